Source: an optimization exercise on an open RTL-to-GDS flow (aim: a short achievable clock period and few clock cycles). Production flows keep margins and buffers that such runs may drop.
Function was checked by simulation only, so behaviour that the tests miss may differ from the original.
Order is by start time. A run may have started before the one above it ended, and the first run may already hold edits.
Not every run is shown, and edits may drop behaviour that the tests do not exercise.
Power and IR drop assume default switching activity.

### flow/design.v
package rv_pkg;
    typedef logic [31:0] word_t;
    typedef logic [15:0] half_t;
    typedef logic [4:0] reg_idx_t;
    typedef logic [1:0] mem_size_t;
    localparam mem_size_t SIZE_BYTE = 2'd0;
    localparam mem_size_t SIZE_HALF = 2'd1;
    localparam mem_size_t SIZE_WORD = 2'd2;
    localparam logic [6:0] OP_LUI     = 7'b0110111;
    localparam logic [6:0] OP_AUIPC   = 7'b0010111;
    localparam logic [6:0] OP_JAL     = 7'b1101111;
    localparam logic [6:0] OP_JALR    = 7'b1100111;
    localparam logic [6:0] OP_BRANCH  = 7'b1100011;
    localparam logic [6:0] OP_LOAD    = 7'b0000011;
    localparam logic [6:0] OP_STORE   = 7'b0100011;
    localparam logic [6:0] OP_ALU_IMM = 7'b0010011;
    localparam logic [6:0] OP_ALU_REG = 7'b0110011;
    typedef enum logic [2:0] {
        fetch,
        exec,
        load_wait,
        store_wait,
        writeback_load
    } core_state_e;
    typedef enum logic [2:0] {
        idle,
        addr_lo,
        addr_hi,
        data_lo,
        addr_lo2,
        data_hi,
        done
    } bus_state_e;
endpackage
`timescale 1ns/10ps
import rv_pkg::*;
module rv_regfile (
    input  logic             clk,
    input  rv_pkg::reg_idx_t rs1_idx,
    input  rv_pkg::reg_idx_t rs2_idx,
    output rv_pkg::word_t    rs1_val,
    output rv_pkg::word_t    rs2_val,
    input  logic             rd_we,
    input  rv_pkg::reg_idx_t rd_idx,
    input  rv_pkg::word_t    rd_val
);
    logic [31:0] regs [0:31];
    always_ff @(posedge clk) begin
        if (rd_we && (rd_idx != '0)) begin
            regs[rd_idx] <= rd_val;
        end
    end
    assign rs1_val = (rs1_idx == '0) ? '0 : regs[rs1_idx];
    assign rs2_val = (rs2_idx == '0) ? '0 : regs[rs2_idx];
endmodule
`timescale 1ns/10ps
import rv_pkg::*;
module rv_alu (
    input  rv_pkg::word_t alu_a,
    input  rv_pkg::word_t alu_b,
    input  logic [2:0]    funct3,
    input  logic          alt,
    input  logic          is_reg,
    output rv_pkg::word_t alu_result,
    output logic          take_branch
);
    rv_pkg::word_t       sum;
    logic [32:0] diff;
    rv_pkg::word_t       x_or;
    logic        eq;
    logic        lt_u;
    logic        lt_s;
    rv_pkg::word_t       shift_in;
    logic        shift_fill;
    logic [32:0] shift_wide;
    rv_pkg::word_t       shift_out;
    function automatic logic [31:0] bit_reverse(input logic [31:0] v);
        logic [31:0] r;
        for (int i = 0; i < 32; i++) begin
            r[i] = v[31 - i];
        end
        bit_reverse = r;
    endfunction
    assign sum  = alu_a + alu_b;
    assign diff = {1'b0, alu_a} - {1'b0, alu_b};
    assign x_or = alu_a ^ alu_b;
    assign eq   = (x_or == '0);
    assign lt_u = diff[32];
    assign lt_s = (alu_a[31] ^ alu_b[31]) ? alu_a[31] : diff[32];
    assign shift_in   = (funct3 == 3'b001) ? bit_reverse(alu_a) : alu_a;
    assign shift_fill = alt && (funct3 == 3'b101) && alu_a[31];
    assign shift_wide = $signed({shift_fill, shift_in}) >>> alu_b[4:0];
    assign shift_out  = shift_wide[31:0];
    always_comb begin
        case (funct3)
            3'b000: begin
                if (is_reg && alt) begin
                    alu_result = diff[31:0];
                end else begin
                    alu_result = sum;
                end
            end
            3'b001: begin
                alu_result = bit_reverse(shift_out);
            end
            3'b010: begin
                alu_result = {31'd0, lt_s};
            end
            3'b011: begin
                alu_result = {31'd0, lt_u};
            end
            3'b100: begin
                alu_result = x_or;
            end
            3'b101: begin
                alu_result = shift_out;
            end
            3'b110: begin
                alu_result = alu_a | alu_b;
            end
            default: begin
                alu_result = alu_a & alu_b;
            end
        endcase
    end
    always_comb begin
        case (funct3)
            3'b000: take_branch = eq;
            3'b001: take_branch = !eq;
            3'b100: take_branch = lt_s;
            3'b101: take_branch = !lt_s;
            3'b110: take_branch = lt_u;
            3'b111: take_branch = !lt_u;
            default: take_branch = 1'b0;
        endcase
    end
endmodule
`timescale 1ns/10ps
import rv_pkg::*;
module rv_bus_seq (
    input  logic              clk,
    input  logic              rst_n,
    input  logic              mem_req,
    input  rv_pkg::word_t     mem_addr,
    input  rv_pkg::mem_size_t mem_size,
    input  logic              mem_write,
    input  rv_pkg::word_t     mem_wdata,
    output logic              mem_ack,
    output rv_pkg::word_t     mem_rdata,
    output rv_pkg::half_t     bus_out,
    input  rv_pkg::half_t     bus_in,
    output logic              le_lo,
    output logic              le_hi,
    output logic              oe_n,
    output logic              we_lo_n,
    output logic              we_hi_n,
    output logic              bus_dir
);
    rv_pkg::bus_state_e state;
    logic       data_phase;
    logic       is_byte;
    always_ff @(posedge clk) begin
        if (!rst_n) begin
            state <= idle;
        end else begin
            case (state)
                idle: begin
                    if (mem_req) begin
                        state <= addr_lo;
                    end
                end
                addr_lo:  state <= addr_hi;
                addr_hi:  state <= data_lo;
                data_lo:  state <= (mem_size == SIZE_WORD) ? addr_lo2 : done;
                addr_lo2: state <= data_hi;
                data_hi:  state <= done;
                done: begin
                    if (!mem_req) begin
                        state <= idle;
                    end
                end
                default: state <= idle;
            endcase
        end
    end
    always_ff @(posedge clk) begin
        if (state == data_lo && !mem_write) begin
            if (is_byte) begin
                mem_rdata <= {24'd0, mem_addr[0] ? bus_in[15:8] : bus_in[7:0]};
            end else begin
                mem_rdata <= {16'd0, bus_in};
            end
        end else if (state == data_hi && !mem_write) begin
            mem_rdata[31:16] <= bus_in;
        end
    end
    always_comb begin
        case (state)
            addr_lo:  bus_out = mem_addr[16:1];
            addr_hi:  bus_out = {1'b0, mem_addr[31:17]};
            data_lo: begin
                if (is_byte) begin
                    bus_out = mem_addr[0] ? {mem_wdata[7:0], 8'h00} : {8'h00, mem_wdata[7:0]};
                end else begin
                    bus_out = mem_wdata[15:0];
                end
            end
            addr_lo2: bus_out = mem_addr[16:1] | 16'h0001;
            data_hi:  bus_out = mem_wdata[31:16];
            default:  bus_out = 16'h0000;
        endcase
    end
    assign is_byte    = (mem_size == SIZE_BYTE);
    assign data_phase = (state == data_lo) || (state == data_hi);
    assign mem_ack = (state == done);
    assign le_lo   = (state == addr_lo) || (state == addr_lo2);
    assign le_hi   = (state == addr_hi);
    assign oe_n    = !(data_phase && !mem_write);
    assign we_lo_n = !(data_phase && mem_write && (!is_byte || !mem_addr[0]));
    assign we_hi_n = !(data_phase && mem_write && (!is_byte || mem_addr[0]));
    assign bus_dir = !(le_lo || le_hi || (data_phase && mem_write));
endmodule
`timescale 1ns/10ps
import rv_pkg::*;
module rv_core_ctrl #(
    parameter rv_pkg::word_t reset_pc = '0
) (
    input  logic              clk,
    input  logic              rst_n,
    output logic              mem_req,
    output rv_pkg::word_t     mem_addr,
    output rv_pkg::mem_size_t mem_size,
    output logic              mem_write,
    output rv_pkg::word_t     mem_wdata,
    input  logic              mem_ack,
    input  rv_pkg::word_t     mem_rdata,
    output rv_pkg::reg_idx_t  rs1_idx,
    output rv_pkg::reg_idx_t  rs2_idx,
    input  rv_pkg::word_t     rs1_val,
    input  rv_pkg::word_t     rs2_val,
    output rv_pkg::word_t     alu_a,
    output rv_pkg::word_t     alu_b,
    output logic [2:0]        funct3,
    output logic              alt,
    output logic              is_reg,
    input  rv_pkg::word_t     alu_result,
    input  logic              take_branch,
    output logic              rd_we,
    output rv_pkg::reg_idx_t  rd_idx,
    output rv_pkg::word_t     rd_val
);
    rv_pkg::core_state_e state;
    rv_pkg::word_t       pc;
    rv_pkg::word_t       ir;
    rv_pkg::word_t       ld_data;
    logic [2:0]  ir_funct3;
    logic        is_lui, is_auipc, is_jal, is_jalr, is_branch;
    logic        is_load, is_store, is_alu_imm, is_alu_reg;
    rv_pkg::word_t       i_imm, s_imm, b_imm, u_imm, j_imm;
    rv_pkg::word_t       pc_plus4;
    logic        bus_wait;
    logic        req_start;
    logic        xfer_done;
    logic        ld_sign;
    assign ir_funct3  = ir[14:12];
    assign is_lui     = (ir[6:0] == OP_LUI);
    assign is_auipc   = (ir[6:0] == OP_AUIPC);
    assign is_jal     = (ir[6:0] == OP_JAL);
    assign is_jalr    = (ir[6:0] == OP_JALR);
    assign is_branch  = (ir[6:0] == OP_BRANCH);
    assign is_load    = (ir[6:0] == OP_LOAD);
    assign is_store   = (ir[6:0] == OP_STORE);
    assign is_alu_imm = (ir[6:0] == OP_ALU_IMM);
    assign is_alu_reg = (ir[6:0] == OP_ALU_REG);
    assign i_imm = {{21{ir[31]}}, ir[30:20]};
    assign s_imm = {{21{ir[31]}}, ir[30:25], ir[11:7]};
    assign b_imm = {{20{ir[31]}}, ir[7], ir[30:25], ir[11:8], 1'b0};
    assign u_imm = {ir[31:12], 12'h000};
    assign j_imm = {{12{ir[31]}}, ir[19:12], ir[20], ir[30:21], 1'b0};
    assign pc_plus4 = pc + 32'd4;
    assign rs1_idx  = ir[19:15];
    assign rs2_idx  = ir[24:20];
    assign alu_a  = is_jal ? pc : rs1_val;
    assign alu_b  = is_jal ? j_imm :
                    is_store ? s_imm :
                    (is_alu_reg || is_branch) ? rs2_val : i_imm;
    assign funct3 = (is_alu_reg || is_alu_imm || is_branch) ? ir_funct3 : 3'b000;
    assign alt    = ir[30];
    assign is_reg = is_alu_reg;
    assign bus_wait  = (state == fetch) || (state == load_wait) || (state == store_wait);
    assign req_start = bus_wait && !mem_req && !mem_ack;
    assign xfer_done = mem_req && mem_ack;
    assign ld_sign = !ir_funct3[2] &&
                     ((ir_funct3[1:0] == SIZE_BYTE) ? ld_data[7] : ld_data[15]);
    assign rd_idx = ir[11:7];
    assign rd_we  = (state == writeback_load) ||
                    ((state == exec) &&
                     (is_lui || is_auipc || is_jal || is_jalr || is_alu_imm || is_alu_reg));
    always_comb begin
        if (state == writeback_load) begin
            case (ir_funct3[1:0])
                SIZE_BYTE: rd_val = {{24{ld_sign}}, ld_data[7:0]};
                SIZE_HALF: rd_val = {{16{ld_sign}}, ld_data[15:0]};
                default:   rd_val = ld_data;
            endcase
        end else if (is_lui) begin
            rd_val = u_imm;
        end else if (is_auipc) begin
            rd_val = pc + u_imm;
        end else if (is_jal || is_jalr) begin
            rd_val = pc_plus4;
        end else begin
            rd_val = alu_result;
        end
    end
    always_ff @(posedge clk) begin
        if (!rst_n) begin
            state   <= fetch;
            pc      <= reset_pc;
            mem_req <= 1'b0;
        end else begin
            if (req_start) begin
                mem_req <= 1'b1;
            end else if (xfer_done) begin
                mem_req <= 1'b0;
            end
            case (state)
                fetch: begin
                    if (xfer_done) begin
                        state <= exec;
                    end
                end
                exec: begin
                    if (is_jal) begin
                        pc <= alu_result;
                    end else if (is_jalr) begin
                        pc <= {alu_result[31:1], 1'b0};
                    end else if (is_branch && take_branch) begin
                        pc <= pc + b_imm;
                    end else begin
                        pc <= pc_plus4;
                    end
                    if (is_load) begin
                        state <= load_wait;
                    end else if (is_store) begin
                        state <= store_wait;
                    end else begin
                        state <= fetch;
                    end
                end
                load_wait: begin
                    if (xfer_done) begin
                        state <= writeback_load;
                    end
                end
                store_wait: begin
                    if (xfer_done) begin
                        state <= fetch;
                    end
                end
                default: state <= fetch;
            endcase
        end
    end
    always_ff @(posedge clk) begin
        if (state == fetch && req_start) begin
            mem_addr  <= pc;
            mem_size  <= SIZE_WORD;
            mem_write <= 1'b0;
        end else if (state == exec) begin
            mem_addr  <= alu_result;
            mem_size  <= ir_funct3[1:0];
            mem_write <= is_store;
            mem_wdata <= rs2_val;
        end
        if (state == fetch && xfer_done) begin
            ir <= mem_rdata;
        end
        if (state == load_wait && xfer_done) begin
            ld_data <= mem_rdata;
        end
    end
endmodule
`timescale 1ns/10ps
import rv_pkg::*;
module rv_top #(
    parameter rv_pkg::word_t reset_pc = '0
) (
    input  logic          clk,
    input  logic          rst_n,
    output rv_pkg::half_t bus_out,
    input  rv_pkg::half_t bus_in,
    output logic          le_lo,
    output logic          le_hi,
    output logic          oe_n,
    output logic          we_lo_n,
    output logic          we_hi_n,
    output logic          bus_dir
);
    logic      mem_req;
    rv_pkg::word_t     mem_addr;
    rv_pkg::mem_size_t mem_size;
    logic      mem_write;
    rv_pkg::word_t     mem_wdata;
    logic      mem_ack;
    rv_pkg::word_t     mem_rdata;
    rv_pkg::reg_idx_t  rs1_idx;
    rv_pkg::reg_idx_t  rs2_idx;
    rv_pkg::word_t     rs1_val;
    rv_pkg::word_t     rs2_val;
    rv_pkg::word_t     alu_a;
    rv_pkg::word_t     alu_b;
    logic [2:0] funct3;
    logic      alt;
    logic      is_reg;
    rv_pkg::word_t     alu_result;
    logic      take_branch;
    logic      rd_we;
    rv_pkg::reg_idx_t  rd_idx;
    rv_pkg::word_t     rd_val;
    rv_core_ctrl #(
        .reset_pc(reset_pc)
    ) u_ctrl (
        .clk(clk), .rst_n(rst_n),
        .mem_req(mem_req), .mem_addr(mem_addr), .mem_size(mem_size),
        .mem_write(mem_write), .mem_wdata(mem_wdata),
        .mem_ack(mem_ack), .mem_rdata(mem_rdata),
        .rs1_idx(rs1_idx), .rs2_idx(rs2_idx), .rs1_val(rs1_val), .rs2_val(rs2_val),
        .alu_a(alu_a), .alu_b(alu_b), .funct3(funct3), .alt(alt), .is_reg(is_reg),
        .alu_result(alu_result), .take_branch(take_branch),
        .rd_we(rd_we), .rd_idx(rd_idx), .rd_val(rd_val)
    );
    rv_regfile u_regfile (
        .clk(clk),
        .rs1_idx(rs1_idx), .rs2_idx(rs2_idx), .rs1_val(rs1_val), .rs2_val(rs2_val),
        .rd_we(rd_we), .rd_idx(rd_idx), .rd_val(rd_val)
    );
    rv_alu u_alu (
        .alu_a(alu_a), .alu_b(alu_b), .funct3(funct3), .alt(alt), .is_reg(is_reg),
        .alu_result(alu_result), .take_branch(take_branch)
    );
    rv_bus_seq u_bus (
        .clk(clk), .rst_n(rst_n),
        .mem_req(mem_req), .mem_addr(mem_addr), .mem_size(mem_size),
        .mem_write(mem_write), .mem_wdata(mem_wdata),
        .mem_ack(mem_ack), .mem_rdata(mem_rdata),
        .bus_out(bus_out), .bus_in(bus_in), .le_lo(le_lo), .le_hi(le_hi),
        .oe_n(oe_n), .we_lo_n(we_lo_n), .we_hi_n(we_hi_n), .bus_dir(bus_dir)
    );
endmodule
### flow/run.sh
#!/bin/bash
# synth_recipe.tcl (not shown) runs the flow's synth.tcl, then flattens the netlist and writes it again
# the make line also repeats each setting of config.mk as NAME=value (left out here)
make -C /OpenROAD-flow-scripts/flow DESIGN_CONFIG=/design/flow/config.mk WORK_HOME=/design/flow/orfs CLKGATE_MAP_FILE= SYNTH_SCRIPT=/design/flow/synth_recipe.tcl finish
### flow/config.mk
export PLATFORM = sky130hd
export DESIGN_NAME = rv_top
export DESIGN_NICKNAME = rv_top
export VERILOG_FILES = /design/flow/design.v
export SDC_FILE = /design/flow/constraint.sdc
export NUM_CORES = 4
export LEC_CHECK = 0
export CAP_MARGIN = 20
export CORE_MARGIN = 2
export CORE_UTILIZATION = 40
export SLEW_MARGIN = 20
### flow/constraint.sdc
create_clock -name core_clock -period 10.0 [get_ports {clk}]
set_input_delay 2.0000 -clock core_clock [delete_from_list [all_inputs] [get_ports {clk}]]
set_output_delay 2.0000 -clock core_clock [all_outputs]
set_load 0.01 [all_outputs]
==> metrics.md, run 1 <==
| Metric | Value |
|---|---|
| Status | finished clean |
| Hold_ws | 0.460 ns |
| Largest delay share family, worst path | compound AO/OA/AOI/OAI gates |
| Critical path data required time | 10.56 ns |
| Max cap viols | 0 |
| CP Capture Type | flip-flop |
| Post-CTS Hold Fix Bufs | 0 |
| Sw frac | 22.5% |
| Net switching power | 2.53 mW |
| Clock share of power | 44.7% |
| Placeable core region | 174000 sq um |
| Most frequent cells in the layout | 1168 x edfxtp_1, 422 x mux4_2, 375 x nand2_1 |
| Routed vias | 51548 |
| Share of cells above drive strength 1 | 21.9% |
| Row Count | 153 |
| Initial antenna violation count | 14 |
| Synth Cell Area | 69800 sq um |
| Dpl cell area | 73700 sq um |
| Achievable Freq | 116 MHz |
| PortBufs | 39 |
| Yosys reg bits | 1236 |
| Die area | 178000 sq um |
| Cts bufs inserted | 137 |
| Clk pin slew, worst setup/hold paths | 0.06 ns |
| Final Hold Viols | 0 |
| Arr. time, crit path | 9.22 ns |
| Post-synthesis sequential area ratio | 52.2% |
| Worst vdd ir | 185 uV |
| Filler instances | 15571 |
| Post-synth EDFFs | 1168 |
| Multi-input gate area in the final layout | 31600 sq um |
| Synth Flop Type | edfxtp_1 |
| # nets final | 5456 |
| Yosys cell types | 116 |
| Slowest cell on crit path | dfxtp_4 |
| Leak | 27.0 nW |
| Design internal power | 8.73 mW |
| Clock latency (worst-skew pair) | 0.81 ns |
| Grt ovf | 0 |
| TritonCTS clock tree | built |
| Post-CTS Setup Inserts | 0 |
| Max-slew headroom | 13.9% |
| Part of the power in combinational logic | 4.1% |
| Min-Delay Startpoint | u_bus.mem_rdata[8] |
| Final Skew | 0.0347 ns |
| H-tree depth | 4 |
| Post-route design area | 78200 sq um |
| # DRC | 0 |
| Routability cong. | 1.05 |
| Worst hold path type | flip-flop to flip-flop |
| First-pass GRT wire length | 391 mm |
| Die span in y | 422 microns |
| Overall routed net length | 284 mm |
| Total GRT Usage | 31.2% |
| Buffer and inverter count on the worst path | 3 |
| Storage cell area | 36500 sq um |
| Post-route ant nets | 0 |
| I/O Pins | 40 |
| Post-route core utilization | 45.0% |
| Final Setup Violations | 0 |
| Synth area leaders | edfxtp_1 50%, mux4_2 14%, mux2i_1 4.5%, ha_1 2.6%, mux2_2 2.4% |
| Vias in the first global route | 49249 |
| Syn Inst Count | 5218 |
| Post-cts resize count | 0 |
| Tmin final | 8.66 ns |
| Total negative slack | 0 ns |
| Clock Root Buffer | clkbuf_16 |
| CP peak stage delay | 0.85 ns |
| Layout area overhead | 12.0% |
| Longest Clk Path Bufs | 3 |
| Largest net degree at the start of global routing | 90 |
| Sequential power share | 51.1% |
| Least-Margin Pin Slew | 1.29 ns |
| Vias per std cell | 6.67 |
| Final HPWL DP | 191 mm |
| RSZ-0062 raised after global routing | false |
| Syn avg cell area | 13.4 sq um |
| Number of DRC markers in iteration 0 | 7683 |
| CTS sink cnt | 1236 |
| Initial Util | 40.2% |
| Horiz. Die Dim | 422 microns |
| Commonest non-fill, non-tap cell in the layout | edfxtp_1 |
| Share of the clock period used by the worst path | 86.6% |
| Drt pass-1 iters | 6 |
| Area leader, netlist | edfxtp_1 |
| Max-slew violations | 0 |
| Worst setup SP type | flip-flop |
| Ys Warns | 4 |
| DR WL/cell | 36.7 microns |
| P per Cell Area | 144 nW/um^2 |
| Crit path max fanout | 46 |
| Area fraction of the dominant cell type after synthesis | 50.3% |
| Critical path type | flip-flop to flip-flop |
| Critical path cell sequence | buf_12 -> buf_4 -> mux4_2 -> mux4_2 -> mux2i_1 -> nor2_1 -> a21oi_1 -> nand2_1 -> o21ai_0 -> ha_1 -> a21oi_1 -> nor2b_1 -> nor2_1 -> o21ai_0 -> and3_1 -> a221oi_1 -> nor3_1 -> and3_1 -> o31a_1 -> nor3_1 -> o21ai_1 -> a311oi_4 -> buf_4 |
| Asr flop ratio synth | 0% |
per-layer routing:
layer / routed length, microns / track usage (%)
met1: 105000 / 39.5
met2: 129000 / 48.7
met3: 28200 / 6.64
met4: 21500 / 20.3
met5: 75 / 0
path summary, 6_finish.rpt:
check / depth (start not counted) / to / slack [ns]
worst max-delay path: 23 / u_regfile.regs[17][26] / 1.34
worst min-delay path: 0 / u_ctrl.ir[8] / 0.46
worst max register to register: 23 / u_regfile.regs[17][26] / 1.34
worst min register to register: 0 / u_ctrl.ir[8] / 0.46
per-stage QoR:
stage                     power, mW  instances  worst slack, ns
final                          11.3       7731             1.34
after global placement         6.31       7472             1.71
after CTS                      11.3       7724             1.68
after floorplan                6.09       5249             1.74
after detailed placement       6.32       7472             1.75
after global routing           11.5       7726             1.13
synth_stat cells (all sizes together), types with 40 or more instances:
master  instances
o211ai         40
xnor2          55
inv           120
ha            146
edfxtp       1168
o21ai         236
a21oi         279
dfxtp          68
mux4          424
nand2b         46
o22ai          50
nor3           79
a21o           45
mux2i         312
a22o           46
a211oi         58
mux2          153
nand3          86
nor4           47
nand2         377
buf           167
clkbuf        208
nor2          302
a22oi         115
power by group through the flow:
stage               Sequential [mW]  Combinational (mW)  Clock, mW
floorplan                      5.84               0.253          0
global placement               5.86               0.448          0
detailed placement             5.87               0.451          0
CTS                            5.76               0.453       5.09
global route                   5.76               0.483       5.29
finish                         5.76               0.467       5.04
final cells by class:
cell class / instances / area share [%]
repair buffers: 275 / 3.00
flip-flops and latches: 1236 / 46.6
inverters: 120 / 0.576
diodes: 5 / 0.0160
well taps: 2325 / 3.72
clock buffers: 171 / 4.71
clock inverters: 81 / 0.960
multi-input cells: 3518 / 40.4
registers in the layout (all words and copies together), names as in the netlist, named ones only:
name / flops
u_ctrl.pc: 32
u_ctrl.mem_size: 2
u_ctrl.mem_write: 1
u_regfile.regs: 1024
u_ctrl.ir: 32
u_ctrl.mem_wdata: 32
u_bus.state: 3
u_bus.mem_rdata: 32
u_ctrl.mem_addr: 32
u_ctrl.state: 3
u_ctrl.mem_req: 1
u_ctrl.ld_data: 32
cell families after synthesis:
logic type               count (synthesis)  synth area share (%)
AO/OA/AOI/OAI                         1188                  11.6
adder cells (fa/ha/maj)                150                  2.73
other                                    1               0.00537
buffers and inverters                  495                  3.47
AND/OR/NAND/NOR                       1178                  8.32
multiplexers                           889                  20.7
XOR/XNOR                                81                  1.02
flip-flops                            1236                  52.2
Testbench counts, summed over its fixed seeds: cycles 428,356.
==> run 2, diff against run 1 <==
==> flow/design.v (replaced) <==
package rv_pkg;
    typedef logic [31:0] word_t;
    typedef logic [15:0] half_t;
    typedef logic [4:0] reg_idx_t;
    typedef logic [1:0] mem_size_t;
    localparam mem_size_t SIZE_BYTE = 2'd0;
    localparam mem_size_t SIZE_HALF = 2'd1;
    localparam mem_size_t SIZE_WORD = 2'd2;
    localparam logic [6:0] OP_LUI     = 7'b0110111;
    localparam logic [6:0] OP_AUIPC   = 7'b0010111;
    localparam logic [6:0] OP_JAL     = 7'b1101111;
    localparam logic [6:0] OP_JALR    = 7'b1100111;
    localparam logic [6:0] OP_BRANCH  = 7'b1100011;
    localparam logic [6:0] OP_LOAD    = 7'b0000011;
    localparam logic [6:0] OP_STORE   = 7'b0100011;
    localparam logic [6:0] OP_ALU_IMM = 7'b0010011;
    localparam logic [6:0] OP_ALU_REG = 7'b0110011;
    typedef enum logic [2:0] {
        fetch,
        exec,
        load_wait,
        store_wait,
        writeback_load
    } core_state_e;
    typedef enum logic [2:0] {
        idle,
        addr_lo,
        addr_hi,
        data_lo,
        addr_lo2,
        data_hi,
        done
    } bus_state_e;
endpackage
`timescale 1ns/10ps
import rv_pkg::*;
module rv_regfile (
    input  logic             clk,
    input  logic [31:0]      rs1_oh,
    input  logic [31:0]      rs2_oh,
    output rv_pkg::word_t    rs1_val,
    output rv_pkg::word_t    rs2_val,
    input  logic             rd_we,
    input  rv_pkg::reg_idx_t rd_idx,
    input  rv_pkg::word_t    rd_val
);
    logic [31:0] regs [1:31];
    always_ff @(posedge clk) begin
        if (rd_we && (rd_idx != '0)) begin
            regs[rd_idx] <= rd_val;
        end
    end
    always_comb begin
        rs1_val = '0;
        rs2_val = '0;
        for (int i = 1; i < 32; i++) begin
            rs1_val = rs1_val | ({32{rs1_oh[i]}} & regs[i]);
            rs2_val = rs2_val | ({32{rs2_oh[i]}} & regs[i]);
        end
    end
endmodule
`timescale 1ns/10ps
import rv_pkg::*;
module rv_alu (
    input  logic [31:0] alu_a,
    input  logic [31:0] alu_b,
    input  logic [2:0]  funct3,
    input  logic        alt,        
    input  logic        is_reg,
    output logic [31:0] alu_result,
    output logic        take_branch
);
    logic [31:0] sum;
    logic [32:0] diff;
    logic        eq;
    logic        lt_u;
    logic        lt_s;
    logic [31:0] sh_l;
    logic [31:0] sh_r;
    logic [4:0]  shamt;
    assign shamt = alu_b[4:0];
    assign sum   = alu_a + alu_b;
    assign diff  = {1'b0, alu_a} - {1'b0, alu_b};
    assign eq    = (alu_a == alu_b);
    assign lt_u  = diff[32];
    assign lt_s  = (alu_a[31] ^ alu_b[31]) ? alu_a[31] : diff[32];
    assign sh_l  = alu_a << shamt;
    assign sh_r  = $signed({alt & alu_a[31], alu_a}) >>> shamt;
    always_comb begin
        case (funct3)
            3'b000:  alu_result = (is_reg && alt) ? diff[31:0] : sum;
            3'b001:  alu_result = sh_l;
            3'b010:  alu_result = {31'd0, lt_s};
            3'b011:  alu_result = {31'd0, lt_u};
            3'b100:  alu_result = alu_a ^ alu_b;
            3'b101:  alu_result = sh_r;
            3'b110:  alu_result = alu_a | alu_b;
            default: alu_result = alu_a & alu_b;
        endcase
    end
    always_comb begin
        case (funct3)
            3'b000:  take_branch = eq;
            3'b001:  take_branch = !eq;
            3'b100:  take_branch = lt_s;
            3'b101:  take_branch = !lt_s;
            3'b110:  take_branch = lt_u;
            3'b111:  take_branch = !lt_u;
            default: take_branch = 1'b0;
        endcase
    end
endmodule
`timescale 1ns/10ps
import rv_pkg::*;
module rv_bus_seq #(
    parameter logic [31:0] reset_pc = '0
) (
    input  logic        clk,
    input  logic        rst_n,
    output logic        ir_valid,
    output logic [31:0] ir,
    output logic [31:0] ir_pc,
    output logic [31:0] rs1_oh,     
    output logic [31:0] rs2_oh,
    input  logic        ir_take,
    input  logic        redirect,
    input  logic [31:0] redirect_pc,
    input  logic        dreq,
    output logic        dreq_ready,
    input  logic        dreq_we,
    input  logic [1:0]  dreq_size,
    input  logic [31:0] dreq_addr,
    input  logic [31:0] dreq_wdata,
    output logic        ld_valid,
    output logic [31:0] ld_data,
    output logic [15:0] bus_out,
    input  logic [15:0] bus_in,
    output logic        le_lo,
    output logic        le_hi,
    output logic        oe_n,
    output logic        we_lo_n,
    output logic        we_hi_n,
    output logic        bus_dir
);
    localparam int NL = 16;    
    logic [31:0] c_data [0:NL-1];
    logic [25:0] c_tag  [0:NL-1];
    logic [NL-1:0] c_val;
    logic [31:0] pc_f;         
    logic [31:0] fpc;          
    logic [3:0]  ahead;        
    logic        rd_if;
    logic        rd_ld;
    logic        rd_last;
    logic [31:0] rd_pc;
    logic [15:0] lo_tmp;
    logic [1:0]  rd_size;
    logic        fill;
    logic [31:0] fill_data;
    assign fill      = rd_if && rd_last;
    assign fill_data = {bus_in, lo_tmp};
    logic        hit_f;
    logic        hit_p;
    logic        in_win;
    assign hit_f  = c_val[pc_f[5:2]] && (c_tag[pc_f[5:2]] == pc_f[31:6]);
    assign hit_p  = (c_val[fpc[5:2]] && (c_tag[fpc[5:2]] == fpc[31:6])) ||
                    (fill && (rd_pc[31:2] == fpc[31:2]));
    assign in_win = !ahead[3];
    logic        dq_val;
    logic        dq_we;
    logic [1:0]  dq_size;
    logic [31:0] dq_addr;
    logic [31:0] dq_wdata;
    assign dreq_ready = !dq_val;
    logic        job_act;
    logic        job_if;
    logic        job_we;
    logic [1:0]  job_size;
    logic        job_second;
    logic [31:0] job_addr;
    logic [31:0] job_wdata;
    logic        hi_known;
    logic [14:0] hi_val;
    logic        lo_known;
    logic [15:0] lo_val;
    logic        kill_q;       
    logic        job_live;
    assign job_live = job_act && !(job_if && kill_q);
    logic [30:0] j_ha, d_ha, p_ha;
    logic        j_nhi, d_nhi, p_nhi;
    logic        j_nlo, d_nlo, p_nlo;
    assign j_ha  = {job_addr[31:2], job_addr[1] | job_second};
    assign d_ha  = dq_addr[31:1];
    assign p_ha  = {fpc[31:2], 1'b0};
    assign j_nhi = !(hi_known && (hi_val == j_ha[30:16]));
    assign d_nhi = !(hi_known && (hi_val == d_ha[30:16]));
    assign p_nhi = !(hi_known && (hi_val == p_ha[30:16]));
    assign j_nlo = !(lo_known && (lo_val == j_ha[15:0]));
    assign d_nlo = !(lo_known && (lo_val == d_ha[15:0]));
    assign p_nlo = !(lo_known && (lo_val == p_ha[15:0]));
    logic        take_dq;
    logic        take_x;
    logic        take_pf;
    logic        s_act;
    logic        s_if;
    logic        s_we;
    logic [1:0]  s_size;
    logic        s_second;
    logic [31:0] s_addr;
    logic [31:0] s_wdata;
    logic [30:0] s_ha;
    logic        need_hi;
    logic        need_lo;
    assign take_dq = !job_live && dq_val;
    assign take_x  = !job_live && !dq_val && dreq;
    assign take_pf = !job_live && !dq_val && !dreq && in_win && !hit_p;
    assign s_act   = job_live || dq_val || dreq || take_pf;
    always_comb begin
        if (job_live) begin
            s_if     = job_if;
            s_we     = job_we;
            s_size   = job_size;
            s_second = job_second;
            s_addr   = job_addr;
            s_wdata  = job_wdata;
            s_ha     = j_ha;
            need_hi  = j_nhi;
            need_lo  = j_nlo;
        end else if (dq_val) begin
            s_if     = 1'b0;
            s_we     = dq_we;
            s_size   = dq_size;
            s_second = 1'b0;
            s_addr   = dq_addr;
            s_wdata  = dq_wdata;
            s_ha     = d_ha;
            need_hi  = d_nhi;
            need_lo  = d_nlo;
        end else if (dreq) begin
            s_if     = 1'b0;
            s_we     = dreq_we;
            s_size   = dreq_size;
            s_second = 1'b0;
            s_addr   = dreq_addr;
            s_wdata  = dreq_wdata;
            s_ha     = dreq_addr[31:1];
            need_hi  = 1'b0;
            need_lo  = 1'b1;
        end else begin
            s_if     = 1'b1;
            s_we     = 1'b0;
            s_size   = 2'd2;
            s_second = 1'b0;
            s_addr   = fpc;
            s_wdata  = '0;
            s_ha     = p_ha;
            need_hi  = p_nhi;
            need_lo  = p_nlo;
        end
    end
    logic        s_word;
    logic        do_data;
    logic        s_done;
    assign s_word  = (s_size == 2'd2);
    assign do_data = s_act && !need_hi && !need_lo;
    assign s_done  = do_data && !(s_word && !s_second);
    logic [15:0] wr_data;
    always_comb begin
        if (s_size == 2'd0)
            wr_data = {s_wdata[7:0], s_wdata[7:0]};
        else if (s_second)
            wr_data = s_wdata[31:16];
        else
            wr_data = s_wdata[15:0];
    end
    always_ff @(posedge clk) begin
        if (!rst_n) begin
            le_lo    <= 1'b0;
            le_hi    <= 1'b0;
            oe_n     <= 1'b1;
            we_lo_n  <= 1'b1;
            we_hi_n  <= 1'b1;
            bus_dir  <= 1'b1;
            hi_known <= 1'b0;
            lo_known <= 1'b0;
            job_act  <= 1'b0;
            dq_val   <= 1'b0;
            rd_if    <= 1'b0;
            rd_ld    <= 1'b0;
            kill_q   <= 1'b0;
        end else begin
            kill_q  <= redirect;
            le_lo   <= 1'b0;
            le_hi   <= 1'b0;
            oe_n    <= 1'b1;
            we_lo_n <= 1'b1;
            we_hi_n <= 1'b1;
            bus_dir <= 1'b1;
            rd_if   <= 1'b0;
            rd_ld   <= 1'b0;
            if (s_act) begin
                if (need_hi) begin
                    le_hi    <= 1'b1;
                    bus_dir  <= 1'b0;
                    hi_known <= 1'b1;
                end else if (need_lo) begin
                    le_lo    <= 1'b1;
                    bus_dir  <= 1'b0;
                    lo_known <= 1'b1;
                end else if (s_we) begin
                    we_lo_n  <= !((s_size != 2'd0) || !s_addr[0]);
                    we_hi_n  <= !((s_size != 2'd0) || s_addr[0]);
                    bus_dir  <= 1'b0;
                end else begin
                    oe_n     <= 1'b0;
                    rd_if    <= s_if;
                    rd_ld    <= !s_if;
                end
            end
            if (take_dq) begin
                dq_val <= 1'b0;
            end
            if (dreq && !take_x) begin
                dq_val <= 1'b1;
            end
            job_act <= s_act && !s_done;
        end
    end
    always_ff @(posedge clk) begin
        if (need_hi) begin
            bus_out <= {1'b0, s_ha[30:16]};
            if (s_act) hi_val <= s_ha[30:16];
        end else if (need_lo) begin
            bus_out <= s_ha[15:0];
            if (s_act) lo_val <= s_ha[15:0];
        end else begin
            bus_out <= wr_data;
        end
        job_if     <= s_if;
        job_we     <= s_we;
        job_size   <= s_size;
        job_second <= s_second | (do_data && s_word);
        job_addr   <= s_addr;
        job_wdata  <= s_wdata;
        if (dreq) begin
            dq_we    <= dreq_we;
            dq_size  <= dreq_size;
            dq_addr  <= dreq_addr;
            dq_wdata <= dreq_wdata;
        end
        rd_last <= s_done;
        rd_pc   <= s_addr;
        rd_size <= s_size;
        if ((rd_if || rd_ld) && !rd_last) begin
            lo_tmp <= bus_in;
        end
    end
    assign ld_valid = rd_ld && rd_last;
    assign ld_data  = (rd_size == 2'd2) ? {bus_in, lo_tmp} : {16'd0, bus_in};
    logic        byp;
    logic        if_load;
    logic        f_adv;        
    logic        p_adv;        
    logic [31:0] ir_next;
    assign byp     = fill && (rd_pc[31:2] == pc_f[31:2]);
    assign if_load = !ir_valid || ir_take;
    assign f_adv   = if_load && (hit_f || byp);
    assign p_adv   = take_pf || (hit_p && in_win) || (f_adv && (ahead == 4'd0));
    assign ir_next = hit_f ? c_data[pc_f[5:2]] : fill_data;
    always_ff @(posedge clk) begin
        if (fill) begin
            c_data[rd_pc[5:2]] <= fill_data;
            c_tag[rd_pc[5:2]]  <= rd_pc[31:6];
        end
    end
    always_ff @(posedge clk) begin
        if (!rst_n) begin
            c_val    <= '0;
            pc_f     <= reset_pc;
            fpc      <= reset_pc;
            ahead    <= 4'd0;
            ir_valid <= 1'b0;
        end else begin
            if (fill) begin
                c_val[rd_pc[5:2]] <= 1'b1;
            end
            if (redirect) begin
                pc_f     <= redirect_pc;
                fpc      <= redirect_pc;
                ahead    <= 4'd0;
                ir_valid <= 1'b0;
            end else begin
                if (p_adv) begin
                    fpc <= fpc + 32'd4;
                end
                if (p_adv && !f_adv) begin
                    ahead <= ahead + 4'd1;
                end else if (!p_adv && f_adv) begin
                    ahead <= ahead - 4'd1;
                end
                if (if_load) begin
                    ir_valid <= hit_f || byp;
                end
                if (f_adv) begin
                    pc_f <= pc_f + 32'd4;
                end
            end
        end
    end
    always_ff @(posedge clk) begin
        if (if_load && !redirect) begin
            ir    <= ir_next;
            ir_pc <= pc_f;
            for (int i = 0; i < 32; i++) begin
                rs1_oh[i] <= (i != 0) && (ir_next[19:15] == i);
                rs2_oh[i] <= (i != 0) && (ir_next[24:20] == i);
            end
        end
    end
endmodule
`timescale 1ns/10ps
import rv_pkg::*;
module rv_core_ctrl (
    input  logic        clk,
    input  logic        rst_n,
    input  logic        ir_valid,
    input  logic [31:0] ir,
    input  logic [31:0] ir_pc,
    output logic        ir_take,
    output logic        redirect,
    output logic [31:0] redirect_pc,
    output logic        dreq,
    input  logic        dreq_ready,
    output logic        dreq_we,
    output logic [1:0]  dreq_size,
    output logic [31:0] dreq_addr,
    output logic [31:0] dreq_wdata,
    input  logic        ld_valid,
    input  logic [31:0] ld_data,
    output logic [4:0]  rs1_idx,
    output logic [4:0]  rs2_idx,
    input  logic [31:0] rs1_val,
    input  logic [31:0] rs2_val,
    output logic [31:0] alu_a,
    output logic [31:0] alu_b,
    output logic [2:0]  funct3,
    output logic        alt,
    output logic        is_reg,
    input  logic [31:0] alu_result,
    input  logic        take_branch,
    output logic        rd_we,
    output logic [4:0]  rd_idx,
    output logic [31:0] rd_val
);
    logic        d_lui, d_auipc, d_jal, d_jalr, d_branch;
    logic        d_load, d_store, d_alu_imm, d_alu_reg;
    logic [31:0] d_i_imm, d_s_imm, d_b_imm, d_u_imm, d_j_imm;
    logic [31:0] d_a, d_b;
    logic [31:0] d_tgt;
    logic [31:0] d_link;
    logic        d_pred;
    logic        d_wr;
    assign d_lui     = (ir[6:0] == 7'b0110111);
    assign d_auipc   = (ir[6:0] == 7'b0010111);
    assign d_jal     = (ir[6:0] == 7'b1101111);
    assign d_jalr    = (ir[6:0] == 7'b1100111);
    assign d_branch  = (ir[6:0] == 7'b1100011);
    assign d_load    = (ir[6:0] == 7'b0000011);
    assign d_store   = (ir[6:0] == 7'b0100011);
    assign d_alu_imm = (ir[6:0] == 7'b0010011);
    assign d_alu_reg = (ir[6:0] == 7'b0110011);
    assign d_i_imm = {{21{ir[31]}}, ir[30:20]};
    assign d_s_imm = {{21{ir[31]}}, ir[30:25], ir[11:7]};
    assign d_b_imm = {{20{ir[31]}}, ir[7], ir[30:25], ir[11:8], 1'b0};
    assign d_u_imm = {ir[31:12], 12'h000};
    assign d_j_imm = {{12{ir[31]}}, ir[19:12], ir[20], ir[30:21], 1'b0};
    assign rs1_idx = ir[19:15];
    assign rs2_idx = ir[24:20];
    assign d_tgt  = ir_pc + (d_jal ? d_j_imm : d_auipc ? d_u_imm : d_b_imm);
    assign d_link = ir_pc + 32'd4;
    assign d_pred = d_jal || (d_branch && ir[31]);
    assign d_wr   = (ir[11:7] != 5'd0) &&
                    (d_lui || d_auipc || d_jal || d_jalr || d_load || d_alu_imm || d_alu_reg);
    logic        ex_valid;
    logic        ex_alu;
    logic        ex_branch;
    logic        ex_jalr;
    logic        ex_load;
    logic        ex_store;
    logic        ex_pred;
    logic        ex_wr;
    logic [4:0]  ex_rd;
    logic [2:0]  ex_f3;
    logic        ex_alt;
    logic        ex_isreg;
    logic [31:0] ex_a;
    logic [31:0] ex_b;
    logic [31:0] ex_s;        
    logic [31:0] ex_imm;      
    logic [31:0] ex_pre;      
    logic [31:0] ex_tgt;      
    logic        ld_wait;
    logic        ld_a0;
    logic [31:0] ex_res;
    logic        ex_fwd;
    assign ex_fwd = ex_valid && ex_wr;
    assign d_a = (ex_fwd && ex_rd == ir[19:15]) ? ex_res : rs1_val;
    assign d_b = (ex_fwd && ex_rd == ir[24:20]) ? ex_res : rs2_val;
    logic [31:0] agu;
    logic        ex_done;
    logic        ex_redirect;
    logic [31:0] ex_redirect_pc;
    logic        ld_sign;
    logic [31:0] ld_ext;
    assign alu_a  = ex_a;
    assign alu_b  = ex_b;
    assign funct3 = ex_f3;
    assign alt    = ex_alt;
    assign is_reg = ex_isreg;
    assign agu = ex_a + ex_imm;
    assign dreq       = ex_valid && (ex_store || (ex_load && !ld_wait)) && dreq_ready;
    assign dreq_we    = ex_store;
    assign dreq_size  = ex_f3[1:0];
    assign dreq_addr  = agu;
    assign dreq_wdata = ex_s;
    always_comb begin
        if (ex_load)
            ex_done = ld_wait && ld_valid;
        else if (ex_store)
            ex_done = dreq_ready;
        else
            ex_done = 1'b1;
    end
    always_comb begin
        ld_sign = !ex_f3[2] && (ex_f3[1:0] == 2'd0 ? (ld_a0 ? ld_data[15] : ld_data[7]) : ld_data[15]);
        case (ex_f3[1:0])
            2'd0:    ld_ext = {{24{ld_sign}}, ld_a0 ? ld_data[15:8] : ld_data[7:0]};
            2'd1:    ld_ext = {{16{ld_sign}}, ld_data[15:0]};
            default: ld_ext = ld_data;
        endcase
    end
    assign ex_res = ex_load ? ld_ext : ex_alu ? alu_result : ex_pre;
    assign rd_we  = ex_valid && ex_wr && ex_done;
    assign rd_idx = ex_rd;
    assign rd_val = ex_res;
    assign ex_redirect = ex_valid && (ex_jalr || (ex_branch && (take_branch != ex_pred)));
    assign ex_redirect_pc = ex_jalr ? {agu[31:1], 1'b0} : take_branch ? ex_tgt : ex_pre;
    logic ex_free;
    assign ex_free = !ex_valid || ex_done;
    assign ir_take = ir_valid && ex_free && !ex_redirect;
    assign redirect    = ex_redirect || (ir_take && d_pred);
    assign redirect_pc = ex_redirect ? ex_redirect_pc : d_tgt;
    always_ff @(posedge clk) begin
        if (!rst_n) begin
            ex_valid <= 1'b0;
            ld_wait  <= 1'b0;
        end else begin
            if (ex_free || ex_redirect) begin
                ex_valid <= ir_take;
            end
            if (ex_valid && ex_load) begin
                if (!ld_wait) begin
                    ld_wait <= dreq_ready;
                end else if (ld_valid) begin
                    ld_wait <= 1'b0;
                end
            end
        end
    end
    always_ff @(posedge clk) begin
        if (ex_free) begin
            ex_alu   <= d_alu_imm || d_alu_reg;
            ex_branch<= d_branch;
            ex_jalr  <= d_jalr;
            ex_load  <= d_load;
            ex_store <= d_store;
            ex_pred  <= d_pred;
            ex_wr    <= d_wr;
            ex_rd    <= ir[11:7];
            ex_f3    <= ir[14:12];
            ex_alt   <= ir[30];
            ex_isreg <= d_alu_reg;
            ex_a     <= d_a;
            ex_b     <= (d_alu_reg || d_branch) ? d_b : d_i_imm;
            ex_s     <= d_b;
            ex_imm   <= d_store ? d_s_imm : d_i_imm;
            ex_pre   <= d_lui ? d_u_imm : d_auipc ? d_tgt : d_link;
            ex_tgt   <= d_tgt;
        end
        if (dreq) begin
            ld_a0 <= agu[0];
        end
    end
endmodule
`timescale 1ns/10ps
import rv_pkg::*;
module rv_top #(
    parameter rv_pkg::word_t reset_pc = '0
) (
    input  logic          clk,
    input  logic          rst_n,
    output rv_pkg::half_t bus_out,
    input  rv_pkg::half_t bus_in,
    output logic          le_lo,
    output logic          le_hi,
    output logic          oe_n,
    output logic          we_lo_n,
    output logic          we_hi_n,
    output logic          bus_dir
);
    logic        ir_valid;
    logic [31:0] ir;
    logic [31:0] ir_pc;
    logic        ir_take;
    logic        redirect;
    logic [31:0] redirect_pc;
    logic        dreq;
    logic        dreq_ready;
    logic        dreq_we;
    logic [1:0]  dreq_size;
    logic [31:0] dreq_addr;
    logic [31:0] dreq_wdata;
    logic        ld_valid;
    logic [31:0] ld_data;
    logic [4:0]  rs1_idx;
    logic [4:0]  rs2_idx;
    logic [31:0] rs1_oh;
    logic [31:0] rs2_oh;
    logic [31:0] rs1_val;
    logic [31:0] rs2_val;
    logic [31:0] alu_a;
    logic [31:0] alu_b;
    logic [2:0]  funct3;
    logic        alt;
    logic        is_reg;
    logic [31:0] alu_result;
    logic        take_branch;
    logic        rd_we;
    logic [4:0]  rd_idx;
    logic [31:0] rd_val;
    rv_bus_seq #(
        .reset_pc(reset_pc)
    ) u_bus (
        .clk(clk), .rst_n(rst_n),
        .ir_valid(ir_valid), .ir(ir), .ir_pc(ir_pc), .ir_take(ir_take),
        .rs1_oh(rs1_oh), .rs2_oh(rs2_oh),
        .redirect(redirect), .redirect_pc(redirect_pc),
        .dreq(dreq), .dreq_ready(dreq_ready), .dreq_we(dreq_we), .dreq_size(dreq_size),
        .dreq_addr(dreq_addr), .dreq_wdata(dreq_wdata),
        .ld_valid(ld_valid), .ld_data(ld_data),
        .bus_out(bus_out), .bus_in(bus_in), .le_lo(le_lo), .le_hi(le_hi),
        .oe_n(oe_n), .we_lo_n(we_lo_n), .we_hi_n(we_hi_n), .bus_dir(bus_dir)
    );
    rv_core_ctrl u_ctrl (
        .clk(clk), .rst_n(rst_n),
        .ir_valid(ir_valid), .ir(ir), .ir_pc(ir_pc), .ir_take(ir_take),
        .redirect(redirect), .redirect_pc(redirect_pc),
        .dreq(dreq), .dreq_ready(dreq_ready), .dreq_we(dreq_we), .dreq_size(dreq_size),
        .dreq_addr(dreq_addr), .dreq_wdata(dreq_wdata),
        .ld_valid(ld_valid), .ld_data(ld_data),
        .rs1_idx(rs1_idx), .rs2_idx(rs2_idx), .rs1_val(rs1_val), .rs2_val(rs2_val),
        .alu_a(alu_a), .alu_b(alu_b), .funct3(funct3), .alt(alt), .is_reg(is_reg),
        .alu_result(alu_result), .take_branch(take_branch),
        .rd_we(rd_we), .rd_idx(rd_idx), .rd_val(rd_val)
    );
    rv_regfile u_regfile (
        .clk(clk),
        .rs1_oh(rs1_oh), .rs2_oh(rs2_oh), .rs1_val(rs1_val), .rs2_val(rs2_val),
        .rd_we(rd_we), .rd_idx(rd_idx), .rd_val(rd_val)
    );
    rv_alu u_alu (
        .alu_a(alu_a), .alu_b(alu_b), .funct3(funct3), .alt(alt), .is_reg(is_reg),
        .alu_result(alu_result), .take_branch(take_branch)
    );
endmodule
--- a/flow/config.mk
+++ b/flow/config.mk
@@ -6,6 +6,8 @@
 export NUM_CORES = 4
 export LEC_CHECK = 0
-export CAP_MARGIN = 20
+export ABC_CLOCK_PERIOD_IN_PS = 3000
+export CAP_MARGIN = 35
 export CORE_MARGIN = 2
 export CORE_UTILIZATION = 40
-export SLEW_MARGIN = 20
+export SETUP_SLACK_MARGIN = 5
+export SLEW_MARGIN = 30
==> metrics.md, run 2 <==
| Metric | Value |
|---|---|
| Critical path data required time | 10.75 ns |
| Status | finished clean |
| Final Skew | 0.113 ns |
| Least-Margin Pin Slew | 1.13 ns |
| Horiz. Die Dim | 557 microns |
| Sw frac | 25.8% |
| DR WL/cell | 39.4 microns |
| Initial Util | 40.3% |
| RSZ-0062 raised after global routing | true |
| Max-slew headroom | 24.9% |
| CP endpoint | u_ctrl.ex_b[0] |
| CTS sink cnt | 2542 |
| Net switching power | 6.40 mW |
| Syn Inst Count | 8797 |
| Design internal power | 18.4 mW |
| Die area | 310000 sq um |
| Number of DRC markers in iteration 0 | 18809 |
| Post-synth EDFFs | 2379 |
| Area fraction of the dominant cell type after synthesis | 58.5% |
| # DRC | 0 |
| Critical path cell sequence | inv_2 -> ha_4 -> inv_1 -> fa_1 -> nor3b_2 -> o31a_1 -> o31ai_4 -> a311oi_2 -> buf_4 -> buf_4 -> nor3b_2 -> mux2i_1 -> o21ai_0 -> a31oi_1 -> o21ai_2 -> buf_4 -> o21a_1 -> mux2_2 |
| Die span in y | 557 microns |
| P per Cell Area | 178 nW/um^2 |
| Achievable Freq | 196 MHz |
| Part of the power in combinational logic | 10.9% |
| Filler instances | 26488 |
| Min-Delay Path Depth | 0 |
| Post-CTS Hold Fix Bufs | 0 |
| Max reg flops | 992 |
| Crit path max fanout | 33 |
| Final HPWL DP | 311 mm |
| # nets final | 9136 |
| Asr flop ratio synth | 0% |
| Total GRT Usage | 32.3% |
| Clock latency (worst-skew pair) | 0.96 ns |
| Routed vias | 92678 |
| Commonest non-fill, non-tap cell in the layout | edfxtp_1 |
| Vias per std cell | 7.04 |
| Max cap viols | 0 |
| R2R depth | 18 |
| Leak | 46.5 nW |
| H-tree depth | 5 |
| Share of the clock period used by the worst path | 51.1% |
| Largest net degree at the start of global routing | 76 |
| Overall routed net length | 518 mm |
| Synth Cell Area | 122000 sq um |
| Grt ovf | 0 |
| Yosys reg bits | 2542 |
| Setup crit start | u_ctrl.ex_a[0] |
| Ys Warns | 4 |
| Total negative slack | 0 ns |
| Syn avg cell area | 13.9 sq um |
| First-pass GRT wire length | 703 mm |
| TritonCTS clock tree | built |
| Worst hold path type | flip-flop to flip-flop |
| Arr. time, crit path | 5.86 ns |
| Routability cong. | 0.988 |
| Reg-to-Reg Start | u_ctrl.ex_a[0] |
| R2R Path End | u_ctrl.ex_b[0] |
| Critical path type | flip-flop to flip-flop |
| Final Setup Violations | 0 |
| Clk pin slew, worst setup/hold paths | 0.06 ns |
| Drt pass-1 iters | 14 |
| CP peak stage delay | 0.50 ns |
| Post-route ant nets | 0 |
| Most common library cells after synthesis | 2379 x edfxtp_1, 538 x nor2_1, 455 x a22oi_1 |
| Placeable core region | 303000 sq um |
| Clock Root Buffer | clkbuf_16 |
| Sequential power share | 48.1% |
| I/O Pins | 40 |
| Final Hold Viols | 0 |
| Max-slew violations | 0 |
| CP most frequent cell | buf_4 |
| Area leader, netlist | edfxtp_1 |
| Yosys cell types | 100 |
| Most frequent cells in the layout | 2379 x edfxtp_1, 500 x nor2_1, 454 x a22oi_1 |
| Slowest cell on crit path | o21a_1 |
| Worst setup SP type | flip-flop |
| Synth area leaders | edfxtp_1 58%, mux4_2 7.7%, a22oi_1 2.8%, dfxtp_1 2.7%, mux2i_1 2.2% |
| Cell with the most instances after synthesis | edfxtp_1 |
| Vias in the first global route | 87109 |
| Synth Flop Type | edfxtp_1 |
| Cts bufs inserted | 273 |
| Share of cells above drive strength 1 | 18.3% |
| Clock share of power | 40.9% |
| Post-synthesis sequential area ratio | 61.2% |
| Longest Clk Path Bufs | 4 |
| Row Count | 202 |
| Layout area overhead | 14.1% |
| Tmin final | 5.11 ns |
| Setup slack, reg-to-reg | 4.89 ns |
| Worst vdd ir | 154 uV |
| CP Capture Type | flip-flop |
| Initial antenna violation count | 31 |
| PortBufs | 39 |
| Final Non-Filler Cells | 13159 |
| Cells after DPL | 12527 |
-- run 2: changes by cell type after synthesis, sizes merged, moves of 164 or more --
cell    delta
a221oi   +252
nor2     +239
a22o     +224
a22oi    +340
edfxtp  +1211
nand4    +164
clkbuf   +222
-- run 2: logic make-up after synthesis --
| kind of cell | count (synthesis) | share of synthesized area (%) |
|---|---|---|
| compound gates | 2290 | 13.7 |
| xor+xnor | 315 | 2.26 |
| fa+ha+maj | 174 | 1.81 |
| buf+inv | 826 | 2.68 |
| flops | 2542 | 61.2 |
| mux | 815 | 11.1 |
| simple gates | 1835 | 7.30 |
-- run 2: routing by layer --
metal  GRT usage, %  part of all wire (%)  up-vias
li1               -                     -    35919
met1           41.4                    36    46214
met2           47.6                    42     8384
met3           11.7                    15     2133
met4           17.3                   7.0       28
met5          0.219                 0.075        -
-- run 2: worst min-delay path by stage --
stage	startpoint	endpoint
after floorplan	u_bus.pc_f[10]	u_bus.ir_pc[10]
after global placement	u_ctrl.ex_s[22]	u_bus.dq_wdata[22]
after detailed placement	u_bus.pc_f[0]	u_bus.ir_pc[0]
after CTS	u_ctrl.ex_s[17]	u_bus.dq_wdata[17]
after global routing	u_ctrl.ex_s[17]	u_bus.dq_wdata[17]
final	u_ctrl.ex_s[17]	u_bus.dq_wdata[17]
-- run 2: stage by stage --
step           utilization, %  setup WS [ns]  instance area [sq um]  hold slack (ns)  power, mW
2_1_floorplan               -           4.07                 122000            0.406       13.5
3_3_place_gp             42.2           3.13                 128000            0.431       14.6
3_5_place_dp             42.3           3.17                 128000            0.429       14.6
4_1_cts                  45.7           5.00                 139000            0.437       24.7
5_1_grt                  46.0           4.79                 139000            0.452       25.3
6_report                 46.0           4.89                 139000            0.442       24.8
-- run 2: repair_timing --
action | in CTS | in global routing
cloned | 10 | 6
pin swaps | 23 | 16
endpoints found under the setup margin | 795 | 376
setup buffers | 78 | 12
resized for setup | 141 | 53
-- run 2: area by class of cell --
class	instances	area [sq um]	area share, %
antenna	23	57.6	0.0413
inverter	209	811	0.582
timing repair inverter	3	20.0	0.0144
clock buffer	348	7440	5.34
multi-input combinational	5432	45400	32.5
timing repair buffer	483	4650	3.34
tap	3978	4980	3.57
sequential	2542	74700	53.6
clock inverter	141	1360	0.973
-- run 2: critical path: cells and delay by family (launching register included) --
family	cells	cell delay, ns
DFF	1	0.48
and+or+nand+nor	2	0.57
adders and majority gates	2	0.51
buffers and inverters	5	0.85
AOI/OAI and AO/OA	7	1.99
muxes	2	0.52
-- run 2: power by group through the flow --
stage	logic, mW	registers (mW)	clock network, mW
floorplan	1.46	12.1	0
global placement	2.30	12.3	0
detailed placement	2.34	12.3	0
CTS	2.55	12.0	10.2
global route	2.80	11.9	10.6
finish	2.72	11.9	10.2
Testbench counts for the RTL of run 2, summed over its fixed seeds: cycles 135,265.
==> run 3, diff against run 2 <==
--- a/flow/design.v
+++ b/flow/design.v
@@ -125,4 +125,5 @@
     input  logic        ir_take,
     input  logic        redirect,
+    input  logic        redirect_back,   
     input  logic [31:0] redirect_pc,
     input  logic        dreq,
@@ -143,11 +144,13 @@
     output logic        bus_dir
 );
-    localparam int NL = 16;    
+    localparam int NL = 32;    
+    localparam int IW = 5;     
+    localparam int WIN = 28;   
     logic [31:0] c_data [0:NL-1];
-    logic [25:0] c_tag  [0:NL-1];
+    logic [29-IW:0] c_tag [0:NL-1];
     logic [NL-1:0] c_val;
     logic [31:0] pc_f;         
     logic [31:0] fpc;          
-    logic [3:0]  ahead;        
+    logic [4:0]  ahead;        
     logic        rd_if;
     logic        rd_ld;
@@ -163,8 +166,8 @@
     logic        hit_p;
     logic        in_win;
-    assign hit_f  = c_val[pc_f[5:2]] && (c_tag[pc_f[5:2]] == pc_f[31:6]);
-    assign hit_p  = (c_val[fpc[5:2]] && (c_tag[fpc[5:2]] == fpc[31:6])) ||
+    assign hit_f  = c_val[pc_f[IW+1:2]] && (c_tag[pc_f[IW+1:2]] == pc_f[31:IW+2]);
+    assign hit_p  = (c_val[fpc[IW+1:2]] && (c_tag[fpc[IW+1:2]] == fpc[31:IW+2])) ||
                     (fill && (rd_pc[31:2] == fpc[31:2]));
-    assign in_win = !ahead[3];
+    assign in_win = (ahead < WIN);
     logic        dq_val;
     logic        dq_we;
@@ -187,4 +190,10 @@
     logic        job_live;
     assign job_live = job_act && !(job_if && kill_q);
+    logic [12:0] back_off;
+    logic [11:0] back_dist;
+    logic        keep;
+    assign back_off  = 13'd0 - {ir[31], ir[7], ir[30:25], ir[11:8], 1'b0};
+    assign back_dist = {1'b0, back_off[12:2]} + {7'd0, ahead} + 12'd1;
+    assign keep      = redirect_back && (back_dist < WIN);
     logic [30:0] j_ha, d_ha, p_ha;
     logic        j_nhi, d_nhi, p_nhi;
@@ -290,5 +299,5 @@
             kill_q   <= 1'b0;
         end else begin
-            kill_q  <= redirect;
+            kill_q  <= redirect && !keep;
             le_lo   <= 1'b0;
             le_hi   <= 1'b0;
@@ -366,10 +375,15 @@
     assign if_load = !ir_valid || ir_take;
     assign f_adv   = if_load && (hit_f || byp);
-    assign p_adv   = take_pf || (hit_p && in_win) || (f_adv && (ahead == 4'd0));
-    assign ir_next = hit_f ? c_data[pc_f[5:2]] : fill_data;
+    assign p_adv   = take_pf || (hit_p && in_win) || (f_adv && (ahead == 5'd0));
+    logic pcf_pending;
+    logic recover;
+    assign pcf_pending = (job_live && job_if && (job_addr[31:2] == pc_f[31:2])) ||
+                         (rd_if && (rd_pc[31:2] == pc_f[31:2]));
+    assign recover = !hit_f && !byp && !pcf_pending && (ahead != 5'd0);
+    assign ir_next = hit_f ? c_data[pc_f[IW+1:2]] : fill_data;
     always_ff @(posedge clk) begin
         if (fill) begin
-            c_data[rd_pc[5:2]] <= fill_data;
-            c_tag[rd_pc[5:2]]  <= rd_pc[31:6];
+            c_data[rd_pc[IW+1:2]] <= fill_data;
+            c_tag[rd_pc[IW+1:2]]  <= rd_pc[31:IW+2];
         end
     end
@@ -379,15 +393,28 @@
             pc_f     <= reset_pc;
             fpc      <= reset_pc;
-            ahead    <= 4'd0;
+            ahead    <= 5'd0;
             ir_valid <= 1'b0;
         end else begin
             if (fill) begin
-                c_val[rd_pc[5:2]] <= 1'b1;
+                c_val[rd_pc[IW+1:2]] <= 1'b1;
             end
-            if (redirect) begin
+            if (redirect && keep) begin
+                pc_f     <= redirect_pc;
+                ir_valid <= 1'b0;
+                if (p_adv) begin
+                    fpc <= fpc + 32'd4;
+                end
+                ahead <= back_dist[4:0] + {4'd0, p_adv};
+            end else if (redirect) begin
                 pc_f     <= redirect_pc;
                 fpc      <= redirect_pc;
-                ahead    <= 4'd0;
+                ahead    <= 5'd0;
                 ir_valid <= 1'b0;
+            end else if (recover) begin
+                fpc      <= pc_f;
+                ahead    <= 5'd0;
+                if (if_load) begin
+                    ir_valid <= 1'b0;
+                end
             end else begin
                 if (p_adv) begin
@@ -395,7 +422,7 @@
                 end
                 if (p_adv && !f_adv) begin
-                    ahead <= ahead + 4'd1;
+                    ahead <= ahead + 5'd1;
                 end else if (!p_adv && f_adv) begin
-                    ahead <= ahead - 4'd1;
+                    ahead <= ahead - 5'd1;
                 end
                 if (if_load) begin
@@ -429,4 +456,5 @@
     output logic        ir_take,
     output logic        redirect,
+    output logic        redirect_back,
     output logic [31:0] redirect_pc,
     output logic        dreq,
@@ -551,4 +579,5 @@
     assign redirect    = ex_redirect || (ir_take && d_pred);
     assign redirect_pc = ex_redirect ? ex_redirect_pc : d_tgt;
+    assign redirect_back = !ex_redirect && ir_take && d_branch && ir[31];
     always_ff @(posedge clk) begin
         if (!rst_n) begin
@@ -614,4 +643,5 @@
     logic        ir_take;
     logic        redirect;
+    logic        redirect_back;
     logic [31:0] redirect_pc;
     logic        dreq;
@@ -645,5 +675,5 @@
         .ir_valid(ir_valid), .ir(ir), .ir_pc(ir_pc), .ir_take(ir_take),
         .rs1_oh(rs1_oh), .rs2_oh(rs2_oh),
-        .redirect(redirect), .redirect_pc(redirect_pc),
+        .redirect(redirect), .redirect_back(redirect_back), .redirect_pc(redirect_pc),
         .dreq(dreq), .dreq_ready(dreq_ready), .dreq_we(dreq_we), .dreq_size(dreq_size),
         .dreq_addr(dreq_addr), .dreq_wdata(dreq_wdata),
@@ -655,5 +685,5 @@
         .clk(clk), .rst_n(rst_n),
         .ir_valid(ir_valid), .ir(ir), .ir_pc(ir_pc), .ir_take(ir_take),
-        .redirect(redirect), .redirect_pc(redirect_pc),
+        .redirect(redirect), .redirect_back(redirect_back), .redirect_pc(redirect_pc),
         .dreq(dreq), .dreq_ready(dreq_ready), .dreq_we(dreq_we), .dreq_size(dreq_size),
         .dreq_addr(dreq_addr), .dreq_wdata(dreq_wdata),
==> flow/flow/run.sh (new file) <==
#!/bin/bash
set -euo pipefail
bash standard.sh SETUP_SLACK_MARGIN=6.3 finish > standard.log 2>&1
==> flow/standard.sh (new file) <==
#!/bin/bash
# synth_recipe.tcl (not shown) runs the flow's synth.tcl, then flattens the netlist and writes it again
# the make line also repeats each setting of config.mk as NAME=value (left out here)
make -C /OpenROAD-flow-scripts/flow DESIGN_CONFIG=/design/flow/config.mk WORK_HOME=/design/flow/orfs CLKGATE_MAP_FILE= SYNTH_SCRIPT=/design/flow/synth_recipe.tcl "${@:-finish}"
removed: flow/run.sh
==> metrics.md, run 3 <==
| Metric | Value |
|---|---|
| First-pass GRT wire length | 927 mm |
| Part of the power in combinational logic | 13.1% |
| Area fraction of the dominant cell type after synthesis | 61.7% |
| Ys Warns | 4 |
| Worst vdd ir | 152 uV |
| Net switching power | 8.56 mW |
| Largest delay share family, worst path | simple AND/OR/NAND/NOR gates |
| Final Skew | 0.0967 ns |
| Yosys cell types | 91 |
| Die area | 404000 sq um |
| Horiz. Die Dim | 635 microns |
| CP peak stage delay | 0.71 ns |
| Tmin final | 4.97 ns |
| DR WL/cell | 39.8 microns |
| Most frequent cells in the layout | 3275 x edfxtp_1, 710 x mux4_2, 702 x buf_4 |
| Max-slew violations | 0 |
| Final Hold Viols | 0 |
| Grt met2 use | 48.2% |
| RSZ-0062 raised after global routing | true |
| Leak | 66.7 nW |
| CP endpoint | u_bus.fpc[23] |
| Post-synthesis sequential area ratio | 63.9% |
| Sw frac | 25.2% |
| P per Cell Area | 169 nW/um^2 |
| Vias in the first global route | 114139 |
| CP most frequent cell | buf_12 |
| Design internal power | 25.4 mW |
| Hold_ws | 0.449 ns |
| Met1 usage | 41.8% |
| Worst setup SP type | flip-flop |
| Initial Util | 40.2% |
| Largest net degree at the start of global routing | 71 |
| TritonCTS clock tree | built |
| Setup crit start | u_bus.fpc[3] |
| R2R Path End | u_bus.fpc[23] |
| Pwr Total | 34.0 mW |
| CP Capture Type | flip-flop |
| CTS sink cnt | 3452 |
| Xor/xnor share of the synthesized area | 1.92% |
| Share of the clock period used by the worst path | 49.7% |
| Post-synthesis compound-gate area fraction | 11.2% |
| Post-synth EDFFs | 3275 |
| R2R depth | 20 |
| Routed vias | 120442 |
| Max cap viols | 0 |
| Clock latency (worst-skew pair) | 0.99 ns |
| Grt peak-use layer | met2 |
| Buffer and inverter count on the worst path | 9 |
| Crit path max fanout | 25 |
| Arr. time, crit path | 5.80 ns |
| Initial antenna violation count | 36 |
| Synth Cell Area | 159000 sq um |
| Critical path data required time | 10.84 ns |
| # nets final | 11959 |
| Share of cells above drive strength 1 | 32.6% |
| Critical path type | flip-flop to flip-flop |
| Synth area leaders | edfxtp_1 62%, mux4_2 10%, a22oi_1 2.5%, dfxtp_1 2.2%, mux2i_1 2.2% |
| Syn avg cell area | 15.0 sq um |
| Die span in y | 635 microns |
| Max reg flops | 1024 |
| Number of DRC markers in iteration 0 | 24234 |
| Main combinational cell family by area after synthesis | multiplexers |
| Status | finished clean |
| Adder-Cell Fraction of Synth Area | 1.44% |
| Worst hold path type | flip-flop to flip-flop |
| Vias per std cell | 6.96 |
| # DRC | 0 |
| Worst slack, placed | 3.37 ns |
| Final HPWL DP | 387 mm |
| Critical path cell sequence | buf_12 -> buf_12 -> buf_12 -> clkinv_2 -> mux2i_1 -> o211a_1 -> xor2_1 -> nand4_1 -> or4_4 -> o211ai_4 -> buf_4 -> buf_6 -> and2_4 -> buf_6 -> buf_12 -> o211ai_4 -> buf_6 -> nor3_4 -> xnor2_2 -> o22ai_1 |
| PortBufs | 39 |
| Post-synthesis simple-gate area fraction | 6.16% |
| Setup slack, reg-to-reg | 5.03 ns |
| I/O Pins | 40 |
| Longest Clk Path Bufs | 4 |
| Grt ovf | 0 |
| Reg-to-Reg Start | u_bus.fpc[3] |
| Setup ws final | 5.03 ns |
| Routability cong. | 0.987 |
| Asr flop ratio synth | 0% |
| Achievable Freq | 201 MHz |
| Layout area overhead | 26.0% |
| Sequential power share | 46.9% |
| Clock Root Buffer | clkbuf_16 |
| H-tree depth | 5 |
| Total negative slack | 0 ns |
| Most common library cells after synthesis | 3275 x edfxtp_1, 710 x mux4_2, 578 x nor2_1 |
| Yosys reg bits | 3452 |
| Clock share of power | 40.0% |
| Row Count | 231 |
| Post-synthesis mux area share | 12.9% |
| Area leader, netlist | edfxtp_1 |
| Placeable core region | 396000 sq um |
| Total GRT Usage | 32.6% |
| Clk pin slew, worst setup/hold paths | 0.07 ns |
| Slowest cell on crit path | or4_4 |
| Drt pass-1 iters | 17 |
| Levels on crit path | 20 |
| Least-Margin Pin Slew | 1.16 ns |
| Post-route ant nets | 0 |
| Max-slew headroom | 22.6% |
| Synth Flop Type | edfxtp_1 |
| Overall routed net length | 689 mm |
| Cell with the most instances after synthesis | edfxtp_1 |
| GR Util met3 | 11.6% |
| Syn Inst Count | 10653 |
| Commonest non-fill, non-tap cell in the layout | edfxtp_1 |
| Final Setup Violations | 0 |
| Cts bufs inserted | 361 |
==> run 3: cell types whose count changed in the layout (fill, tap and decap cells not counted), sizes merged, moves of 98 or more <==
cell    before   now
clkbuf     354   454
edfxtp    2379  3275
buf        431  1350
nand2      411   537
mux4       417   710
o21ai      276   374
==> run 3: final cells by class <==
type                       instances  area, sq um
antenna                           14         35.0
clock buffer                     431         9560
clock inverter                   228         2140
fill                           32088       195000
inverter                         224          928
multi-input combinational       6274        62100
sequential                      3452       102000
tap                             5242         6560
timing repair buffer            1430        17500
timing repair inverter            18          139
==> run 3: worst min-delay path by stage <==
stage | start | to | slack, ns | cells after the start
floorplan | u_bus.pc_f[10] | u_bus.ir_pc[10] | 0.41 | 0
global placement | u_bus.pc_f[0] | u_bus.ir_pc[0] | 0.43 | 0
detailed placement | u_bus.pc_f[0] | u_bus.ir_pc[0] | 0.43 | 0
CTS | u_ctrl.ex_s[27] | u_bus.dq_wdata[27] | 0.45 | 0
global route | u_ctrl.ex_s[2] | u_bus.dq_wdata[2] | 0.47 | 0
finish | u_ctrl.ex_s[27] | u_bus.dq_wdata[27] | 0.45 | 0
==> run 3: logic make-up (layout without fill, tap and decap cells) <==
logic type                 after synthesis  in the layout
AOI/OAI and AO/OA                     2521           2527
xor gates and xnor gates               350            350
adders and majority gates              180            180
buffers and inverters                  949           2331
DFF                                   3452           3452
muxes                                 1150           1158
other                                    0             14
and+or+nand+nor                       2051           2059
==> run 3: per-layer routing <==
metal | up-vias | wire length, microns | part of all wire [%]
met3 | 2908 | 104000 | 15
met2 | 11181 | 293000 | 43
met4 | 47 | 51000 | 7.4
li1 | 45658 | - | -
met1 | 60648 | 239000 | 35
met5 | - | 1220 | 0.18
==> run 3: worst reg2reg max path, cell delays in order, from the launching register on <==
cell and delay [ns]:
dfxtp_4 0.35, buf_12 0.18, buf_12 0.17, buf_12 0.21, clkinv_2 0.35, mux2i_1 0.33
o211a_1 0.28, xor2_1 0.21, nand4_1 0.43, or4_4 0.71, o211ai_4 0.25, buf_4 0.15
buf_6 0.08, and2_4 0.14, buf_6 0.13, buf_12 0.11, o211ai_4 0.15, buf_6 0.19
nor3_4 0.20, xnor2_2 0.16, o22ai_1 0.10
==> run 3: through the flow <==
step | utilization, % | area [sq um] | cells
6_report | 50.7 | 201000 | 17313
5_1_grt | 50.7 | 201000 | 17301
4_1_cts | 49.2 | 195000 | 17037
3_5_place_dp | 42.4 | 168000 | 15646
3_3_place_gp | 42.2 | 167000 | 15609
2_1_floorplan | - | 160000 | 10653
==> run 3: power by group through the flow <==
stage | Clock, mW | Sequential [mW] | Combinational (mW)
after floorplan | 0 | 16.2 | 1.88
after global placement | 0 | 16.3 | 2.81
after detailed placement | 0 | 16.3 | 2.84
after CTS | 13.6 | 15.9 | 4.02
after global routing | 14.2 | 15.9 | 4.57
final | 13.6 | 15.9 | 4.45
==> run 3: what timing repair did <==
item                       in CTS  in global routing
cloned                        131                 27
setup endpoints to repair    2335               1742
hold buffers                    0                  0
gates resized for setup      1639                732
pin swaps                     341                359
setup buffers                 601                213
Testbench counts for the RTL of run 3, summed over its fixed seeds: cycles 122,172.
==> run 4, diff against run 3 <==
--- a/flow/design.v
+++ b/flow/design.v
@@ -64,8 +64,10 @@
 module rv_alu (
     input  logic [31:0] alu_a,
-    input  logic [31:0] alu_b,
+    input  logic [31:0] alu_b,      
+    input  logic [31:0] alu_bx,     
+    input  logic        cin,        
+    input  logic [7:0]  sel,        
+    input  logic        sra,
     input  logic [2:0]  funct3,
-    input  logic        alt,        
-    input  logic        is_reg,
     output logic [31:0] alu_result,
     output logic        take_branch
@@ -80,5 +82,5 @@
     logic [4:0]  shamt;
     assign shamt = alu_b[4:0];
-    assign sum   = alu_a + alu_b;
+    assign sum   = alu_a + alu_bx + {31'd0, cin};
     assign diff  = {1'b0, alu_a} - {1'b0, alu_b};
     assign eq    = (alu_a == alu_b);
@@ -86,17 +88,13 @@
     assign lt_s  = (alu_a[31] ^ alu_b[31]) ? alu_a[31] : diff[32];
     assign sh_l  = alu_a << shamt;
-    assign sh_r  = $signed({alt & alu_a[31], alu_a}) >>> shamt;
-    always_comb begin
-        case (funct3)
-            3'b000:  alu_result = (is_reg && alt) ? diff[31:0] : sum;
-            3'b001:  alu_result = sh_l;
-            3'b010:  alu_result = {31'd0, lt_s};
-            3'b011:  alu_result = {31'd0, lt_u};
-            3'b100:  alu_result = alu_a ^ alu_b;
-            3'b101:  alu_result = sh_r;
-            3'b110:  alu_result = alu_a | alu_b;
-            default: alu_result = alu_a & alu_b;
-        endcase
-    end
+    assign sh_r  = 32'($signed({sra & alu_a[31], alu_a}) >>> shamt);
+    assign alu_result = ({32{sel[0]}} & sum) |
+                        ({32{sel[1]}} & sh_l) |
+                        ({32{sel[2]}} & {31'd0, lt_s}) |
+                        ({32{sel[3]}} & {31'd0, lt_u}) |
+                        ({32{sel[4]}} & (alu_a ^ alu_b)) |
+                        ({32{sel[5]}} & sh_r) |
+                        ({32{sel[6]}} & (alu_a | alu_b)) |
+                        ({32{sel[7]}} & (alu_a & alu_b));
     always_comb begin
         case (funct3)
@@ -121,4 +119,6 @@
     output logic [31:0] ir,
     output logic [31:0] ir_pc,
+    output logic        ir_pred,    
+    output logic [8:0]  ir_pd,      
     output logic [31:0] rs1_oh,     
     output logic [31:0] rs2_oh,
@@ -166,6 +166,19 @@
     logic        hit_p;
     logic        in_win;
-    assign hit_f  = c_val[pc_f[IW+1:2]] && (c_tag[pc_f[IW+1:2]] == pc_f[31:IW+2]);
-    assign hit_p  = (c_val[fpc[IW+1:2]] && (c_tag[fpc[IW+1:2]] == fpc[31:IW+2])) ||
+    logic [NL-1:0] pcf_oh;
+    logic [NL-1:0] fpc_oh;
+    logic [NL-1:0] eq_f;
+    logic [NL-1:0] eq_p;
+    logic [31:0]   c_rd;
+    always_comb begin
+        c_rd = '0;
+        for (int i = 0; i < NL; i++) begin
+            eq_f[i] = (c_tag[i] == pc_f[31:IW+2]);
+            eq_p[i] = (c_tag[i] == fpc[31:IW+2]);
+            c_rd    = c_rd | ({32{pcf_oh[i]}} & c_data[i]);
+        end
+    end
+    assign hit_f  = |(pcf_oh & c_val & eq_f);
+    assign hit_p  = |(fpc_oh & c_val & eq_p) ||
                     (fill && (rd_pc[31:2] == fpc[31:2]));
     assign in_win = (ahead < WIN);
@@ -196,4 +209,12 @@
     assign back_dist = {1'b0, back_off[12:2]} + {7'd0, ahead} + 12'd1;
     assign keep      = redirect_back && (back_dist < WIN);
+    logic        btb_val;
+    logic [29:0] btb_pc;
+    logic [31:0] btb_tgt;
+    logic [4:0]  btb_off;
+    logic        btb_hit;
+    logic [5:0]  btb_ahead;
+    assign btb_hit   = btb_val && (btb_pc == pc_f[31:2]);
+    assign btb_ahead = {1'b0, ahead} + {1'b0, btb_off};
     logic [30:0] j_ha, d_ha, p_ha;
     logic        j_nhi, d_nhi, p_nhi;
@@ -375,4 +396,6 @@
     assign if_load = !ir_valid || ir_take;
     assign f_adv   = if_load && (hit_f || byp);
+    logic btb_take;
+    assign btb_take = f_adv && btb_hit && (btb_ahead < WIN);
     assign p_adv   = take_pf || (hit_p && in_win) || (f_adv && (ahead == 5'd0));
     logic pcf_pending;
@@ -381,5 +404,13 @@
                          (rd_if && (rd_pc[31:2] == pc_f[31:2]));
     assign recover = !hit_f && !byp && !pcf_pending && (ahead != 5'd0);
-    assign ir_next = hit_f ? c_data[pc_f[IW+1:2]] : fill_data;
+    assign ir_next = hit_f ? c_rd : fill_data;
+    logic [NL-1:0] rdr_oh;     
+    logic [NL-1:0] btb_oh;
+    assign rdr_oh = {{(NL-1){1'b0}}, 1'b1} << redirect_pc[IW+1:2];
+    logic [4:0] ahead_up, ahead_dn, back_n, btb_n;
+    assign ahead_up = ahead + 5'd1;
+    assign ahead_dn = ahead - 5'd1;
+    assign back_n   = back_dist[4:0];
+    assign btb_n    = btb_ahead[4:0];
     always_ff @(posedge clk) begin
         if (fill) begin
@@ -393,7 +424,17 @@
             pc_f     <= reset_pc;
             fpc      <= reset_pc;
+            pcf_oh   <= {{(NL-1){1'b0}}, 1'b1} << reset_pc[IW+1:2];
+            fpc_oh   <= {{(NL-1){1'b0}}, 1'b1} << reset_pc[IW+1:2];
             ahead    <= 5'd0;
             ir_valid <= 1'b0;
+            btb_val  <= 1'b0;
         end else begin
+            if (redirect_back && (back_off[12:7] == '0)) begin
+                btb_val <= 1'b1;
+                btb_pc  <= ir_pc[31:2];
+                btb_tgt <= redirect_pc;
+                btb_oh  <= rdr_oh;
+                btb_off <= back_off[6:2];
+            end
             if (fill) begin
                 c_val[rd_pc[IW+1:2]] <= 1'b1;
@@ -401,16 +442,23 @@
             if (redirect && keep) begin
                 pc_f     <= redirect_pc;
+                pcf_oh   <= rdr_oh;
                 ir_valid <= 1'b0;
                 if (p_adv) begin
-                    fpc <= fpc + 32'd4;
+                    fpc    <= fpc + 32'd4;
+                    fpc_oh <= {fpc_oh[NL-2:0], fpc_oh[NL-1]};
+                    ahead  <= back_n + 5'd1;
+                end else begin
+                    ahead  <= back_n;
                 end
-                ahead <= back_dist[4:0] + {4'd0, p_adv};
             end else if (redirect) begin
                 pc_f     <= redirect_pc;
                 fpc      <= redirect_pc;
+                pcf_oh   <= rdr_oh;
+                fpc_oh   <= rdr_oh;
                 ahead    <= 5'd0;
                 ir_valid <= 1'b0;
             end else if (recover) begin
                 fpc      <= pc_f;
+                fpc_oh   <= pcf_oh;
                 ahead    <= 5'd0;
                 if (if_load) begin
@@ -419,16 +467,23 @@
             end else begin
                 if (p_adv) begin
-                    fpc <= fpc + 32'd4;
+                    fpc    <= fpc + 32'd4;
+                    fpc_oh <= {fpc_oh[NL-2:0], fpc_oh[NL-1]};
                 end
-                if (p_adv && !f_adv) begin
-                    ahead <= ahead + 5'd1;
-                end else if (!p_adv && f_adv) begin
-                    ahead <= ahead - 5'd1;
+                if (btb_take) begin
+                    ahead <= p_adv ? btb_n + 5'd1 : btb_n;
+                end else if (f_adv) begin
+                    ahead <= p_adv ? ahead : ahead_dn;
+                end else begin
+                    ahead <= p_adv ? ahead_up : ahead;
                 end
                 if (if_load) begin
                     ir_valid <= hit_f || byp;
                 end
-                if (f_adv) begin
-                    pc_f <= pc_f + 32'd4;
+                if (btb_take) begin
+                    pc_f   <= btb_tgt;
+                    pcf_oh <= btb_oh;
+                end else if (f_adv) begin
+                    pc_f   <= pc_f + 32'd4;
+                    pcf_oh <= {pcf_oh[NL-2:0], pcf_oh[NL-1]};
                 end
             end
@@ -437,6 +492,12 @@
     always_ff @(posedge clk) begin
         if (if_load && !redirect) begin
-            ir    <= ir_next;
-            ir_pc <= pc_f;
+            ir      <= ir_next;
+            ir_pc   <= pc_f;
+            ir_pred <= btb_take;
+            ir_pd   <= {ir_next[6:0] == 7'b0110111, ir_next[6:0] == 7'b0010111,
+                        ir_next[6:0] == 7'b1101111, ir_next[6:0] == 7'b1100111,
+                        ir_next[6:0] == 7'b1100011, ir_next[6:0] == 7'b0000011,
+                        ir_next[6:0] == 7'b0100011, ir_next[6:0] == 7'b0010011,
+                        ir_next[6:0] == 7'b0110011};
             for (int i = 0; i < 32; i++) begin
                 rs1_oh[i] <= (i != 0) && (ir_next[19:15] == i);
@@ -454,4 +515,6 @@
     input  logic [31:0] ir,
     input  logic [31:0] ir_pc,
+    input  logic        ir_pred,
+    input  logic [8:0]  ir_pd,      
     output logic        ir_take,
     output logic        redirect,
@@ -472,7 +535,9 @@
     output logic [31:0] alu_a,
     output logic [31:0] alu_b,
+    output logic [31:0] alu_bx,
+    output logic        alu_cin,
+    output logic [7:0]  alu_sel,
+    output logic        alu_sra,
     output logic [2:0]  funct3,
-    output logic        alt,
-    output logic        is_reg,
     input  logic [31:0] alu_result,
     input  logic        take_branch,
@@ -489,13 +554,6 @@
     logic        d_pred;
     logic        d_wr;
-    assign d_lui     = (ir[6:0] == 7'b0110111);
-    assign d_auipc   = (ir[6:0] == 7'b0010111);
-    assign d_jal     = (ir[6:0] == 7'b1101111);
-    assign d_jalr    = (ir[6:0] == 7'b1100111);
-    assign d_branch  = (ir[6:0] == 7'b1100011);
-    assign d_load    = (ir[6:0] == 7'b0000011);
-    assign d_store   = (ir[6:0] == 7'b0100011);
-    assign d_alu_imm = (ir[6:0] == 7'b0010011);
-    assign d_alu_reg = (ir[6:0] == 7'b0110011);
+    assign {d_lui, d_auipc, d_jal, d_jalr, d_branch,
+            d_load, d_store, d_alu_imm, d_alu_reg} = ir_pd;
     assign d_i_imm = {{21{ir[31]}}, ir[30:20]};
     assign d_s_imm = {{21{ir[31]}}, ir[30:25], ir[11:7]};
@@ -505,5 +563,9 @@
     assign rs1_idx = ir[19:15];
     assign rs2_idx = ir[24:20];
-    assign d_tgt  = ir_pc + (d_jal ? d_j_imm : d_auipc ? d_u_imm : d_b_imm);
+    logic [31:0] d_tgt_j;
+    logic [31:0] d_tgt_u;
+    assign d_tgt   = ir_pc + d_b_imm;
+    assign d_tgt_j = ir_pc + d_j_imm;
+    assign d_tgt_u = ir_pc + d_u_imm;
     assign d_link = ir_pc + 32'd4;
     assign d_pred = d_jal || (d_branch && ir[31]);
@@ -520,6 +582,9 @@
     logic [4:0]  ex_rd;
     logic [2:0]  ex_f3;
-    logic        ex_alt;
-    logic        ex_isreg;
+    logic        ex_sra;
+    logic        ex_cin;
+    logic [7:0]  ex_sel;
+    logic        ex_sel_pre;
+    logic [31:0] ex_bx;
     logic [31:0] ex_a;
     logic [31:0] ex_b;
@@ -541,9 +606,11 @@
     logic        ld_sign;
     logic [31:0] ld_ext;
-    assign alu_a  = ex_a;
-    assign alu_b  = ex_b;
-    assign funct3 = ex_f3;
-    assign alt    = ex_alt;
-    assign is_reg = ex_isreg;
+    assign alu_a   = ex_a;
+    assign alu_b   = ex_b;
+    assign alu_bx  = ex_bx;
+    assign alu_cin = ex_cin;
+    assign alu_sel = ex_sel;
+    assign alu_sra = ex_sra;
+    assign funct3  = ex_f3;
     assign agu = ex_a + ex_imm;
     assign dreq       = ex_valid && (ex_store || (ex_load && !ld_wait)) && dreq_ready;
@@ -568,5 +635,5 @@
         endcase
     end
-    assign ex_res = ex_load ? ld_ext : ex_alu ? alu_result : ex_pre;
+    assign ex_res = ({32{ex_load}} & ld_ext) | ({32{ex_sel_pre}} & ex_pre) | alu_result;
     assign rd_we  = ex_valid && ex_wr && ex_done;
     assign rd_idx = ex_rd;
@@ -575,16 +642,24 @@
     assign ex_redirect_pc = ex_jalr ? {agu[31:1], 1'b0} : take_branch ? ex_tgt : ex_pre;
     logic ex_free;
+    logic        exr_q;
+    logic [31:0] exr_pc_q;
     assign ex_free = !ex_valid || ex_done;
-    assign ir_take = ir_valid && ex_free && !ex_redirect;
-    assign redirect    = ex_redirect || (ir_take && d_pred);
-    assign redirect_pc = ex_redirect ? ex_redirect_pc : d_tgt;
-    assign redirect_back = !ex_redirect && ir_take && d_branch && ir[31];
+    assign ir_take = ir_valid && ex_free && !exr_q;
+    logic d_redirect;
+    logic d_undo;
+    assign d_undo        = ir_pred && !(d_branch && ir[31]);
+    assign d_redirect    = ir_take && ((d_pred && !ir_pred) || d_undo);
+    assign redirect      = exr_q || d_redirect;
+    assign redirect_pc   = exr_q ? exr_pc_q : d_undo ? d_link : d_jal ? d_tgt_j : d_tgt;
+    assign redirect_back = ir_take && d_branch && ir[31] && !ir_pred;
     always_ff @(posedge clk) begin
         if (!rst_n) begin
             ex_valid <= 1'b0;
             ld_wait  <= 1'b0;
+            exr_q    <= 1'b0;
         end else begin
-            if (ex_free || ex_redirect) begin
-                ex_valid <= ir_take;
+            exr_q <= ex_redirect;
+            if (ex_free) begin
+                ex_valid <= ir_take && !ex_redirect;
             end
             if (ex_valid && ex_load) begin
@@ -608,11 +683,17 @@
             ex_rd    <= ir[11:7];
             ex_f3    <= ir[14:12];
-            ex_alt   <= ir[30];
-            ex_isreg <= d_alu_reg;
+            ex_sra   <= ir[30];
+            ex_cin   <= d_alu_reg && ir[30] && (ir[14:12] == 3'b000);
+            ex_bx    <= (d_alu_reg && ir[30] && (ir[14:12] == 3'b000)) ? ~d_b :
+                        d_alu_reg ? d_b : d_i_imm;
+            for (int i = 0; i < 8; i++) begin
+                ex_sel[i] <= (d_alu_imm || d_alu_reg) && (ir[14:12] == i);
+            end
+            ex_sel_pre <= d_lui || d_auipc || d_jal || d_jalr;
             ex_a     <= d_a;
             ex_b     <= (d_alu_reg || d_branch) ? d_b : d_i_imm;
             ex_s     <= d_b;
             ex_imm   <= d_store ? d_s_imm : d_i_imm;
-            ex_pre   <= d_lui ? d_u_imm : d_auipc ? d_tgt : d_link;
+            ex_pre   <= d_lui ? d_u_imm : d_auipc ? d_tgt_u : d_link;
             ex_tgt   <= d_tgt;
         end
@@ -620,4 +701,5 @@
             ld_a0 <= agu[0];
         end
+        exr_pc_q <= ex_redirect_pc;
     end
 endmodule
@@ -641,4 +723,6 @@
     logic [31:0] ir;
     logic [31:0] ir_pc;
+    logic        ir_pred;
+    logic [8:0]  ir_pd;
     logic        ir_take;
     logic        redirect;
@@ -661,7 +745,9 @@
     logic [31:0] alu_a;
     logic [31:0] alu_b;
+    logic [31:0] alu_bx;
+    logic        alu_cin;
+    logic [7:0]  alu_sel;
+    logic        alu_sra;
     logic [2:0]  funct3;
-    logic        alt;
-    logic        is_reg;
     logic [31:0] alu_result;
     logic        take_branch;
@@ -673,5 +759,5 @@
     ) u_bus (
         .clk(clk), .rst_n(rst_n),
-        .ir_valid(ir_valid), .ir(ir), .ir_pc(ir_pc), .ir_take(ir_take),
+        .ir_valid(ir_valid), .ir(ir), .ir_pc(ir_pc), .ir_pred(ir_pred), .ir_pd(ir_pd), .ir_take(ir_take),
         .rs1_oh(rs1_oh), .rs2_oh(rs2_oh),
         .redirect(redirect), .redirect_back(redirect_back), .redirect_pc(redirect_pc),
@@ -684,5 +770,5 @@
     rv_core_ctrl u_ctrl (
         .clk(clk), .rst_n(rst_n),
-        .ir_valid(ir_valid), .ir(ir), .ir_pc(ir_pc), .ir_take(ir_take),
+        .ir_valid(ir_valid), .ir(ir), .ir_pc(ir_pc), .ir_pred(ir_pred), .ir_pd(ir_pd), .ir_take(ir_take),
         .redirect(redirect), .redirect_back(redirect_back), .redirect_pc(redirect_pc),
         .dreq(dreq), .dreq_ready(dreq_ready), .dreq_we(dreq_we), .dreq_size(dreq_size),
@@ -690,5 +776,6 @@
         .ld_valid(ld_valid), .ld_data(ld_data),
         .rs1_idx(rs1_idx), .rs2_idx(rs2_idx), .rs1_val(rs1_val), .rs2_val(rs2_val),
-        .alu_a(alu_a), .alu_b(alu_b), .funct3(funct3), .alt(alt), .is_reg(is_reg),
+        .alu_a(alu_a), .alu_b(alu_b), .alu_bx(alu_bx), .alu_cin(alu_cin),
+        .alu_sel(alu_sel), .alu_sra(alu_sra), .funct3(funct3),
         .alu_result(alu_result), .take_branch(take_branch),
         .rd_we(rd_we), .rd_idx(rd_idx), .rd_val(rd_val)
@@ -700,5 +787,6 @@
     );
     rv_alu u_alu (
-        .alu_a(alu_a), .alu_b(alu_b), .funct3(funct3), .alt(alt), .is_reg(is_reg),
+        .alu_a(alu_a), .alu_b(alu_b), .alu_bx(alu_bx), .cin(alu_cin),
+        .sel(alu_sel), .sra(alu_sra), .funct3(funct3),
         .alu_result(alu_result), .take_branch(take_branch)
     );
--- a/flow/config.mk
+++ b/flow/config.mk
@@ -9,5 +9,5 @@
 export CAP_MARGIN = 35
 export CORE_MARGIN = 2
-export CORE_UTILIZATION = 40
+export CORE_UTILIZATION = 30
 export SETUP_SLACK_MARGIN = 5
 export SLEW_MARGIN = 30
==> metrics.md, run 4 <==
| Metric | Value |
|---|---|
| Status | finished clean |
| I/O Pins | 40 |
| Routability cong. | 0.966 |
| Final Skew | 0.144 ns |
| H-tree depth | 5 |
| Final Setup Violations | 0 |
| Slowest cell on crit path | dfxtp_4 |
| Final Hold Viols | 0 |
| Cts bufs inserted | 377 |
| Grt ovf | 0 |
| Synth Cell Area | 173000 sq um |
| Arr. time, crit path | 5.28 ns |
| Worst vdd ir | 170 uV |
| Die span in y | 764 microns |
| Final HPWL DP | 453 mm |
| Setup ws final | 5.66 ns |
| Max reg flops | 1024 |
| # DRC | 0 |
| Critical path type | flip-flop to flip-flop |
| Cell with the most instances after synthesis | edfxtp_1 |
| RSZ-0062 raised after global routing | true |
| Row Count | 279 |
| TritonCTS clock tree | built |
| CTS sink cnt | 3687 |
| Number of DRC markers in iteration 0 | 27741 |
| Tmin final | 4.34 ns |
| Clk pin slew, worst setup/hold paths | 0.07 ns |
| Filler instances | 54341 |
| Largest net degree at the start of global routing | 84 |
| Post-synth EDFFs | 3417 |
| Syn Inst Count | 13167 |
| Pwr Total | 34.2 mW |
| Worst hold path type | flip-flop to flip-flop |
| Buffer and inverter count on the worst path | 6 |
| Leak | 74.0 nW |
| Total GRT Usage | 26.5% |
| Max cap viols | 0 |
| Worst slack, placed | 3.57 ns |
| Max-slew headroom | 23.4% |
| Most common library cells after synthesis | 3417 x edfxtp_1, 1272 x xor2_1, 750 x xnor2_1 |
| CP peak stage delay | 0.44 ns |
| Routed vias | 139731 |
| Synth area leaders | edfxtp_1 59%, xor2_1 6.4%, xnor2_1 3.8%, dfxtp_1 3.1%, a22oi_1 3.0% |
| Overall routed net length | 830 mm |
| Syn avg cell area | 13.2 sq um |
| Least-Margin Pin Slew | 1.15 ns |
| Asr flop ratio synth | 0% |
| Post-CTS Hold Fix Bufs | 0 |
| P per Cell Area | 161 nW/um^2 |
| Yosys cell types | 102 |
| CP Capture Type | flip-flop |
| Synth Flop Type | edfxtp_1 |
| Clock latency (worst-skew pair) | 1.10 ns |
| Die area | 583000 sq um |
| Post-route ant nets | 0 |
| Ys Warns | 4 |
| Critical path data required time | 10.94 ns |
| Yosys reg bits | 3687 |
| Critical path cell sequence | buf_8 -> buf_12 -> xor2_1 -> nor4_1 -> nand3_1 -> o22ai_2 -> nor4_4 -> buf_4 -> nand4_1 -> buf_6 -> o31ai_4 -> buf_12 -> inv_8 -> fa_2 -> a21o_1 -> a21oi_2 -> xnor2_2 -> nand2_1 -> mux2_2 -> nand3_1 -> o22ai_1 -> mux2i_1 -> nor2_1 |
| Area leader, netlist | edfxtp_1 |
| Worst setup SP type | flip-flop |
| Achievable Freq | 230 MHz |
| PortBufs | 39 |
| Post-synthesis sequential area ratio | 62.4% |
| Hold_ws | 0.437 ns |
| Most frequent cells in the layout | 3417 x edfxtp_1, 1256 x xor2_1, 859 x buf_4 |
| Largest delay share family, worst path | buffers and inverters |
| Layout area overhead | 23.1% |
| Initial antenna violation count | 65 |
| Share of cells above drive strength 1 | 20.6% |
| DR WL/cell | 37.4 microns |
| Commonest non-fill, non-tap cell in the layout | edfxtp_1 |
| Max-slew violations | 0 |
| Area fraction of the dominant cell type after synthesis | 59.2% |
| # nets final | 14386 |
| Vias in the first global route | 126251 |
| Crit path max fanout | 13 |
| Clock Root Buffer | clkbuf_16 |
| Initial Util | 30.0% |
| Drt pass-1 iters | 10 |
| Vias per std cell | 6.29 |
| First-pass GRT wire length | 1080 mm |
| Longest Clk Path Bufs | 4 |
| Total negative slack | 0 ns |
| Placeable core region | 576000 sq um |
| Share of the clock period used by the worst path | 43.4% |
| Horiz. Die Dim | 764 microns |
==> run 4: cell count changes after synthesis, moves of 93 or more <==
cell      previous run  this run
xor2_1             148      1272
mux4_2             710        44
xnor2_1            202       750
nor4_1              55       375
nand4_1            184       449
a22oi_1            523       690
mux2i_1            346       190
edfxtp_1          3275      3417
a221oi_1           279       398
buf_4               32       131
dfxtp_1            177       270
==> run 4: logic make-up (layout without fill, tap and decap cells) <==
| logic type | Yosys count | after routing | synth area share [%] |
|---|---|---|---|
| DFF | 3687 | 3687 | 62.4 |
| AOI/OAI and AO/OA | 3005 | 3016 | 12.6 |
| and+or+nand+nor | 2820 | 2842 | 8.17 |
| xor gates and xnor gates | 2022 | 2022 | 10.2 |
| buffers and inverters | 1102 | 2340 | 2.83 |
| muxes | 287 | 287 | 2.02 |
| adders and majority gates | 244 | 244 | 1.80 |
| other | 0 | 51 | 0 |
==> run 4: power by group <==
part | total, mW | leakage [nW] | switching (mW) | internal [mW]
Combinational | 2.73 | 33.8 | 1.75 | 0.978
Sequential | 16.9 | 34.1 | 0.117 | 16.8
Clock | 14.6 | 6.05 | 6.56 | 8.04
Total | 34.2 | 74.0 | 8.43 | 25.8
==> run 4: per-stage QoR <==
stage	util, %	instance area [sq um]	instances
after floorplan	-	174000	13167
after global placement	31.9	184000	20534
after detailed placement	32.1	185000	20584
after CTS	35.8	206000	21813
after global routing	37.0	213000	22168
final	37.0	213000	22216
==> run 4: final timing paths <==
kind,start,endpoint,slack [ns],depth (start not counted)
max,u_bus.pc_f[22],u_bus.ahead[4],5.66,23
min,u_ctrl.ex_s[11],u_bus.dq_wdata[11],0.44,0
max reg2reg,u_bus.pc_f[22],u_bus.ahead[4],5.66,23
min reg2reg,u_ctrl.ex_s[11],u_bus.dq_wdata[11],0.44,0
==> run 4: layout make-up <==
| cell class | count | area [sq um] | area share (%) |
|---|---|---|---|
| sequential | 3687 | 108000 | 50.8 |
| timing repair inverter | 8 | 60.1 | 0.0282 |
| antenna | 51 | 128 | 0.0599 |
| clock buffer | 475 | 10000 | 4.70 |
| inverter | 240 | 966 | 0.453 |
| multi-input combinational | 8411 | 66200 | 31.0 |
| tap | 7727 | 9670 | 4.53 |
| timing repair buffer | 1399 | 15500 | 7.26 |
| clock inverter | 218 | 2470 | 1.16 |
==> run 4: per-layer routing <==
layer	wire, microns	GRT usage (%)
met5	723	0.279
met4	75100	17.3
met3	128000	9.37
met2	342000	39.0
met1	284000	32.9
==> run 4: timing repair <==
| item | in CTS | in global routing |
|---|---|---|
| setup buffers | 478 | 285 |
| resized for setup | 868 | 701 |
| pin swaps | 165 | 284 |
| cloned | 58 | 49 |
| setup endpoints to repair | 3818 | 1126 |
Testbench counts for the RTL of run 4, summed over its fixed seeds: cycles 121,878.
==> run 5, diff against run 4 <==
--- a/flow/design.v
+++ b/flow/design.v
@@ -82,9 +82,12 @@
     logic [4:0]  shamt;
     assign shamt = alu_b[4:0];
-    assign sum   = alu_a + alu_bx + {31'd0, cin};
-    assign diff  = {1'b0, alu_a} - {1'b0, alu_b};
+    logic        sum_co;
+    logic        geu;
+    rv_add32 u_sum (.a(alu_a), .b(alu_bx), .cin(cin), .s(sum), .cout(sum_co));
+    rv_add32 u_cmp (.a(alu_a), .b(~alu_b), .cin(1'b1), .s(diff[31:0]), .cout(geu));
+    assign diff[32] = !geu;
     assign eq    = (alu_a == alu_b);
-    assign lt_u  = diff[32];
-    assign lt_s  = (alu_a[31] ^ alu_b[31]) ? alu_a[31] : diff[32];
+    assign lt_u  = !geu;
+    assign lt_s  = (alu_a[31] ^ alu_b[31]) ? alu_a[31] : !geu;
     assign sh_l  = alu_a << shamt;
     assign sh_r  = 32'($signed({sra & alu_a[31], alu_a}) >>> shamt);
@@ -109,4 +112,34 @@
     end
 endmodule
+module rv_add32 (
+    input  logic [31:0] a,
+    input  logic [31:0] b,
+    input  logic        cin,
+    output logic [31:0] s,
+    output logic        cout
+);
+    logic [31:0]      p0;
+    logic [5:0][31:0] g;
+    logic [5:0][31:0] p;
+    always_comb begin
+        p0   = a ^ b;
+        g[0] = a & b;
+        p[0] = p0;
+        g[0][0] = (a[0] & b[0]) | (p0[0] & cin);
+        for (int l = 0; l < 5; l++) begin
+            for (int i = 0; i < 32; i++) begin
+                if (i >= (1 << l)) begin
+                    g[l+1][i] = g[l][i] | (p[l][i] & g[l][i - (1 << l)]);
+                    p[l+1][i] = p[l][i] & p[l][i - (1 << l)];
+                end else begin
+                    g[l+1][i] = g[l][i];
+                    p[l+1][i] = p[l][i];
+                end
+            end
+        end
+        s    = p0 ^ {g[5][30:0], cin};
+        cout = g[5][31];
+    end
+endmodule
 `timescale 1ns/10ps
 import rv_pkg::*;
@@ -127,5 +160,7 @@
     input  logic        redirect_back,   
     input  logic [31:0] redirect_pc,
+    input  logic [31:0] back_tgt,        
     input  logic        dreq,
+    input  logic        ld_cancel,       
     output logic        dreq_ready,
     input  logic        dreq_we,
@@ -152,5 +187,5 @@
     logic [31:0] pc_f;         
     logic [31:0] fpc;          
-    logic [4:0]  ahead;        
+    logic [31:0] aoh;          
     logic        rd_if;
     logic        rd_ld;
@@ -182,5 +217,5 @@
     assign hit_p  = |(fpc_oh & c_val & eq_p) ||
                     (fill && (rd_pc[31:2] == fpc[31:2]));
-    assign in_win = (ahead < WIN);
+    assign in_win = |aoh[WIN-1:0];
     logic        dq_val;
     logic        dq_we;
@@ -202,11 +237,16 @@
     logic        kill_q;       
     logic        job_live;
-    assign job_live = job_act && !(job_if && kill_q);
+    assign job_live = job_act && !(job_if && kill_q) &&
+                      !(ld_cancel && !job_if && !job_we);
+    logic dq_live;
+    assign dq_live = dq_val && !(ld_cancel && !dq_we);
     logic [12:0] back_off;
-    logic [11:0] back_dist;
+    logic [63:0] back_sh;
     logic        keep;
+    logic [5:0] ir_bdist;
+    logic       ir_bfar;
     assign back_off  = 13'd0 - {ir[31], ir[7], ir[30:25], ir[11:8], 1'b0};
-    assign back_dist = {1'b0, back_off[12:2]} + {7'd0, ahead} + 12'd1;
-    assign keep      = redirect_back && (back_dist < WIN);
+    assign back_sh   = {32'd0, aoh} << ir_bdist;
+    assign keep      = redirect_back && !ir_bfar && (|back_sh[WIN-1:0]);
     logic        btb_val;
     logic [29:0] btb_pc;
@@ -214,7 +254,8 @@
     logic [4:0]  btb_off;
     logic        btb_hit;
-    logic [5:0]  btb_ahead;
+    logic [63:0] btb_sh;
+    logic [31:0] btb_fit;      
     assign btb_hit   = btb_val && (btb_pc == pc_f[31:2]);
-    assign btb_ahead = {1'b0, ahead} + {1'b0, btb_off};
+    assign btb_sh    = {32'd0, aoh} << btb_off;
     logic [30:0] j_ha, d_ha, p_ha;
     logic        j_nhi, d_nhi, p_nhi;
@@ -242,8 +283,8 @@
     logic        need_hi;
     logic        need_lo;
-    assign take_dq = !job_live && dq_val;
-    assign take_x  = !job_live && !dq_val && dreq;
-    assign take_pf = !job_live && !dq_val && !dreq && in_win && !hit_p;
-    assign s_act   = job_live || dq_val || dreq || take_pf;
+    assign take_dq = !job_live && dq_live;
+    assign take_x  = !job_live && !dq_live && dreq;
+    assign take_pf = !job_live && !dq_live && !dreq && in_win && !hit_p;
+    assign s_act   = job_live || dq_live || dreq || take_pf;
     always_comb begin
         if (job_live) begin
@@ -257,5 +298,5 @@
             need_hi  = j_nhi;
             need_lo  = j_nlo;
-        end else if (dq_val) begin
+        end else if (dq_live) begin
             s_if     = 1'b0;
             s_we     = dq_we;
@@ -348,5 +389,5 @@
                 end
             end
-            if (take_dq) begin
+            if (take_dq || (dq_val && !dq_live)) begin
                 dq_val <= 1'b0;
             end
@@ -397,20 +438,44 @@
     assign f_adv   = if_load && (hit_f || byp);
     logic btb_take;
-    assign btb_take = f_adv && btb_hit && (btb_ahead < WIN);
-    assign p_adv   = take_pf || (hit_p && in_win) || (f_adv && (ahead == 5'd0));
+    assign btb_take = f_adv && btb_hit && (|(aoh & btb_fit));
+    assign p_adv   = take_pf || (hit_p && in_win);
     logic pcf_pending;
     logic recover;
     assign pcf_pending = (job_live && job_if && (job_addr[31:2] == pc_f[31:2])) ||
                          (rd_if && (rd_pc[31:2] == pc_f[31:2]));
-    assign recover = !hit_f && !byp && !pcf_pending && (ahead != 5'd0);
-    assign ir_next = hit_f ? c_rd : fill_data;
+    assign recover = !hit_f && !byp && !pcf_pending && !aoh[0];
+    assign ir_next = byp ? fill_data : c_rd;
+    function automatic logic [8:0] predecode(input logic [6:0] op);
+        predecode = {op == 7'b0110111, op == 7'b0010111, op == 7'b1101111,
+                     op == 7'b1100111, op == 7'b1100011, op == 7'b0000011,
+                     op == 7'b0100011, op == 7'b0010011, op == 7'b0110011};
+    endfunction
+    function automatic logic [31:0] reg_oh(input logic [4:0] r);
+        reg_oh = ({{31{1'b0}}, 1'b1} << r) & 32'hffff_fffe;
+    endfunction
+    logic [8:0]  pd_c, pd_b;
+    logic [31:0] s1_c, s1_b, s2_c, s2_b;
+    assign pd_c = predecode(c_rd[6:0]);
+    assign pd_b = predecode(fill_data[6:0]);
+    assign s1_c = reg_oh(c_rd[19:15]);
+    assign s1_b = reg_oh(fill_data[19:15]);
+    assign s2_c = reg_oh(c_rd[24:20]);
+    assign s2_b = reg_oh(fill_data[24:20]);
+    function automatic logic [6:0] bdist(input logic [31:0] ins);
+        logic [12:0] off;
+        off   = 13'd0 - {ins[31], ins[7], ins[30:25], ins[11:8], 1'b0};
+        bdist = {off[12:7] != '0, 1'b0, off[6:2]} + 7'd1;
+    endfunction
+    logic [6:0] bd_c, bd_b;
+    assign bd_c = bdist(c_rd);
+    assign bd_b = bdist(fill_data);
     logic [NL-1:0] rdr_oh;     
     logic [NL-1:0] btb_oh;
     assign rdr_oh = {{(NL-1){1'b0}}, 1'b1} << redirect_pc[IW+1:2];
-    logic [4:0] ahead_up, ahead_dn, back_n, btb_n;
-    assign ahead_up = ahead + 5'd1;
-    assign ahead_dn = ahead - 5'd1;
-    assign back_n   = back_dist[4:0];
-    assign btb_n    = btb_ahead[4:0];
+    logic [31:0] ahead_up, ahead_dn, back_n, btb_n;
+    assign ahead_up = {aoh[30:0], 1'b0};
+    assign ahead_dn = {1'b0, aoh[31:1]};
+    assign back_n   = back_sh[31:0];
+    assign btb_n    = btb_sh[31:0];
     always_ff @(posedge clk) begin
         if (fill) begin
@@ -426,14 +491,17 @@
             pcf_oh   <= {{(NL-1){1'b0}}, 1'b1} << reset_pc[IW+1:2];
             fpc_oh   <= {{(NL-1){1'b0}}, 1'b1} << reset_pc[IW+1:2];
-            ahead    <= 5'd0;
+            aoh      <= 32'd1;
             ir_valid <= 1'b0;
             btb_val  <= 1'b0;
         end else begin
-            if (redirect_back && (back_off[12:7] == '0)) begin
+            if (redirect_back && !ir_bfar) begin
                 btb_val <= 1'b1;
                 btb_pc  <= ir_pc[31:2];
-                btb_tgt <= redirect_pc;
-                btb_oh  <= rdr_oh;
+                btb_tgt <= back_tgt;
+                btb_oh  <= {{(NL-1){1'b0}}, 1'b1} << back_tgt[IW+1:2];
                 btb_off <= back_off[6:2];
+                for (int i = 0; i < 32; i++) begin
+                    btb_fit[i] <= (i + ir_bdist <= WIN);
+                end
             end
             if (fill) begin
@@ -447,7 +515,7 @@
                     fpc    <= fpc + 32'd4;
                     fpc_oh <= {fpc_oh[NL-2:0], fpc_oh[NL-1]};
-                    ahead  <= back_n + 5'd1;
+                    aoh    <= {back_n[30:0], 1'b0};
                 end else begin
-                    ahead  <= back_n;
+                    aoh    <= back_n;
                 end
             end else if (redirect) begin
@@ -456,10 +524,10 @@
                 pcf_oh   <= rdr_oh;
                 fpc_oh   <= rdr_oh;
-                ahead    <= 5'd0;
+                aoh      <= 32'd1;
                 ir_valid <= 1'b0;
             end else if (recover) begin
                 fpc      <= pc_f;
                 fpc_oh   <= pcf_oh;
-                ahead    <= 5'd0;
+                aoh      <= 32'd1;
                 if (if_load) begin
                     ir_valid <= 1'b0;
@@ -471,9 +539,9 @@
                 end
                 if (btb_take) begin
-                    ahead <= p_adv ? btb_n + 5'd1 : btb_n;
+                    aoh <= p_adv ? {btb_n[30:0], 1'b0} : btb_n;
                 end else if (f_adv) begin
-                    ahead <= p_adv ? ahead : ahead_dn;
+                    aoh <= p_adv ? aoh : ahead_dn;
                 end else begin
-                    ahead <= p_adv ? ahead_up : ahead;
+                    aoh <= p_adv ? ahead_up : aoh;
                 end
                 if (if_load) begin
@@ -495,13 +563,8 @@
             ir_pc   <= pc_f;
             ir_pred <= btb_take;
-            ir_pd   <= {ir_next[6:0] == 7'b0110111, ir_next[6:0] == 7'b0010111,
-                        ir_next[6:0] == 7'b1101111, ir_next[6:0] == 7'b1100111,
-                        ir_next[6:0] == 7'b1100011, ir_next[6:0] == 7'b0000011,
-                        ir_next[6:0] == 7'b0100011, ir_next[6:0] == 7'b0010011,
-                        ir_next[6:0] == 7'b0110011};
-            for (int i = 0; i < 32; i++) begin
-                rs1_oh[i] <= (i != 0) && (ir_next[19:15] == i);
-                rs2_oh[i] <= (i != 0) && (ir_next[24:20] == i);
-            end
+            ir_pd   <= byp ? pd_b : pd_c;
+            rs1_oh  <= byp ? s1_b : s1_c;
+            rs2_oh  <= byp ? s2_b : s2_c;
+            {ir_bfar, ir_bdist} <= byp ? bd_b : bd_c;
         end
     end
@@ -521,5 +584,7 @@
     output logic        redirect_back,
     output logic [31:0] redirect_pc,
+    output logic [31:0] back_tgt,
     output logic        dreq,
+    output logic        ld_cancel,
     input  logic        dreq_ready,
     output logic        dreq_we,
@@ -613,5 +678,6 @@
     assign alu_sra = ex_sra;
     assign funct3  = ex_f3;
-    assign agu = ex_a + ex_imm;
+    logic agu_co;
+    rv_add32 u_agu (.a(ex_a), .b(ex_imm), .cin(1'b0), .s(agu), .cout(agu_co));
     assign dreq       = ex_valid && (ex_store || (ex_load && !ld_wait)) && dreq_ready;
     assign dreq_we    = ex_store;
@@ -619,7 +685,53 @@
     assign dreq_addr  = agu;
     assign dreq_wdata = ex_s;
+    localparam int DN = 8;
+    logic [31:0] dc_data [0:DN-1];
+    logic [26:0] dc_tag  [0:DN-1];
+    logic [3:0]  dc_bv   [0:DN-1];
+    logic [2:0]  dc_idx;
+    logic [3:0]  dc_need;
+    logic        dc_hit;
+    logic [31:0] dc_word;
+    logic        dc_hit_q;
+    logic [31:0] dc_raw_q;    
+    logic        ld_first;    
+    logic [31:0] ld_addr;
+    logic [31:0] ld_src;
+    assign dc_idx  = agu[4:2];
+    assign dc_word = dc_data[dc_idx];
+    always_comb begin
+        case (ex_f3[1:0])
+            2'd0:    dc_need = 4'b0001 << agu[1:0];
+            2'd1:    dc_need = 4'b0011 << {agu[1], 1'b0};
+            default: dc_need = 4'b1111;
+        endcase
+    end
+    logic        dcw_q;
+    logic [31:0] dcw_addr_q;
+    logic [3:0]  dcw_mask_q;
+    logic [31:0] dcw_data_q;
+    logic [5:0]    lo_sum;
+    logic [DN-1:0] dc_eq;
+    logic [DN-1:0] dc_sel;
+    assign lo_sum = {1'b0, ex_a[4:0]} + {1'b0, ex_imm[4:0]};
+    assign dc_sel = {{(DN-1){1'b0}}, 1'b1} << dc_idx;
+    for (genvar e = 0; e < DN; e++) begin : g_dc_cmp
+        logic [31:5] k;
+        logic [31:5] cy;
+        logic [31:5] bit_ok;
+        assign k     = dc_tag[e];
+        assign cy[5] = lo_sum[5];
+        for (genvar j = 6; j < 32; j++) begin : g_cy
+            assign cy[j] = (ex_a[j-1] & ex_imm[j-1]) | ((ex_a[j-1] | ex_imm[j-1]) & !k[j-1]);
+        end
+        assign bit_ok   = ~(ex_a[31:5] ^ ex_imm[31:5] ^ cy ^ k);
+        assign dc_eq[e] = (&bit_ok) && ((dc_bv[e] & dc_need) == dc_need);
+    end
+    assign dc_hit = |(dc_sel & dc_eq) && !(dcw_q && (dcw_addr_q[4:2] == dc_idx));
+    assign ld_cancel = ld_wait && ld_first && dc_hit_q;
+    assign ld_src    = ld_cancel ? dc_raw_q : ld_data;
     always_comb begin
         if (ex_load)
-            ex_done = ld_wait && ld_valid;
+            ex_done = ld_wait && (ld_valid || (ld_first && dc_hit_q));
         else if (ex_store)
             ex_done = dreq_ready;
@@ -628,9 +740,9 @@
     end
     always_comb begin
-        ld_sign = !ex_f3[2] && (ex_f3[1:0] == 2'd0 ? (ld_a0 ? ld_data[15] : ld_data[7]) : ld_data[15]);
+        ld_sign = !ex_f3[2] && (ex_f3[1:0] == 2'd0 ? (ld_a0 ? ld_src[15] : ld_src[7]) : ld_src[15]);
         case (ex_f3[1:0])
-            2'd0:    ld_ext = {{24{ld_sign}}, ld_a0 ? ld_data[15:8] : ld_data[7:0]};
-            2'd1:    ld_ext = {{16{ld_sign}}, ld_data[15:0]};
-            default: ld_ext = ld_data;
+            2'd0:    ld_ext = {{24{ld_sign}}, ld_a0 ? ld_src[15:8] : ld_src[7:0]};
+            2'd1:    ld_ext = {{16{ld_sign}}, ld_src[15:0]};
+            default: ld_ext = ld_src;
         endcase
     end
@@ -652,12 +764,64 @@
     assign redirect      = exr_q || d_redirect;
     assign redirect_pc   = exr_q ? exr_pc_q : d_undo ? d_link : d_jal ? d_tgt_j : d_tgt;
+    assign back_tgt      = d_tgt;
     assign redirect_back = ir_take && d_branch && ir[31] && !ir_pred;
+    logic        dcw;         
+    logic [31:0] dcw_addr;
+    logic [3:0]  dcw_mask;
+    logic [31:0] dcw_data;
+    logic [2:0]  dcw_idx;
+    logic        dcw_same;
+    always_comb begin
+        if (dreq && ex_store) begin
+            dcw      = 1'b1;
+            dcw_addr = agu;
+            case (ex_f3[1:0])
+                2'd0:    begin dcw_mask = 4'b0001 << agu[1:0];          dcw_data = {4{ex_s[7:0]}};  end
+                2'd1:    begin dcw_mask = 4'b0011 << {agu[1], 1'b0};    dcw_data = {2{ex_s[15:0]}}; end
+                default: begin dcw_mask = 4'b1111;                      dcw_data = ex_s;            end
+            endcase
+        end else begin
+            dcw      = ex_valid && ex_load && ld_wait && ld_valid;
+            dcw_addr = ld_addr;
+            if (ex_f3[1:0] == 2'd2) begin
+                dcw_mask = 4'b1111;
+                dcw_data = ld_data;
+            end else begin
+                dcw_mask = ld_addr[1] ? 4'b1100 : 4'b0011;
+                dcw_data = {2{ld_data[15:0]}};
+            end
+        end
+    end
+    assign dcw_idx  = dcw_addr_q[4:2];
+    assign dcw_same = (dc_tag[dcw_idx] == dcw_addr_q[31:5]);
+    always_ff @(posedge clk) begin
+        dcw_addr_q <= dcw_addr;
+        dcw_mask_q <= dcw_mask;
+        dcw_data_q <= dcw_data;
+        if (dcw_q) begin
+            dc_tag[dcw_idx] <= dcw_addr_q[31:5];
+            for (int b = 0; b < 4; b++) begin
+                if (dcw_mask_q[b]) begin
+                    dc_data[dcw_idx][8*b +: 8] <= dcw_data_q[8*b +: 8];
+                end
+            end
+        end
+    end
     always_ff @(posedge clk) begin
         if (!rst_n) begin
             ex_valid <= 1'b0;
             ld_wait  <= 1'b0;
+            ld_first <= 1'b0;
+            dcw_q    <= 1'b0;
+            for (int i = 0; i < DN; i++) begin
+                dc_bv[i] <= 4'b0000;
+            end
             exr_q    <= 1'b0;
         end else begin
             exr_q <= ex_redirect;
+            dcw_q <= dcw;
+            if (dcw_q) begin
+                dc_bv[dcw_idx] <= dcw_mask_q | (dcw_same ? dc_bv[dcw_idx] : 4'b0000);
+            end
             if (ex_free) begin
                 ex_valid <= ir_take && !ex_redirect;
@@ -665,7 +829,11 @@
             if (ex_valid && ex_load) begin
                 if (!ld_wait) begin
-                    ld_wait <= dreq_ready;
-                end else if (ld_valid) begin
-                    ld_wait <= 1'b0;
+                    ld_wait  <= dreq_ready;
+                    ld_first <= dreq_ready;
+                end else if (ld_valid || (ld_first && dc_hit_q)) begin
+                    ld_wait  <= 1'b0;
+                    ld_first <= 1'b0;
+                end else begin
+                    ld_first <= 1'b0;
                 end
             end
@@ -699,5 +867,9 @@
         end
         if (dreq) begin
-            ld_a0 <= agu[0];
+            ld_a0    <= agu[0];
+            ld_addr  <= agu;
+            dc_hit_q <= dc_hit;
+            dc_raw_q <= (ex_f3[1:0] == 2'd2) ? dc_word :
+                        {16'd0, agu[1] ? dc_word[31:16] : dc_word[15:0]};
         end
         exr_pc_q <= ex_redirect_pc;
@@ -729,5 +901,7 @@
     logic        redirect_back;
     logic [31:0] redirect_pc;
+    logic [31:0] back_tgt;
     logic        dreq;
+    logic        ld_cancel;
     logic        dreq_ready;
     logic        dreq_we;
@@ -761,6 +935,6 @@
         .ir_valid(ir_valid), .ir(ir), .ir_pc(ir_pc), .ir_pred(ir_pred), .ir_pd(ir_pd), .ir_take(ir_take),
         .rs1_oh(rs1_oh), .rs2_oh(rs2_oh),
-        .redirect(redirect), .redirect_back(redirect_back), .redirect_pc(redirect_pc),
-        .dreq(dreq), .dreq_ready(dreq_ready), .dreq_we(dreq_we), .dreq_size(dreq_size),
+        .redirect(redirect), .redirect_back(redirect_back), .redirect_pc(redirect_pc), .back_tgt(back_tgt),
+        .dreq(dreq), .ld_cancel(ld_cancel), .dreq_ready(dreq_ready), .dreq_we(dreq_we), .dreq_size(dreq_size),
         .dreq_addr(dreq_addr), .dreq_wdata(dreq_wdata),
         .ld_valid(ld_valid), .ld_data(ld_data),
@@ -771,6 +945,6 @@
         .clk(clk), .rst_n(rst_n),
         .ir_valid(ir_valid), .ir(ir), .ir_pc(ir_pc), .ir_pred(ir_pred), .ir_pd(ir_pd), .ir_take(ir_take),
-        .redirect(redirect), .redirect_back(redirect_back), .redirect_pc(redirect_pc),
-        .dreq(dreq), .dreq_ready(dreq_ready), .dreq_we(dreq_we), .dreq_size(dreq_size),
+        .redirect(redirect), .redirect_back(redirect_back), .redirect_pc(redirect_pc), .back_tgt(back_tgt),
+        .dreq(dreq), .ld_cancel(ld_cancel), .dreq_ready(dreq_ready), .dreq_we(dreq_we), .dreq_size(dreq_size),
         .dreq_addr(dreq_addr), .dreq_wdata(dreq_wdata),
         .ld_valid(ld_valid), .ld_data(ld_data),
==> metrics.md, run 5 <==
| Metric | Value |
|---|---|
| Vias per std cell | 6.34 |
| Total GRT Usage | 26.5% |
| RSZ-0062 raised after global routing | true |
| Most frequent cells in the layout | 3993 x edfxtp_1, 1306 x nor2_1, 1294 x xnor2_1 |
| Longest Clk Path Bufs | 4 |
| Hold worst-path end | u_ctrl.dc_data[3][14] |
| Cts bufs inserted | 453 |
| Status | finished clean |
| Max-slew violations | 0 |
| Arr. time, crit path | 5.14 ns |
| I/O Pins | 40 |
| Clock Root Buffer | clkbuf_16 |
| Clk pin slew, worst setup/hold paths | 0.07 ns |
| Yosys reg bits | 4358 |
| Synth Cell Area | 215000 sq um |
| Worst setup SP type | flip-flop |
| Placeable core region | 713000 sq um |
| Clock share of power | 46.0% |
| Die span in y | 850 microns |
| Setup slack, reg-to-reg | 5.78 ns |
| First-pass GRT wire length | 1350 mm |
| Critical path data required time | 10.92 ns |
| Final Setup Violations | 0 |
| CP Capture Type | flip-flop |
| Achievable Freq | 237 MHz |
| Critical path type | flip-flop to flip-flop |
| Sw frac | 21.9% |
| Vias in the first global route | 161118 |
| Worst hold path type | flip-flop to flip-flop |
| Cells after DPL | 26109 |
| Max cap viols | 0 |
| Asr flop ratio synth | 0% |
| Drt pass-1 iters | 13 |
| Cell with the most instances after synthesis | edfxtp_1 |
| Layout area overhead | 21.7% |
| DR WL/cell | 36.7 microns |
| # DRC | 0 |
| Total negative slack | 0 ns |
| Routability cong. | 1.02 |
| Overall routed net length | 1030 mm |
| Net switching power | 8.45 mW |
| CTS sink cnt | 4358 |
| Most common library cells after synthesis | 3993 x edfxtp_1, 1423 x nor2_1, 1326 x xnor2_1 |
| Setup ws final | 5.78 ns |
| Tmin final | 4.22 ns |
| Die area | 723000 sq um |
| P per Cell Area | 147 nW/um^2 |
| Final Non-Filler Cells | 27936 |
| Syn Inst Count | 17137 |
| Sequential power share | 51.5% |
| Number of DRC markers in iteration 0 | 35286 |
| Commonest non-fill, non-tap cell in the layout | edfxtp_1 |
| Share of cells above drive strength 1 | 19.3% |
| Synth Flop Type | edfxtp_1 |
| Area fraction of the dominant cell type after synthesis | 55.8% |
| Leak | 88.6 nW |
| Min-Delay Startpoint | u_ctrl.dcw_data_q[14] |
| Worst vdd ir | 175 uV |
| Max reg flops | 1024 |
| Synth area leaders | edfxtp_1 56%, xnor2_1 5.4%, xor2_1 4.7%, dfxtp_1 3.4%, a22oi_1 2.5% |
| PortBufs | 39 |
| R2R depth | 15 |
| Max-slew headroom | 24.3% |
| Post-route ant nets | 0 |
| R2R Path End | u_bus.aoh[2] |
| TritonCTS clock tree | built |
| Reg-to-Reg Start | u_bus.fpc[13] |
| Horiz. Die Dim | 850 microns |
| Crit path max fanout | 9 |
| Min-Delay Path Depth | 0 |
| Yosys cell types | 99 |
| H-tree depth | 5 |
| Largest net degree at the start of global routing | 123 |
| Initial Util | 30.1% |
| Part of the power in combinational logic | 2.5% |
| Pwr Total | 38.5 mW |
| Final HPWL DP | 590 mm |
| # nets final | 18284 |
| Post-synth EDFFs | 3993 |
| Share of the clock period used by the worst path | 42.2% |
| Final Hold Viols | 0 |
| Worst slack, placed | 3.21 ns |
| Hold_ws | 0.469 ns |
| Grt ovf | 0 |
| Least-Margin Pin Slew | 1.14 ns |
| Final Skew | 0.147 ns |
| Design internal power | 30.1 mW |
| Area leader, netlist | edfxtp_1 |
| Routed vias | 177014 |
| Clock latency (worst-skew pair) | 1.14 ns |
| Row Count | 310 |
| Syn avg cell area | 12.5 sq um |
| Post-CTS Hold Fix Bufs | 0 |
| Ys Warns | 5 |
| Initial antenna violation count | 75 |
| Post-synthesis sequential area ratio | 59.2% |
run 5: layout make-up:
type                    instances  area (sq um)
diodes                         44           110
clock buffers                 574         12100
clock inverters               262          3110
fillers                     67910        451000
inverters                     279          1220
multi-input cells           11368         87800
flip-flops and latches       4358        127000
well taps                    9516         11900
repair buffers               1519         17600
repair inverters               16           120
run 5: metal layers:
layer	routed length [microns]	global-route usage [%]
met1	352000	33.1
met2	415000	37.9
met3	165000	9.81
met4	93000	18.2
met5	1450	0.630
run 5: kinds of logic after synthesis:
group | Yosys count | synth area share [%]
compound gates | 3685 | 12.3
flops | 4358 | 59.2
simple gates | 4220 | 9.63
buf+inv | 1451 | 2.94
xor+xnor | 2488 | 10.1
fa+ha+maj | 271 | 1.60
mux | 664 | 4.15
run 5: per-stage QoR:
| step | cell area [sq um] | util, % |
|---|---|---|
| floorplan | 215000 | - |
| CTS | 255000 | 35.7 |
| finish | 261000 | 36.7 |
| global route | 261000 | 36.7 |
| global placement | 227000 | 31.8 |
| detailed placement | 228000 | 32.0 |
run 5: worst max-delay path: stages (launching register included):
cell,delay [ns]
dfxtp_4,0.48
buf_12,0.24
buf_4,0.23
xor2_1,0.22
nor4_1,0.09
nand4_1,0.26
o22a_1,0.27
nand4_1,0.10
or4_4,0.66
o21ai_4,0.26
clkbuf_16,0.25
buf_8,0.14
mux2i_1,0.18
o22ai_1,0.09
o211ai_1,0.39
a311oi_1,0.15
run 5: power groups by stage:
stage               registers, mW  clock network, mW  logic, mW
floorplan                    20.2                  0      0.376
global placement             20.2                  0      0.711
detailed placement           20.2                  0      0.725
CTS                          19.8               17.7      0.854
global route                 19.8               18.4      0.951
finish                       19.8               17.7      0.954
run 5: repair_timing:
| action | CTS | global route |
|---|---|---|
| gates resized for setup | 1214 | 678 |
| endpoints found under the setup margin | 2827 | 1122 |
| setup buffers | 501 | 300 |
| cloned | 94 | 36 |
| pin swaps | 210 | 290 |
run 5: how the worst max path moves through the flow:
stage                             to  cells after the start  slack, ns          start
floorplan               u_bus.ir[10]                      7       3.08  u_bus.rd_last
global placement    u_ctrl.ex_bx[19]                     10       3.18     bus_in[15]
detailed placement  u_ctrl.ex_bx[23]                     12       3.21     bus_in[15]
CTS                     u_bus.aoh[4]                     14       6.05  u_bus.fpc[17]
global route           u_bus.fpc[18]                     18       5.86  u_bus.fpc[20]
finish                  u_bus.aoh[2]                     15       5.78  u_bus.fpc[13]
Testbench counts for the RTL of run 5, summed over its fixed seeds: cycles 118,300.

## port drivers added, routing unchanged
Ports are ideal in the flow. The routed layouts listed here were re-timed in OpenROAD. Step 1 assumes that a clkbuf_16 drives the clock port and a buf_2 every other input. Step 2 times the ports against the registers' clock, not the clock port: input delays grow and output delays shrink by t, the midpoint of the rising clock arrivals with the driver on. Three values: ideal, step 1, step 2; two values: the first two.
run	t (ns)	slack for setup (ns)	worst hold slack (ns)	cell pins on the clock port's net
run 1	0.875	1.345 / 1.345 / 1.345	0.460 / 0.460 / 0.460	1
run 2	1.025	4.891 / 4.891 / 4.137	0.442 / 0.442 / 0.442	1
run 3	1.046	5.035 / 5.035 / 4.996	0.449 / 0.449 / 0.449	1
run 4	1.161	5.658 / 5.658 / 4.916	0.437 / 0.437 / 0.437	1
run 5	1.195	5.777 / 5.777 / 5.072	0.469 / 0.469 / 0.469	1
After both steps every run listed still meets setup and hold. The setup slack of run 2, which loses most, moves by 0.000 ns with the drivers and by -0.754 ns with both steps.
